Background: an optimization exercise with open tools, aiming at small area. Do not read the settings as production practice. The RTL was checked by simulation tests, not by an equivalence proof against the original design. Runs are listed by start time; runs that overlapped did not see each other's results, and the first one shown may already differ from the original design. The series may have gaps, and a smaller design here may also do less where the tests do not look. No activity file was given, so power comes from the tool's default toggle rates.

==> design/flow/design.v <==
package fetch_pkg;
    localparam int XLEN = 32;
    typedef logic [4:0]      reg_idx_t;
    typedef logic [XLEN-1:0] word_t;
    localparam word_t RESET_PC = '0;
    localparam logic [6:0] OPC_JAL    = 7'b1101111;
    localparam logic [6:0] OPC_JALR   = 7'b1100111;
    localparam logic [6:0] OPC_BRANCH = 7'b1100011;
    localparam logic [2:0] F3_BEQ  = 3'b000;
    localparam logic [2:0] F3_BNE  = 3'b001;
    localparam logic [2:0] F3_BLT  = 3'b100;
    localparam logic [2:0] F3_BGE  = 3'b101;
    localparam logic [2:0] F3_BLTU = 3'b110;
    localparam logic [2:0] F3_BGEU = 3'b111;
    localparam logic [1:0] NEXT_SEQ       = 2'b00;
    localparam logic [1:0] NEXT_EX_SEQ    = 2'b01;
    localparam logic [1:0] NEXT_BTB       = 2'b10;
    localparam logic [1:0] NEXT_EX_TARGET = 2'b11;
    typedef struct packed {
        logic  valid;
        word_t pc;
        word_t instr;
        logic  btb_hit;
    } fetch_t;
    typedef struct packed {
        logic  valid;
        logic  is_jump;
        logic  taken;
        logic  btb_hit;
        word_t pc;
        word_t target;
    } resolve_t;
    typedef struct packed {
        logic     en;
        reg_idx_t addr;
        word_t    data;
    } reg_wr_t;
    typedef struct packed {
        logic  valid;
        word_t pc;
        word_t instr;
    } issue_t;
endpackage
`timescale 1ns/100ps
module btb_predictor #(
    parameter int BTB_INDEX_WIDTH = 6
) (
    input  logic               clk_i,
    input  logic               rst_i,
    input  fetch_pkg::word_t   pc_i,
    input  fetch_pkg::resolve_t resolve_i,
    input  fetch_pkg::word_t   ex_pc_plus4_i,
    output logic               btb_hit_o,
    output logic [1:0]         next_sel_o,
    output fetch_pkg::word_t   btb_target_o,
    output logic               flush_o
);
    localparam int TAG_WIDTH = fetch_pkg::XLEN - BTB_INDEX_WIDTH - 2;
    localparam int DEPTH     = 2 ** BTB_INDEX_WIDTH;
    logic [DEPTH-1:0]     valid_q;
    logic [TAG_WIDTH-1:0] tag_mem [DEPTH];
    fetch_pkg::word_t     target_mem [DEPTH];
    logic [BTB_INDEX_WIDTH-1:0] rd_index;
    logic [BTB_INDEX_WIDTH-1:0] wr_index;
    logic [TAG_WIDTH-1:0]       rd_tag;
    logic [TAG_WIDTH-1:0]       wr_tag;
    fetch_pkg::word_t           ex_pred_next;
    fetch_pkg::word_t           ex_actual_next;
    logic                       train;
    assign rd_index = pc_i[BTB_INDEX_WIDTH+1:2];
    assign rd_tag   = pc_i[fetch_pkg::XLEN-1:BTB_INDEX_WIDTH+2];
    assign btb_hit_o    = valid_q[rd_index] && (tag_mem[rd_index] == rd_tag);
    assign btb_target_o = target_mem[rd_index];
    assign wr_index = resolve_i.pc[BTB_INDEX_WIDTH+1:2];
    assign wr_tag   = resolve_i.pc[fetch_pkg::XLEN-1:BTB_INDEX_WIDTH+2];
    assign ex_pred_next   = resolve_i.btb_hit ? target_mem[wr_index] : ex_pc_plus4_i;
    assign ex_actual_next = resolve_i.taken ? resolve_i.target : ex_pc_plus4_i;
    assign flush_o = resolve_i.valid &&
                     ((resolve_i.btb_hit != resolve_i.taken) ||
                      (ex_pred_next != ex_actual_next));
    assign train = flush_o && resolve_i.is_jump && resolve_i.taken;
    always_comb begin
        if (flush_o) begin
            next_sel_o = resolve_i.taken ? fetch_pkg::NEXT_EX_TARGET
                                         : fetch_pkg::NEXT_EX_SEQ;
        end else if (btb_hit_o) begin
            next_sel_o = fetch_pkg::NEXT_BTB;
        end else begin
            next_sel_o = fetch_pkg::NEXT_SEQ;
        end
    end
    always_ff @(posedge clk_i or posedge rst_i) begin
        if (rst_i) begin
            valid_q <= '0;
        end else if (train) begin
            valid_q[wr_index] <= 1'b1;
        end
    end
    always_ff @(posedge clk_i) begin
        if (train) begin
            tag_mem[wr_index]    <= wr_tag;
            target_mem[wr_index] <= resolve_i.target;
        end
    end
endmodule
`timescale 1ns/100ps
module fetch_unit #(
    parameter int BTB_INDEX_WIDTH = 6
) (
    input  logic                clk_i,
    input  logic                rst_i,
    input  logic                stall_i,
    input  fetch_pkg::word_t    instr_i,
    input  fetch_pkg::resolve_t resolve_i,
    output fetch_pkg::word_t    pc_o,
    output fetch_pkg::fetch_t   fetch_o,
    output logic                flush_o
);
    fetch_pkg::word_t pc_q;
    fetch_pkg::word_t pc_plus4;
    fetch_pkg::word_t ex_pc_plus4;
    fetch_pkg::word_t next_pc;
    fetch_pkg::word_t btb_target;
    logic [1:0]       next_sel;
    logic             btb_hit;
    assign pc_plus4    = pc_q + fetch_pkg::word_t'(4);
    assign ex_pc_plus4 = resolve_i.pc + fetch_pkg::word_t'(4);
    btb_predictor #(
        .BTB_INDEX_WIDTH (BTB_INDEX_WIDTH)
    ) u_btb (
        .clk_i         (clk_i),
        .rst_i         (rst_i),
        .pc_i          (pc_q),
        .resolve_i     (resolve_i),
        .ex_pc_plus4_i (ex_pc_plus4),
        .btb_hit_o     (btb_hit),
        .next_sel_o    (next_sel),
        .btb_target_o  (btb_target),
        .flush_o       (flush_o)
    );
    always_comb begin
        unique case (next_sel)
            fetch_pkg::NEXT_EX_SEQ:    next_pc = ex_pc_plus4;
            fetch_pkg::NEXT_BTB:       next_pc = btb_target;
            fetch_pkg::NEXT_EX_TARGET: next_pc = resolve_i.target;
            default:                   next_pc = pc_plus4;
        endcase
    end
    always_ff @(posedge clk_i or posedge rst_i) begin
        if (rst_i) begin
            pc_q <= fetch_pkg::RESET_PC;
        end else if (flush_o || !stall_i) begin
            pc_q <= next_pc;
        end
    end
    assign pc_o = pc_q;
    assign fetch_o.valid   = 1'b1;
    assign fetch_o.pc      = pc_q;
    assign fetch_o.instr   = instr_i;
    assign fetch_o.btb_hit = btb_hit;
endmodule
`timescale 1ns/100ps
module fetch_buffer (
    input  logic              clk_i,
    input  logic              rst_i,
    input  logic              stall_i,
    input  logic              flush_i,
    input  fetch_pkg::fetch_t fetch_i,
    output fetch_pkg::fetch_t fetch_o
);
    logic              valid_q;
    fetch_pkg::fetch_t data_q;
    always_ff @(posedge clk_i or posedge rst_i) begin
        if (rst_i) begin
            valid_q <= 1'b0;
        end else if (flush_i) begin
            valid_q <= 1'b0;
        end else if (!stall_i) begin
            valid_q <= fetch_i.valid;
        end
    end
    always_ff @(posedge clk_i) begin
        if (!stall_i) begin
            data_q <= fetch_i;
        end
    end
    always_comb begin
        fetch_o       = data_q;
        fetch_o.valid = valid_q;
    end
endmodule
`timescale 1ns/100ps
module reg_file (
    input  logic                clk_i,
    input  logic                rst_i,
    input  fetch_pkg::reg_idx_t rs1_i,
    input  fetch_pkg::reg_idx_t rs2_i,
    input  fetch_pkg::reg_wr_t  wb_i,
    output fetch_pkg::word_t    rd1_o,
    output fetch_pkg::word_t    rd2_o
);
    fetch_pkg::word_t regs_q [32];
    always_ff @(posedge clk_i or posedge rst_i) begin
        if (rst_i) begin
            for (int i = 0; i < 32; i++) begin
                regs_q[i] <= '0;
            end
        end else if (wb_i.en && (wb_i.addr != '0)) begin
            regs_q[wb_i.addr] <= wb_i.data;
        end
    end
    assign rd1_o = (rs1_i == '0) ? '0 : regs_q[rs1_i];
    assign rd2_o = (rs2_i == '0) ? '0 : regs_q[rs2_i];
endmodule
`timescale 1ns/100ps
module decode_resolve (
    input  logic                clk_i,
    input  logic                rst_i,
    input  logic                stall_i,
    input  logic                flush_i,
    input  fetch_pkg::fetch_t   fetch_i,
    input  fetch_pkg::reg_wr_t  wb_i,
    output fetch_pkg::resolve_t resolve_o,
    output fetch_pkg::issue_t   issue_o
);
    typedef struct packed {
        logic             btb_hit;
        logic             is_uncond;
        logic             is_branch;
        logic             cmp_true;
        fetch_pkg::word_t pc;
        fetch_pkg::word_t instr;
        fetch_pkg::word_t target;
    } id_ex_t;
    logic [6:0]          opcode;
    logic [2:0]          funct3;
    fetch_pkg::reg_idx_t rs1;
    fetch_pkg::reg_idx_t rs2;
    fetch_pkg::word_t    rd1;
    fetch_pkg::word_t    rd2;
    fetch_pkg::word_t    imm;
    fetch_pkg::word_t    base;
    logic                is_jal;
    logic                is_jalr;
    logic                is_branch;
    logic                cmp_true;
    id_ex_t              id_d;
    id_ex_t              ex_q;
    logic                ex_valid_q;
    logic                ex_taken;
    assign opcode = fetch_i.instr[6:0];
    assign funct3 = fetch_i.instr[14:12];
    assign rs1    = fetch_i.instr[19:15];
    assign rs2    = fetch_i.instr[24:20];
    assign is_jal    = (opcode == fetch_pkg::OPC_JAL);
    assign is_jalr   = (opcode == fetch_pkg::OPC_JALR);
    assign is_branch = (opcode == fetch_pkg::OPC_BRANCH);
    reg_file u_reg_file (
        .clk_i (clk_i),
        .rst_i (rst_i),
        .rs1_i (rs1),
        .rs2_i (rs2),
        .wb_i  (wb_i),
        .rd1_o (rd1),
        .rd2_o (rd2)
    );
    always_comb begin
        if (is_jal) begin
            imm = {{12{fetch_i.instr[31]}}, fetch_i.instr[19:12], fetch_i.instr[20],
                   fetch_i.instr[30:21], 1'b0};
        end else if (is_jalr) begin
            imm = {{21{fetch_i.instr[31]}}, fetch_i.instr[30:20]};
        end else begin
            imm = {{20{fetch_i.instr[31]}}, fetch_i.instr[7], fetch_i.instr[30:25],
                   fetch_i.instr[11:8], 1'b0};
        end
    end
    always_comb begin
        unique case (funct3)
            fetch_pkg::F3_BEQ:  cmp_true = (rd1 == rd2);
            fetch_pkg::F3_BNE:  cmp_true = (rd1 != rd2);
            fetch_pkg::F3_BLT:  cmp_true = ($signed(rd1) < $signed(rd2));
            fetch_pkg::F3_BGE:  cmp_true = ($signed(rd1) >= $signed(rd2));
            fetch_pkg::F3_BLTU: cmp_true = (rd1 < rd2);
            fetch_pkg::F3_BGEU: cmp_true = (rd1 >= rd2);
            default:            cmp_true = 1'b0;
        endcase
    end
    assign base = is_jalr ? rd1 : fetch_i.pc;
    assign id_d.btb_hit   = fetch_i.btb_hit;
    assign id_d.is_uncond = is_jal || is_jalr;
    assign id_d.is_branch = is_branch;
    assign id_d.cmp_true  = cmp_true;
    assign id_d.pc        = fetch_i.pc;
    assign id_d.instr     = fetch_i.instr;
    assign id_d.target    = base + imm;
    always_ff @(posedge clk_i or posedge rst_i) begin
        if (rst_i) begin
            ex_valid_q <= 1'b0;
        end else if (stall_i || flush_i) begin
            ex_valid_q <= 1'b0;
        end else begin
            ex_valid_q <= fetch_i.valid;
        end
    end
    always_ff @(posedge clk_i) begin
        ex_q <= id_d;
    end
    assign ex_taken = ex_q.is_uncond || (ex_q.is_branch && ex_q.cmp_true);
    assign resolve_o.valid   = ex_valid_q;
    assign resolve_o.is_jump = ex_q.is_uncond || ex_q.is_branch;
    assign resolve_o.taken   = ex_taken;
    assign resolve_o.btb_hit = ex_q.btb_hit;
    assign resolve_o.pc      = ex_q.pc;
    assign resolve_o.target  = ex_q.target;
    assign issue_o.valid = ex_valid_q;
    assign issue_o.pc    = ex_q.pc;
    assign issue_o.instr = ex_q.instr;
endmodule
`timescale 1ns/100ps
module fetch_top (
    input  logic        clk_i,
    input  logic        rst_i,
    input  logic        stall_i,
    input  logic [31:0] fetch_instr_i,
    input  logic        wb_en_i,
    input  logic [4:0]  wb_addr_i,
    input  logic [31:0] wb_data_i,
    output logic [31:0] fetch_pc_o,
    output logic        issue_valid_o,
    output logic [31:0] issue_pc_o,
    output logic [31:0] issue_instr_o,
    output logic        mispredict_o
);
    localparam int BTB_INDEX_WIDTH = 5;
    fetch_pkg::reg_wr_t  wb;
    fetch_pkg::issue_t   issue;
    fetch_pkg::fetch_t   if_fetch;
    fetch_pkg::fetch_t   id_fetch;
    fetch_pkg::resolve_t ex_resolve;
    logic                flush;
    assign wb.en   = wb_en_i;
    assign wb.addr = wb_addr_i;
    assign wb.data = wb_data_i;
    fetch_unit #(
        .BTB_INDEX_WIDTH (BTB_INDEX_WIDTH)
    ) u_fetch_unit (
        .clk_i     (clk_i),
        .rst_i     (rst_i),
        .stall_i   (stall_i),
        .instr_i   (fetch_instr_i),
        .resolve_i (ex_resolve),
        .pc_o      (fetch_pc_o),
        .fetch_o   (if_fetch),
        .flush_o   (flush)
    );
    fetch_buffer u_fetch_buffer (
        .clk_i   (clk_i),
        .rst_i   (rst_i),
        .stall_i (stall_i),
        .flush_i (flush),
        .fetch_i (if_fetch),
        .fetch_o (id_fetch)
    );
    decode_resolve u_decode_resolve (
        .clk_i     (clk_i),
        .rst_i     (rst_i),
        .stall_i   (stall_i),
        .flush_i   (flush),
        .fetch_i   (id_fetch),
        .wb_i      (wb),
        .resolve_o (ex_resolve),
        .issue_o   (issue)
    );
    assign issue_valid_o = issue.valid;
    assign issue_pc_o    = issue.pc;
    assign issue_instr_o = issue.instr;
    assign mispredict_o  = flush;
endmodule
==> design/flow/run.sh <==
#!/bin/bash
# synth_recipe.tcl (not shown) runs the flow's synth.tcl, then flattens the netlist and writes it again
# the make line also repeats each setting of config.mk as NAME=value (left out here)
make -C /OpenROAD-flow-scripts/flow DESIGN_CONFIG=/design/flow/config.mk WORK_HOME=/design/flow/orfs CLKGATE_MAP_FILE= SYNTH_SCRIPT=/design/flow/synth_recipe.tcl finish
==> design/flow/config.mk <==
export PLATFORM = sky130hd
export DESIGN_NAME = fetch_top
export DESIGN_NICKNAME = fetch_top
export VERILOG_FILES = /design/flow/design.v
export SDC_FILE = /design/flow/constraint.sdc
export NUM_CORES = 4
export LEC_CHECK = 0
export CAP_MARGIN = 20
export CORE_MARGIN = 2
export CORE_UTILIZATION = 45
export SLEW_MARGIN = 20
==> design/flow/constraint.sdc <==
create_clock -name core_clock -period 10.0 [get_ports {clk_i}]
set_input_delay 2.0000 -clock core_clock [delete_from_list [all_inputs] [get_ports {clk_i}]]
set_output_delay 2.0000 -clock core_clock [all_outputs]
set_load 0.01 [all_outputs]
==> reports/results.txt, run 1 <==
Initial Utilization: 45.14%
floorplan die height: 559.9 um
Netlist Area Pre-Place: 0.1391 mm2
cell type with the highest aggregate area in the netlist: sky130_fd_sc_hd__edfxtp_1
core region area: 0.3081 mm2
Fin Clk Skew: 58.80 ps
via count of the first global-routing pass: 94540
EDFF count, synth: 1889
area taken by flip-flops and latches: 0.08524 mm2
HP Start: u_fetch_buffer.data_q[0]
final hold vios: 0
HPWL reported at the end of detailed placement: 344400 um
Total Routing Usage GR: 35.65%
switching power as a share of total power: 33.26%
area growth from synthesis to layout: 13.45%
biggest area contributors in the synthesized netlist: sky130_fd_sc_hd__edfxtp_1, sky130_fd_sc_hd__dfrtp_1, sky130_fd_sc_hd__mux4_2, sky130_fd_sc_hd__mux2_2, sky130_fd_sc_hd__mux2i_1
slack of the worst reg-to-reg path: 2170 ps
clock tree from TritonCTS: built
terminating pin of the worst hold path: u_decode_resolve.ex_q[99]
number of standard cells after synthesis: 8933
count of cells along the worst register-to-register path: 14
setup repair after global routing missed its margin: no
via density per instance: 7.224
final setup violating endpoints: 0
max-capacitance violation count: 0
violation count after the first detailed-routing iteration: 16940
drt total wl: 571500 um
f_max: 0.1097 GHz
Hold Crit Class: reg2reg
number of routed nets with antenna violations: 0
power share of the clock group: 31.1%
number of DRC violations after detailed routing: 0
Req. time, crit path: 8000 ps
commonest non-fill, non-tap cell in the layout: sky130_fd_sc_hd__edfxtp_1
vias after detailed routing: 97230
Tcrit/Tclk final: 91.16%
Port Buffers: 170
DRT Pass-1 Iters: 13
post-cts repair resize count: 0
sequential share of power: 41.9%
H-tree depth reported by CTS: 5
number of nets in the finished design: 9180
average wire length per cell after detail routing: 42.46 um
count of filler cells inserted in the layout: 25290
dominant register cell in the synthesized netlist: sky130_fd_sc_hd__edfxtp_1
arrival time reported for the critical path endpoint: 7120 ps
switching power total: 13.26 mW
Yosys top cell area share: 40.79%
area taken by multi-input logic gates: 0.05111 mm2
fraction of synthesis flops using an asynchronous set or reset pin: 34.72%
startpoint of the worst-slack reg-to-reg timing path: u_decode_resolve.ex_q[67]
Clock Root Buffer: sky130_fd_sc_hd__clkbuf_16
slew at the pin closest to its max-slew limit: 1245 ps
total CTS buffers: 334
final critical-path required period: 9116 ps
later-pin clock latency in the skew report: 960 ps
Avg Cell Area, Syn: 15.57 um2
reg-to-reg critical path endpoint: u_fetch_unit.u_btb.tag_mem[25][13]
critical path fanouts, max: 45
Seq/Total Area, Yosys: 61.27%
total of hold buffers inserted after clock tree synthesis: 0
overall die width: 559.9 um
proportion of layout cells with a drive suffix above 1: 30.35%
source of the critical timing path: u_decode_resolve.ex_q[67]
largest buffer count on any clock path: 4
worst supply voltage drop on vdd: 0.1974 mV
Clock transition at path regs: 60 ps
P_leak: 57.07 nW
Comb power frac: 26.9%
cell internal pwr: 26.60 mW
kind of start point of the critical path: flip-flop
Final Wtd Congestion: 0.9720
total overflow reported by the global router: 0
Crit. End Element: output pin
max-slew headroom at the worst pin: 16.37%
number of warnings reported in the yosys synthesis log: 6
Core Rows: 204
Power Dens Cells: 252.7 mW/mm2
Critical Setup Path Class: reg2out
commonest cells after routing, fill and taps aside: sky130_fd_sc_hd__edfxtp_1, sky130_fd_sc_hd__mux2_2, sky130_fd_sc_hd__dfrtp_1, sky130_fd_sc_hd__mux4_2, sky130_fd_sc_hd__a22oi_1
number of setup buffers added after CTS: 0
Setup WS pre-CTS: 2076 ps
clock sink count: 3047
first-pass GRT wire length: 779800 um
IO Count: 171
run status: finished clean
largest net degree at the start of global routing: 167
worst-case setup margin in the final layout: 883.7 ps
number of max-slew violations in the final report: 0
Power, Total: 39.86 mW
count of cells along the worst hold path: 0
die footprint: 0.3135 mm2
initial antenna violation count: 56
number of synthesized register bits: 3047
number of distinct library cells after synthesis: 92
## how the worst max path moves through the flow
stage                                  end  slack [ps]
2_1_floorplan  u_decode_resolve.ex_valid_q       -6590
3_3_place_gp                  mispredict_o        2180
3_5_place_dp                  mispredict_o        2080
4_1_cts                       mispredict_o        1080
5_1_grt                       mispredict_o        1030
6_report                      mispredict_o         880
## routing by layer
layer,global-route usage [%],vias up,share of wire [%]
li1,-,36510,-
met1,44.70,50350,35
met2,54.04,7960,45
met3,9.945,2363,12
met4,23.85,50,8.2
met5,0,-,0.061
## metrics by stage
stage               std cells  setup TNS, ps  area (um2)  util (%)  hold WS, ps
floorplan                8933       -6971700      139100         -        323.3
global placement        12820              0      146700     47.61        331.5
detailed placement      12820              0      146700     47.63        333.0
CTS                     13430              0      157700     51.19        354.6
global route            13440              0      157700     51.19        366.7
finish                  13460              0      157800     51.21        360.4
## power by group through the flow
stage | Sequential [mW] | Clock, mW | Combinational, mW
3_5_place_dp | 16.9 | 0 | 10.5
6_report | 16.7 | 12.4 | 10.7
5_1_grt | 16.8 | 13.0 | 11.1
3_3_place_gp | 16.8 | 0 | 10.4
4_1_cts | 16.6 | 12.5 | 10.5
2_1_floorplan | 16.6 | 0 | 6.34
## flip-flops by register name (all words and copies together) (netlist names)
name,flops
u_fetch_buffer.data_q,65
u_decode_resolve.u_reg_file.regs_q,992
u_fetch_unit.u_btb.tag_mem,800
u_decode_resolve.ex_valid_q,1
u_decode_resolve.ex_q,100
u_fetch_unit.pc_q,32
u_fetch_buffer.valid_q,1
u_fetch_unit.u_btb.valid_q,32
u_fetch_unit.u_btb.target_mem,1024
## cell usage after synthesis (40+ instances only)
| master | number |
|---|---|
| sky130_fd_sc_hd__a222oi_1 | 66 |
| sky130_fd_sc_hd__o22ai_1 | 137 |
| sky130_fd_sc_hd__nand3_1 | 153 |
| sky130_fd_sc_hd__nand2_1 | 278 |
| sky130_fd_sc_hd__nor3_1 | 78 |
| sky130_fd_sc_hd__dfxtp_1 | 100 |
| sky130_fd_sc_hd__o21ai_0 | 85 |
| sky130_fd_sc_hd__buf_2 | 106 |
| sky130_fd_sc_hd__xnor2_1 | 44 |
| sky130_fd_sc_hd__nand4_1 | 167 |
| sky130_fd_sc_hd__nor2_1 | 247 |
| sky130_fd_sc_hd__dfrtp_1 | 1058 |
| sky130_fd_sc_hd__buf_1 | 104 |
| sky130_fd_sc_hd__mux2_2 | 1112 |
| sky130_fd_sc_hd__mux2i_1 | 343 |
| sky130_fd_sc_hd__clkbuf_1 | 462 |
| sky130_fd_sc_hd__a221oi_1 | 257 |
| sky130_fd_sc_hd__edfxtp_1 | 1889 |
| sky130_fd_sc_hd__a22oi_1 | 377 |
| sky130_fd_sc_hd__ha_1 | 69 |
| sky130_fd_sc_hd__mux4_2 | 627 |
| sky130_fd_sc_hd__o31ai_1 | 40 |
| sky130_fd_sc_hd__buf_4 | 107 |
| sky130_fd_sc_hd__a22o_1 | 264 |
| sky130_fd_sc_hd__a21oi_1 | 177 |
## cell type report
cell class                      instances  share of cell area, %
Antenna cell                           28                0.04441
Multi-Input combinational cell       5072                  32.39
Inverter                               30                0.07534
Clock buffer                          436                  5.777
Timing Repair Buffer                  552                  3.249
Clock inverter                        174                  1.163
Sequential cell                      3047                  54.03
Tap cell                             4120                  3.267
## worst max-delay path: stages (launching register included)
cell and delay (ps):
sky130_fd_sc_hd__dfxtp_4 790, sky130_fd_sc_hd__buf_4 490, sky130_fd_sc_hd__or4_1 780, sky130_fd_sc_hd__buf_4 430, sky130_fd_sc_hd__o22ai_1 140, sky130_fd_sc_hd__nor4_1 460, sky130_fd_sc_hd__o21ai_0 450, sky130_fd_sc_hd__o221ai_1 370
sky130_fd_sc_hd__o2111ai_1 170, sky130_fd_sc_hd__nor4_1 380, sky130_fd_sc_hd__nand4_1 250, sky130_fd_sc_hd__o31ai_4 400, sky130_fd_sc_hd__inv_2 290, sky130_fd_sc_hd__clkdlybuf4s50_1 710
## cells by family (layout without fill, tap and decap cells)
group	count (synthesis)	count (layout)	synth area share (%)
buffers and inverters	814	1192	2.608
AO/OA/AOI/OAI	1670	1670	9.102
multiplexers	2082	2082	21.63
XOR/XNOR	76	76	0.4786
other	0	28	0
AND/OR/NAND/NOR	1174	1174	4.283
adder cells (fa/ha/maj)	70	70	0.6352
flip-flops	3047	3047	61.27
==> run 2, diff against run 1 <==
==> design/flow/design.v (replaced) <==
package fetch_pkg;
    localparam int XLEN = 32;
    typedef logic [4:0]      reg_idx_t;
    typedef logic [XLEN-1:0] word_t;
    localparam word_t RESET_PC = '0;
    localparam logic [6:0] OPC_JAL    = 7'b1101111;
    localparam logic [6:0] OPC_JALR   = 7'b1100111;
    localparam logic [6:0] OPC_BRANCH = 7'b1100011;
endpackage
module sel_aoi222 (
    input  logic a0, b0, a1, b1, a2, b2,
    output logic y_n
);
    assign y_n = ~((a0 & b0) | (a1 & b1) | (a2 & b2));
endmodule
module sel_aoi22 (
    input  logic a0, b0, a1, b1,
    output logic y_n
);
    assign y_n = ~((a0 & b0) | (a1 & b1));
endmodule
module onehot_mux32 #(
    parameter int W = 32
) (
    input  logic [31:0]   sel_i,
    input  logic [31:0][W-1:0] data_i,
    output logic [W-1:0]  data_o
);
    for (genvar b = 0; b < W; b++) begin : g_bit
        logic [10:0] part_n;
        for (genvar g = 0; g < 11; g++) begin : g_grp
            if (g < 10) begin : g_three
                sel_aoi222 u_aoi (
                    .a0 (sel_i[3*g]),   .b0 (data_i[3*g][b]),
                    .a1 (sel_i[3*g+1]), .b1 (data_i[3*g+1][b]),
                    .a2 (sel_i[3*g+2]), .b2 (data_i[3*g+2][b]),
                    .y_n (part_n[g])
                );
            end else begin : g_two
                sel_aoi22 u_aoi (
                    .a0 (sel_i[30]), .b0 (data_i[30][b]),
                    .a1 (sel_i[31]), .b1 (data_i[31][b]),
                    .y_n (part_n[g])
                );
            end
        end
        assign data_o[b] = ~&part_n;
    end
endmodule
`timescale 1ns/100ps
module btb_predictor (
    input  logic             clk_i,
    input  logic             rst_i,
    input  fetch_pkg::word_t pc_i,
    input  logic             wr_en_i,
    input  fetch_pkg::word_t wr_pc_i,
    input  fetch_pkg::word_t wr_target_i,
    output logic             hit_o,
    output fetch_pkg::word_t target_o
);
    logic [31:0] valid_q;
    logic [24:0] tag_mem    [32];
    logic [31:0] target_mem [32];
    logic [4:0] rd_index;
    logic [4:0] wr_index;
    assign rd_index = pc_i[6:2];
    assign wr_index = wr_pc_i[6:2];
    logic [31:0] rd_sel;
    logic [31:0][56:0] entry;
    logic [56:0] rd_entry;
    assign rd_sel = (32'd1 << rd_index) & valid_q;
    always_comb begin
        for (int i = 0; i < 32; i++) entry[i] = {tag_mem[i], target_mem[i]};
    end
    onehot_mux32 #(.W(57)) u_rd (.sel_i(rd_sel), .data_i(entry), .data_o(rd_entry));
    assign hit_o    = (|rd_sel) && (rd_entry[56:32] == pc_i[31:7]);
    assign target_o = rd_entry[31:0];
    always_ff @(posedge clk_i or posedge rst_i) begin
        if (rst_i) begin
            valid_q <= '0;
        end else if (wr_en_i) begin
            valid_q[wr_index] <= 1'b1;
        end
    end
    always_ff @(posedge clk_i) begin
        if (wr_en_i) begin
            tag_mem[wr_index]    <= wr_pc_i[31:7];
            target_mem[wr_index] <= wr_target_i;
        end
    end
endmodule
`timescale 1ns/100ps
module fetch_unit (
    input  logic             clk_i,
    input  logic             rst_i,
    input  logic             stall_i,
    input  logic             flush_i,
    input  logic             train_i,
    input  fetch_pkg::word_t ex_pc_i,
    input  fetch_pkg::word_t ex_next_i,
    output fetch_pkg::word_t pc_o,
    output logic             btb_hit_o
);
    fetch_pkg::word_t pc_q;
    fetch_pkg::word_t btb_target;
    fetch_pkg::word_t next_pc;
    btb_predictor u_btb (
        .clk_i       (clk_i),
        .rst_i       (rst_i),
        .pc_i        (pc_q),
        .wr_en_i     (train_i),
        .wr_pc_i     (ex_pc_i),
        .wr_target_i (ex_next_i),
        .hit_o       (btb_hit_o),
        .target_o    (btb_target)
    );
    always_comb begin
        if (flush_i)        next_pc = ex_next_i;
        else if (btb_hit_o) next_pc = btb_target;
        else                next_pc = pc_q + 32'd4;
    end
    always_ff @(posedge clk_i or posedge rst_i) begin
        if (rst_i) begin
            pc_q <= fetch_pkg::RESET_PC;
        end else if (flush_i || !stall_i) begin
            pc_q <= next_pc;
        end
    end
    assign pc_o = pc_q;
endmodule
`timescale 1ns/100ps
module fetch_buffer (
    input  logic             clk_i,
    input  logic             rst_i,
    input  logic             stall_i,
    input  logic             flush_i,
    input  fetch_pkg::word_t pc_i,
    input  fetch_pkg::word_t instr_i,
    input  logic             btb_hit_i,
    output logic             valid_o,
    output fetch_pkg::word_t pc_o,
    output fetch_pkg::word_t instr_o,
    output logic             btb_hit_o
);
    always_ff @(posedge clk_i or posedge rst_i) begin
        if (rst_i) begin
            valid_o <= 1'b0;
        end else if (flush_i) begin
            valid_o <= 1'b0;
        end else if (!stall_i) begin
            valid_o <= 1'b1;
        end
    end
    always_ff @(posedge clk_i) begin
        if (!stall_i) begin
            pc_o      <= pc_i;
            instr_o   <= instr_i;
            btb_hit_o <= btb_hit_i;
        end
    end
endmodule
`timescale 1ns/100ps
module reg_file (
    input  logic                clk_i,
    input  logic                rst_i,
    input  fetch_pkg::reg_idx_t rs1_i,
    input  fetch_pkg::reg_idx_t rs2_i,
    input  logic                wb_en_i,
    input  fetch_pkg::reg_idx_t wb_addr_i,
    input  fetch_pkg::word_t    wb_data_i,
    output fetch_pkg::word_t    rd1_o,
    output fetch_pkg::word_t    rd2_o
);
    logic [31:1][31:0] regs_q;
    logic [31:1]       written_q;
    logic [31:0][31:0] rd_data;
    for (genvar i = 1; i < 32; i++) begin : g_reg
        always_ff @(posedge clk_i or posedge rst_i) begin
            if (rst_i) begin
                written_q[i] <= 1'b0;
            end else if (wb_en_i && (wb_addr_i == i)) begin
                written_q[i] <= 1'b1;
            end
        end
        always_ff @(posedge clk_i) begin
            if (wb_en_i && (wb_addr_i == i)) begin
                regs_q[i] <= wb_data_i;
            end
        end
    end
    logic [31:0] sel1;
    logic [31:0] sel2;
    assign sel1    = (32'd1 << rs1_i) & {written_q, 1'b0};
    assign sel2    = (32'd1 << rs2_i) & {written_q, 1'b0};
    assign rd_data = {regs_q, 32'd0};
    onehot_mux32 #(.W(32)) u_rd1 (.sel_i(sel1), .data_i(rd_data), .data_o(rd1_o));
    onehot_mux32 #(.W(32)) u_rd2 (.sel_i(sel2), .data_i(rd_data), .data_o(rd2_o));
endmodule
`timescale 1ns/100ps
module decode_resolve (
    input  logic             clk_i,
    input  logic             rst_i,
    input  logic             stall_i,
    input  logic             id_valid_i,
    input  fetch_pkg::word_t id_pc_i,
    input  fetch_pkg::word_t id_instr_i,
    input  logic             id_btb_hit_i,
    input  fetch_pkg::word_t fetch_pc_i,
    input  logic             wb_en_i,
    input  fetch_pkg::reg_idx_t wb_addr_i,
    input  fetch_pkg::word_t wb_data_i,
    output logic             flush_o,
    output logic             train_o,
    output fetch_pkg::word_t ex_next_o,
    output logic             issue_valid_o,
    output fetch_pkg::word_t issue_pc_o,
    output fetch_pkg::word_t issue_instr_o
);
    logic [6:0]       opcode;
    logic [2:0]       funct3;
    fetch_pkg::word_t rd1;
    fetch_pkg::word_t rd2;
    fetch_pkg::word_t imm;
    fetch_pkg::word_t base;
    fetch_pkg::word_t target;
    logic             is_jal;
    logic             is_jalr;
    logic             is_branch;
    logic             eq;
    logic             lt;
    logic             cmp_true;
    logic             taken;
    logic             mis;
    logic             ex_valid_q;
    logic             ex_mis_q;
    logic             ex_taken_q;
    assign opcode = id_instr_i[6:0];
    assign funct3 = id_instr_i[14:12];
    assign is_jal    = (opcode == fetch_pkg::OPC_JAL);
    assign is_jalr   = (opcode == fetch_pkg::OPC_JALR);
    assign is_branch = (opcode == fetch_pkg::OPC_BRANCH);
    reg_file u_reg_file (
        .clk_i     (clk_i),
        .rst_i     (rst_i),
        .rs1_i     (id_instr_i[19:15]),
        .rs2_i     (id_instr_i[24:20]),
        .wb_en_i   (wb_en_i),
        .wb_addr_i (wb_addr_i),
        .wb_data_i (wb_data_i),
        .rd1_o     (rd1),
        .rd2_o     (rd2)
    );
    always_comb begin
        if (is_jal) begin
            imm = {{12{id_instr_i[31]}}, id_instr_i[19:12], id_instr_i[20],
                   id_instr_i[30:21], 1'b0};
        end else if (is_jalr) begin
            imm = {{21{id_instr_i[31]}}, id_instr_i[30:20]};
        end else begin
            imm = {{20{id_instr_i[31]}}, id_instr_i[7], id_instr_i[30:25],
                   id_instr_i[11:8], 1'b0};
        end
    end
    assign eq = (rd1 == rd2);
    assign lt = {rd1[31] ^ ~funct3[1], rd1[30:0]} < {rd2[31] ^ ~funct3[1], rd2[30:0]};
    always_comb begin
        if (funct3[2])      cmp_true = lt ^ funct3[0];
        else if (funct3[1]) cmp_true = 1'b0;
        else                cmp_true = eq ^ funct3[0];
    end
    assign base   = is_jalr ? rd1 : id_pc_i;
    assign target = base + imm;
    assign taken  = is_jal || is_jalr || (is_branch && cmp_true);
    assign mis = id_btb_hit_i ? (!taken || (fetch_pc_i != target)) : taken;
    always_ff @(posedge clk_i or posedge rst_i) begin
        if (rst_i) begin
            issue_valid_o <= 1'b0;
        end else begin
            issue_valid_o <= id_valid_i && !stall_i && !flush_o;
        end
    end
    always_ff @(posedge clk_i) begin
        ex_mis_q      <= mis;
        ex_taken_q    <= taken;
        issue_pc_o    <= id_pc_i;
        issue_instr_o <= id_instr_i;
        ex_next_o     <= taken ? target : id_pc_i + 32'd4;
    end
    assign ex_valid_q = issue_valid_o;
    assign flush_o    = ex_valid_q && ex_mis_q;
    assign train_o    = flush_o && ex_taken_q;
endmodule
`timescale 1ns/100ps
module fetch_top (
    input  logic        clk_i,
    input  logic        rst_i,
    input  logic        stall_i,
    input  logic [31:0] fetch_instr_i,
    input  logic        wb_en_i,
    input  logic [4:0]  wb_addr_i,
    input  logic [31:0] wb_data_i,
    output logic [31:0] fetch_pc_o,
    output logic        issue_valid_o,
    output logic [31:0] issue_pc_o,
    output logic [31:0] issue_instr_o,
    output logic        mispredict_o
);
    logic        flush;
    logic        train;
    logic [31:0] ex_next;
    logic        if_hit;
    logic        id_valid;
    logic [31:0] id_pc;
    logic [31:0] id_instr;
    logic        id_hit;
    fetch_unit u_fetch_unit (
        .clk_i     (clk_i),
        .rst_i     (rst_i),
        .stall_i   (stall_i),
        .flush_i   (flush),
        .train_i   (train),
        .ex_pc_i   (issue_pc_o),
        .ex_next_i (ex_next),
        .pc_o      (fetch_pc_o),
        .btb_hit_o (if_hit)
    );
    fetch_buffer u_fetch_buffer (
        .clk_i     (clk_i),
        .rst_i     (rst_i),
        .stall_i   (stall_i),
        .flush_i   (flush),
        .pc_i      (fetch_pc_o),
        .instr_i   (fetch_instr_i),
        .btb_hit_i (if_hit),
        .valid_o   (id_valid),
        .pc_o      (id_pc),
        .instr_o   (id_instr),
        .btb_hit_o (id_hit)
    );
    decode_resolve u_decode_resolve (
        .clk_i         (clk_i),
        .rst_i         (rst_i),
        .stall_i       (stall_i),
        .id_valid_i    (id_valid),
        .id_pc_i       (id_pc),
        .id_instr_i    (id_instr),
        .id_btb_hit_i  (id_hit),
        .fetch_pc_i    (fetch_pc_o),
        .wb_en_i       (wb_en_i),
        .wb_addr_i     (wb_addr_i),
        .wb_data_i     (wb_data_i),
        .flush_o       (flush),
        .train_o       (train),
        .ex_next_o     (ex_next),
        .issue_valid_o (issue_valid_o),
        .issue_pc_o    (issue_pc_o),
        .issue_instr_o (issue_instr_o)
    );
    assign mispredict_o = flush;
endmodule
--- a/design/flow/config.mk
+++ b/design/flow/config.mk
@@ -9,3 +9,4 @@
 export CORE_MARGIN = 2
 export CORE_UTILIZATION = 45
 export SLEW_MARGIN = 20
+export SYNTH_HIERARCHICAL = 1
==> reports/results.txt, run 2 <==
DRT Pass-1 Iters: 13
worst hold slack: 365.1 ps
slowest library cell on the worst path: sky130_fd_sc_hd__nor4_1
number of routed nets with antenna violations: 0
final critical-path required period: 7059 ps
fraction of the mapped netlist area in compound gates: 13.88%
floorplan die height: 513.1 um
max-capacitance violation count: 0
register with the most flip-flops: u_fetch_unit.u_btb.target_mem
parity-gate share of the synthesized area counting xor and xnor cells: 1.005%
HPWL reported at the end of detailed placement: 244400 um
total CTS buffers: 324
commonest non-fill, non-tap cell in the layout: sky130_fd_sc_hd__edfxtp_1
initial antenna violation count: 40
overall die width: 513.1 um
later-pin clock latency in the skew report: 900 ps
Seq/Total Area, Yosys: 77.93%
clock tree from TritonCTS: built
DP Cell Count: 10190
capture point of the worst path: u_decode_resolve.ex_next_o[27]
final hold vios: 0
Req. time, crit path: 10750 ps
area fraction in and, or, nand and nor cells after synthesis: 5.382%
Total Neg Setup Slack: 0 ps
leading registers by flop count: u_fetch_unit.u_btb.target_mem: 1024 flops, u_decode_resolve.u_reg_file.regs_q: 992 flops, u_fetch_unit.u_btb.tag_mem: 800 flops
count of cells along the worst register-to-register path: 18
number of synthesized register bits: 3076
number of warnings reported in the yosys synthesis log: 11
number of DRC violations after detailed routing: 0
H-tree depth reported by CTS: 5
Hold Crit Class: reg2reg
Crit. End Element: flip-flop
critical path fanouts, max: 55
P_leak: 43.78 nW
via count of the first global-routing pass: 73870
cell type with the highest aggregate area in the netlist: sky130_fd_sc_hd__edfxtp_1
Netlist Area Pre-Place: 0.1167 mm2
clock sink count: 3076
max-slew headroom at the worst pin: 23.28%
Clock Root Buffer: sky130_fd_sc_hd__clkbuf_16
average wire length per cell after detail routing: 38.39 um
reg-to-reg critical path endpoint: u_decode_resolve.ex_next_o[27]
Clock transition at path regs: 60 ps
Core Rows: 186
non-filler cells in the finished layout: 10790
Final Wtd Congestion: 0.9270
total overflow reported by the global router: 0
slack of the worst reg-to-reg path: 2940 ps
Fin Clk Skew: 72.36 ps
Power Dens Cells: 214.9 mW/mm2
Initial Utilization: 45.32%
final instance area: 0.1360 mm2
max reg flops: 1024
post-cts repair resize count: 0
slowest cell delay on critical path: 920 ps
biggest area contributors in the synthesized netlist: sky130_fd_sc_hd__edfxtp_1, sky130_fd_sc_hd__a222oi_1, sky130_fd_sc_hd__dfrtp_1, sky130_fd_sc_hd__dfxtp_1, sky130_fd_sc_hd__nand4_1
Avg Cell Area, Syn: 18.50 um2
f_max: 0.1417 GHz
vias after detailed routing: 76970
combinational family with the most area after synthesis: compound AO/OA/AOI/OAI gates
number of max-slew violations in the final report: 0
number of distinct library cells after synthesis: 99
arrival time reported for the critical path endpoint: 7810 ps
dominant register cell in the synthesized netlist: sky130_fd_sc_hd__edfxtp_1
run status: finished clean
first-pass GRT wire length: 568100 um
post-place instance area: 0.1256 mm2
startpoint of the worst-slack reg-to-reg timing path: u_fetch_buffer.instr_o[17]
final setup violating endpoints: 0
most frequently used cell type in the post-synthesis netlist: sky130_fd_sc_hd__edfxtp_1
via density per instance: 7.135
violation count after the first detailed-routing iteration: 17920
total of hold buffers inserted after clock tree synthesis: 0
area share of fa/ha/maj cells after synthesis: 0.7573%
core region area: 0.2574 mm2
source of the critical timing path: u_fetch_buffer.instr_o[17]
die footprint: 0.2633 mm2
fraction of synthesis flops using an asynchronous set or reset pin: 3.153%
cell types with the highest counts after synthesis: sky130_fd_sc_hd__edfxtp_1, sky130_fd_sc_hd__a222oi_1, sky130_fd_sc_hd__nand4_1, sky130_fd_sc_hd__nand3_1, sky130_fd_sc_hd__nor2_1
number of standard cells after synthesis: 6305
Yosys top cell area share: 74.16%
EDFF count, synth: 2881
number of setup buffers added after CTS: 0
worst supply voltage drop on vdd: 0.1574 mV
largest net degree at the start of global routing: 56
commonest cells after routing, fill and taps aside: sky130_fd_sc_hd__edfxtp_1, sky130_fd_sc_hd__a222oi_1, sky130_fd_sc_hd__clkbuf_16, sky130_fd_sc_hd__buf_4, sky130_fd_sc_hd__nand4_1
Total Routing Usage GR: 30.41%
instance count on the critical path: 18
Critical Setup Path Class: reg2reg
largest buffer count on any clock path: 4
number of nets in the finished design: 7280
worst-path cell chain: and3b_1 -> and3_1 -> buf_4 -> a222oi_1 -> nand4_1 -> or3_1 -> ha_1 -> nand4_1 -> nor4_1 -> nand3_1 -> xor2_1 -> nor2_1 -> nor2_1 -> o41ai_1 -> nand2_2 -> buf_4 -> clkinv_1 -> o21ai_0
drt total wl: 414100 um
Tcrit/Tclk final: 70.59%
worst path bufs/invs: 3
kind of start point of the critical path: flip-flop
share of cell area taken by muxes after synthesis: 0.5299%
setup repair after global routing missed its margin: no
count of filler cells inserted in the layout: 20410
Port Buffers: 170
IO Count: 171
Power, Total: 29.22 mW
slew at the pin closest to its max-slew limit: 1151 ps
area growth from synthesis to layout: 16.56%
proportion of layout cells with a drive suffix above 1: 14.60%
top cell family by delay on the critical path: simple AND/OR/NAND/NOR gates
==> run 2: cell types whose count changed after synthesis, sizes merged, moves of 294 or more <==
cell    delta
a222oi  +1147
buf      -294
clkbuf   -406
dfrtp    -961
edfxtp   +992
mux2    -1074
mux2i    -324
mux4     -627
==> run 2: power breakdown <==
group / internal, mW / switching (mW)
clock network: 6.93 / 4.92
logic: 0.756 / 1.53
registers: 14.6 / 0.506
==> run 2: how the worst min path moves through the flow <==
stage	from	endpoint	slack, ps	cells after the start
after floorplan	u_fetch_buffer.instr_o[4]	u_decode_resolve.issue_instr_o[4]	340	0
after global placement	u_fetch_buffer.instr_o[4]	u_decode_resolve.issue_instr_o[4]	350	0
after detailed placement	u_fetch_buffer.instr_o[4]	u_decode_resolve.issue_instr_o[4]	350	0
after CTS	u_fetch_buffer.instr_o[4]	u_decode_resolve.issue_instr_o[4]	370	0
after global routing	u_fetch_buffer.instr_o[4]	u_decode_resolve.issue_instr_o[4]	370	0
final	u_fetch_buffer.instr_o[4]	u_decode_resolve.issue_instr_o[4]	370	0
==> run 2: routing by layer <==
layer / GRT usage (%) / routed length [um] / up-vias
met5: 0 / 170 / -
met4: 14.18 / 21800 / 20
met3: 7.022 / 54910 / 1030
met2: 48.22 / 191400 / 6295
met1: 39.82 / 145800 / 39090
li1: - / - / 30540
==> run 2: area by class of cell <==
type                       count  area [um2]  area share, %
multi-input combinational   3213       26300          19.34
inverter                      59       222.7         0.1638
clock inverter               159        1558          1.146
antenna                       20       50.05        0.03681
timing repair buffer         463        3891          2.862
clock buffer                 414        8790          6.465
sequential                  3076       90920          66.87
tap                         3384        4234          3.114
==> run 2: metrics by stage <==
stage | util, % | setup slack, ps
after CTS | 52.82 | 3281
after floorplan | - | 3612
after global placement | 48.78 | 3255
after global routing | 52.82 | 2904
final | 52.82 | 2941
after detailed placement | 48.80 | 3297
==> run 2: cells by family after synthesis <==
group / Yosys count
other cells: 1
buf+inv: 143
simple gates: 1126
xor+xnor: 119
compound gates: 1713
fa+ha+maj: 70
mux: 57
flops: 3076
==> run 2: Yosys stat by module (local to each module, per instance), a selection <==
module | flip-flops and latches | copies in the design
decode_resolve | 99 | 1
fetch_unit | 32 | 1
reg_file | 1023 | 1
sel_aoi222 | 0 | 1210
btb_predictor | 1856 | 1
fetch_buffer | 66 | 1
sel_aoi22 | 0 | 121
==> run 2: worst register-to-register path, delay by kind of cell, from the launching register on <==
kind / cells / cell delay [ps]
AO/OA/AOI/OAI: 3 / 1000
buffers and inverters: 3 / 1190
flip-flops: 1 / 820
XOR/XNOR: 1 / 260
AND/OR/NAND/NOR: 10 / 3310
adder cells (fa/ha/maj): 1 / 370
==> run 3, diff against run 2 <==
--- a/design/flow/design.v
+++ b/design/flow/design.v
@@ -13,36 +13,27 @@
 );
     assign y_n = ~((a0 & b0) | (a1 & b1) | (a2 & b2));
 endmodule
-module sel_aoi22 (
-    input  logic a0, b0, a1, b1,
-    output logic y_n
-);
-    assign y_n = ~((a0 & b0) | (a1 & b1));
-endmodule
 module onehot_mux32 #(
-    parameter int W = 32
+    parameter int W = 32,
+    parameter int N = 32
 ) (
-    input  logic [31:0]   sel_i,
-    input  logic [31:0][W-1:0] data_i,
-    output logic [W-1:0]  data_o
+    input  logic [N-1:0]        sel_i,
+    input  logic [N-1:0][W-1:0] data_i,
+    output logic [W-1:0]        data_o
 );
+    localparam int P = (N == 32) ? 12 : 11;
     for (genvar b = 0; b < W; b++) begin : g_bit
-        logic [10:0] part_n;
-        for (genvar g = 0; g < 11; g++) begin : g_grp
-            if (g < 10) begin : g_three
-                sel_aoi222 u_aoi (
-                    .a0 (sel_i[3*g]),   .b0 (data_i[3*g][b]),
-                    .a1 (sel_i[3*g+1]), .b1 (data_i[3*g+1][b]),
-                    .a2 (sel_i[3*g+2]), .b2 (data_i[3*g+2][b]),
-                    .y_n (part_n[g])
-                );
-            end else begin : g_two
-                sel_aoi22 u_aoi (
-                    .a0 (sel_i[30]), .b0 (data_i[30][b]),
-                    .a1 (sel_i[31]), .b1 (data_i[31][b]),
-                    .y_n (part_n[g])
-                );
-            end
+        logic [P-1:0] part_n;
+        for (genvar g = 0; g < 10; g++) begin : g_grp
+            sel_aoi222 u_aoi (
+                .a0 (sel_i[3*g]),   .b0 (data_i[3*g][b]),
+                .a1 (sel_i[3*g+1]), .b1 (data_i[3*g+1][b]),
+                .a2 (sel_i[3*g+2]), .b2 (data_i[3*g+2][b]),
+                .y_n (part_n[g])
+            );
+        end
+        for (genvar e = 30; e < N; e++) begin : g_one
+            assign part_n[e - 20] = ~(sel_i[e] & data_i[e][b]);
         end
         assign data_o[b] = ~&part_n;
     end
@@ -173,7 +164,6 @@
 );
     logic [31:1][31:0] regs_q;
     logic [31:1]       written_q;
-    logic [31:0][31:0] rd_data;
     for (genvar i = 1; i < 32; i++) begin : g_reg
         always_ff @(posedge clk_i or posedge rst_i) begin
             if (rst_i) begin
@@ -188,13 +178,16 @@
             end
         end
     end
-    logic [31:0] sel1;
-    logic [31:0] sel2;
-    assign sel1    = (32'd1 << rs1_i) & {written_q, 1'b0};
-    assign sel2    = (32'd1 << rs2_i) & {written_q, 1'b0};
-    assign rd_data = {regs_q, 32'd0};
-    onehot_mux32 #(.W(32)) u_rd1 (.sel_i(sel1), .data_i(rd_data), .data_o(rd1_o));
-    onehot_mux32 #(.W(32)) u_rd2 (.sel_i(sel2), .data_i(rd_data), .data_o(rd2_o));
+    logic [31:0] dec1;
+    logic [31:0] dec2;
+    logic [31:1] sel1;
+    logic [31:1] sel2;
+    assign dec1 = 32'd1 << rs1_i;
+    assign dec2 = 32'd1 << rs2_i;
+    assign sel1 = dec1[31:1] & written_q;
+    assign sel2 = dec2[31:1] & written_q;
+    onehot_mux32 #(.W(32), .N(31)) u_rd1 (.sel_i(sel1), .data_i(regs_q), .data_o(rd1_o));
+    onehot_mux32 #(.W(32), .N(31)) u_rd2 (.sel_i(sel2), .data_i(regs_q), .data_o(rd2_o));
 endmodule
 `timescale 1ns/100ps
 module decode_resolve (
==> design/flow/flow/run.sh (new file) <==
#!/bin/bash
# Standard layout, with a lighter clock tree (no dummy loads, sink clusters
# of at most 20 flip-flops within 90 um on clkbuf_16) and buf_1 port buffers.
set -euo pipefail
bash standard.sh \
  "CTS_ARGS=-sink_clustering_enable -repair_clock_nets -dont_use_dummy_load -buf_list sky130_fd_sc_hd__clkbuf_16 -sink_clustering_size 20 -sink_clustering_max_diameter 90" \
  "BUFFER_PORTS_ARGS=-buffer_cell sky130_fd_sc_hd__buf_1" \
  finish > make_finish.log 2>&1
==> design/flow/standard.sh (new file) <==
#!/bin/bash
# synth_recipe.tcl (not shown) runs the flow's synth.tcl, then flattens the netlist and writes it again
# the make line also repeats each setting of config.mk as NAME=value (left out here)
make -C /OpenROAD-flow-scripts/flow DESIGN_CONFIG=/design/flow/config.mk WORK_HOME=/design/flow/orfs CLKGATE_MAP_FILE= SYNTH_SCRIPT=/design/flow/synth_recipe.tcl "${@:-finish}"
removed: design/flow/run.sh
==> reports/results.txt, run 3 <==
run status: finished clean
setup repair after global routing missed its margin: no
Total Neg Setup Slack: 0 ps
number of routed nets with antenna violations: 0
Initial Utilization: 45.17%
number of distinct library cells after synthesis: 99
non-filler cells in the finished layout: 10140
die footprint: 0.2613 mm2
arrival time reported for the critical path endpoint: 8170 ps
Total Routing Usage GR: 29.50%
HP Start: u_fetch_buffer.instr_o[7]
largest buffer count on any clock path: 3
EDFF count, synth: 2881
Power Dens Cells: 191.3 mW/mm2
register with the most flip-flops: u_fetch_unit.u_btb.target_mem
startpoint of the worst-slack reg-to-reg timing path: u_fetch_unit.pc_q[2]
via count of the first global-routing pass: 70690
vias after detailed routing: 74250
slowest library cell on the worst path: sky130_fd_sc_hd__dfrtp_1
IO Count: 171
initial antenna violation count: 17
commonest non-fill, non-tap cell in the layout: sky130_fd_sc_hd__edfxtp_1
worst supply voltage drop on vdd: 0.2121 mV
most frequently used cell type in the post-synthesis netlist: sky130_fd_sc_hd__edfxtp_1
slew at the pin closest to its max-slew limit: 1119 ps
floorplan die height: 511.1 um
slowest cell delay on critical path: 730 ps
number of DRC violations after detailed routing: 0
Fin Clk Skew: 102.9 ps
count of filler cells inserted in the layout: 20770
Yosys top cell area share: 74.75%
dominant register cell in the synthesized netlist: sky130_fd_sc_hd__edfxtp_1
number of standard cells after synthesis: 6202
cell type with the highest aggregate area in the netlist: sky130_fd_sc_hd__edfxtp_1
Final Wtd Congestion: 0.9081
Core Rows: 186
Critical Setup Path Class: reg2reg
Hold Crit Class: reg2reg
max-slew headroom at the worst pin: 25.20%
DP Cell Count: 9956
total overflow reported by the global router: 0
fraction of synthesis flops using an asynchronous set or reset pin: 3.153%
clock sink count: 3076
proportion of layout cells with a drive suffix above 1: 9.960%
Req. time, crit path: 10660 ps
P_leak: 40.21 nW
number of setup buffers added after CTS: 0
number of synthesized register bits: 3076
worst path bufs/invs: 3
H-tree depth reported by CTS: 4
end-of-flow core utilization: 49.78%
final critical-path required period: 7514 ps
clock tree from TritonCTS: built
number of max-slew violations in the final report: 0
largest net degree at the start of global routing: 67
Tcrit/Tclk final: 75.14%
via density per instance: 7.323
cell types with the highest counts after synthesis: sky130_fd_sc_hd__edfxtp_1, sky130_fd_sc_hd__a222oi_1, sky130_fd_sc_hd__nand4_1, sky130_fd_sc_hd__nand2_1, sky130_fd_sc_hd__nor2_1
Seq/Total Area, Yosys: 78.54%
Power, Total: 24.40 mW
biggest area contributors in the synthesized netlist: sky130_fd_sc_hd__edfxtp_1, sky130_fd_sc_hd__a222oi_1, sky130_fd_sc_hd__dfrtp_1, sky130_fd_sc_hd__dfxtp_1, sky130_fd_sc_hd__nand4_1
Port Buffers: 170
total CTS buffers: 175
count of cells along the worst register-to-register path: 17
Clock Root Buffer: sky130_fd_sc_hd__clkbuf_16
HPWL reported at the end of detailed placement: 237100 um
leading registers by flop count: u_fetch_unit.u_btb.target_mem: 1024 flops, u_decode_resolve.u_reg_file.regs_q: 992 flops, u_fetch_unit.u_btb.tag_mem: 800 flops
post-cts repair resize count: 0
core region area: 0.2562 mm2
drt total wl: 399100 um
overall die width: 511.1 um
number of warnings reported in the yosys synthesis log: 11
number of nets in the finished design: 6892
max reg flops: 1024
final hold vios: 0
DRT Pass-1 Iters: 14
Crit. End Element: flip-flop
count of cells along the worst hold path: 0
max-capacitance violation count: 0
top cell family by delay on the critical path: simple AND/OR/NAND/NOR gates
source of the critical timing path: u_fetch_unit.pc_q[2]
later-pin clock latency in the skew report: 870 ps
area growth from synthesis to layout: 10.20%
commonest cells after routing, fill and taps aside: sky130_fd_sc_hd__edfxtp_1, sky130_fd_sc_hd__a222oi_1, sky130_fd_sc_hd__buf_4, sky130_fd_sc_hd__nand4_1, sky130_fd_sc_hd__nand2_1
kind of start point of the critical path: flip-flop
Netlist Area Pre-Place: 0.1157 mm2
instance count on the critical path: 17
violation count after the first detailed-routing iteration: 18300
worst-path cell chain: and2_0 -> and3_4 -> buf_4 -> a222oi_1 -> nand4_1 -> or4_1 -> xnor2_1 -> nand4_1 -> nor3_1 -> nand4_1 -> a31oi_4 -> buf_4 -> or2_0 -> buf_4 -> nor2_1 -> a222oi_1 -> o21ai_0
average wire length per cell after detail routing: 39.36 um
f_max: 0.1331 GHz
final setup violating endpoints: 0
Clock transition at path regs: 80 ps
first-pass GRT wire length: 548100 um
critical path fanouts, max: 36
total of hold buffers inserted after clock tree synthesis: 0
Avg Cell Area, Syn: 18.66 um2
[run 3: logic make-up (layout without fill, tap and decap cells)]
kind of cell,Yosys count,after routing,synth area share (%)
AND/OR/NAND/NOR,1017,1017,4.859
flip-flops,3076,3076,78.54
multiplexers,59,59,0.5546
AO/OA/AOI/OAI,1702,1702,13.65
adder cells (fa/ha/maj),70,70,0.7632
XOR/XNOR,127,127,1.013
buffers and inverters,151,696,0.6238
other,0,9,0
[run 3: power by group]
part | switching (mW) | internal, mW | total, mW
Clock | 3.92 | 3.10 | 7.02
Sequential | 0.347 | 14.5 | 14.9
Combinational | 1.80 | 0.693 | 2.49
Total | 6.06 | 18.3 | 24.4
[run 3: worst register-to-register path: stages, from the launching register on]
cell and delay, ps:
sky130_fd_sc_hd__dfrtp_1 730, sky130_fd_sc_hd__and2_0 510, sky130_fd_sc_hd__and3_4 430, sky130_fd_sc_hd__buf_4 390, sky130_fd_sc_hd__a222oi_1 750, sky130_fd_sc_hd__nand4_1 360
sky130_fd_sc_hd__or4_1 640, sky130_fd_sc_hd__xnor2_1 540, sky130_fd_sc_hd__nand4_1 240, sky130_fd_sc_hd__nor3_1 540, sky130_fd_sc_hd__nand4_1 330, sky130_fd_sc_hd__a31oi_4 250
sky130_fd_sc_hd__buf_4 390, sky130_fd_sc_hd__or2_0 470, sky130_fd_sc_hd__buf_4 310, sky130_fd_sc_hd__nor2_1 60, sky130_fd_sc_hd__a222oi_1 320, sky130_fd_sc_hd__o21ai_0 130
[run 3: final timing paths]
| path | slack (ps) | endpoint |
|---|---|---|
| worst max-delay path | 2490 | u_fetch_unit.pc_q[9] |
| worst min-delay path | 370 | u_decode_resolve.issue_instr_o[7] |
| worst max register to register | 2490 | u_fetch_unit.pc_q[9] |
| worst min register to register | 370 | u_decode_resolve.issue_instr_o[7] |
| max in group asynchronous | 8040 | u_fetch_unit.pc_q[20] |
| min in group asynchronous | 1220 | u_decode_resolve.issue_valid_o |
[run 3: cell type report]
class                      instances  area, um2  share of cell area, %
tap                             3384       4234                  3.320
clock buffer                     175       4379                  3.434
timing repair buffer             466       2982                  2.338
antenna                            9      22.52                0.01766
inverter                          55      207.7                 0.1629
multi-input combinational       2975      24810                  19.45
sequential                      3076      90910                  71.28
[run 3: per-stage QoR]
stage	setup slack, ps	hold WS, ps	cell area [um2]
3_5_place_dp	2646	366.1	123100
3_3_place_gp	2689	367.3	122900
6_report	2486	367.8	127500
4_1_cts	2668	371.7	127500
2_1_floorplan	3891	344.1	115700
5_1_grt	2521	369.9	127500
[run 3: layer usage]
metal / global-route usage [%] / routed length, um / up-vias
met3: 5.963 / 47530 / 947
met2: 48.30 / 189600 / 5832
met4: 13.03 / 20020 / 4
met5: 0 / 30 / -
li1: - / - / 29370
met1: 38.13 / 142000 / 38100
[run 3: Yosys stat by module (local to each module, per instance), excerpt]
module | times used | flops+latches | area, um2 | cells inside
fetch_unit | 1 | 32 | 2323 | 300
sel_aoi222 | 1210 | 0 | 10.01 | 1
fetch_buffer | 1 | 66 | 1997 | 70
reg_file | 1 | 1023 | 31730 | 1210
btb_predictor | 1 | 1856 | 57040 | 2086
decode_resolve | 1 | 99 | 6745 | 767
==> run 4, diff against run 3 <==
==> design/flow/flow/run.sh (replaced) <==
#!/bin/bash
# Standard layout, with no dummy loads in the clock tree and buf_1 port
# buffers.
set -euo pipefail
bash standard.sh \
  "CTS_ARGS=-sink_clustering_enable -repair_clock_nets -dont_use_dummy_load" \
  "BUFFER_PORTS_ARGS=-buffer_cell sky130_fd_sc_hd__buf_1" \
  finish > make_finish.log 2>&1
==> reports/results.txt, run 4 <==
run status: finished clean
largest net degree at the start of global routing: 67
Setup WS pre-CTS: 2646 ps
post-cts repair resize count: 0
largest buffer count on any clock path: 4
cell type with the highest aggregate area in the netlist: sky130_fd_sc_hd__edfxtp_1
drt total wl: 401800 um
Final Wtd Congestion: 0.9081
overall die width: 511.1 um
area taken by flip-flops and latches: 0.09091 mm2
Port Buffers: 170
worst supply voltage drop on vdd: 0.1935 mV
max reg flops: 1024
Hold Crit Class: reg2reg
final hold vios: 0
slew at the pin closest to its max-slew limit: 1129 ps
later-pin clock latency in the skew report: 960 ps
f_max: 0.1333 GHz
Req. time, crit path: 10730 ps
total of hold buffers inserted after clock tree synthesis: 0
end-of-flow core utilization: 51.26%
area growth from synthesis to layout: 13.48%
proportion of layout cells with a drive suffix above 1: 11.94%
P_leak: 42.08 nW
number of standard cells after synthesis: 6202
Clock Root Buffer: sky130_fd_sc_hd__clkbuf_16
fraction of synthesis flops using an asynchronous set or reset pin: 3.153%
Yosys top cell area share: 74.75%
critical path fanouts, max: 36
core region area: 0.2562 mm2
kind of start point of the critical path: flip-flop
Crit. End Element: flip-flop
initial antenna violation count: 15
number of max-slew violations in the final report: 0
Tcrit/Tclk final: 75.03%
H-tree depth reported by CTS: 5
number of nets in the finished design: 7044
commonest non-fill, non-tap cell in the layout: sky130_fd_sc_hd__edfxtp_1
number of synthesized register bits: 3076
slack of the worst reg-to-reg path: 2500 ps
leading registers by flop count: u_fetch_unit.u_btb.target_mem: 1024 flops, u_decode_resolve.u_reg_file.regs_q: 992 flops, u_fetch_unit.u_btb.tag_mem: 800 flops
arrival time reported for the critical path endpoint: 8230 ps
Clock transition at path regs: 50 ps
number of distinct library cells after synthesis: 99
final critical-path required period: 7503 ps
Seq/Total Area, Yosys: 78.54%
number of setup buffers added after CTS: 0
Fin Clk Skew: 117.0 ps
violation count after the first detailed-routing iteration: 17400
number of warnings reported in the yosys synthesis log: 11
Avg Cell Area, Syn: 18.66 um2
dominant register cell in the synthesized netlist: sky130_fd_sc_hd__edfxtp_1
vias after detailed routing: 75260
register with the most flip-flops: u_fetch_unit.u_btb.target_mem
Power, Total: 27.57 mW
Initial Utilization: 45.17%
first-pass GRT wire length: 553400 um
via count of the first global-routing pass: 72150
Total Routing Usage GR: 29.77%
Netlist Area Pre-Place: 0.1157 mm2
die footprint: 0.2613 mm2
Critical Setup Path Class: reg2reg
count of filler cells inserted in the layout: 20400
number of DRC violations after detailed routing: 0
number of routed nets with antenna violations: 0
floorplan die height: 511.1 um
average wire length per cell after detail routing: 39.04 um
Core Rows: 186
worst-case setup margin in the final layout: 2497 ps
cell types with the highest counts after synthesis: sky130_fd_sc_hd__edfxtp_1, sky130_fd_sc_hd__a222oi_1, sky130_fd_sc_hd__nand4_1, sky130_fd_sc_hd__nand2_1, sky130_fd_sc_hd__nor2_1
total CTS buffers: 327
max-slew headroom at the worst pin: 24.54%
HPWL reported at the end of detailed placement: 237100 um
clock sink count: 3076
EDFF count, synth: 2881
Total Neg Setup Slack: 0 ps
commonest cells after routing, fill and taps aside: sky130_fd_sc_hd__edfxtp_1, sky130_fd_sc_hd__a222oi_1, sky130_fd_sc_hd__clkbuf_16, sky130_fd_sc_hd__buf_4, sky130_fd_sc_hd__nand4_1
final setup violating endpoints: 0
max-capacitance violation count: 0
clock tree from TritonCTS: built
biggest area contributors in the synthesized netlist: sky130_fd_sc_hd__edfxtp_1, sky130_fd_sc_hd__a222oi_1, sky130_fd_sc_hd__dfrtp_1, sky130_fd_sc_hd__dfxtp_1, sky130_fd_sc_hd__nand4_1
via density per instance: 7.312
IO Count: 171
Power Dens Cells: 209.9 mW/mm2
most frequently used cell type in the post-synthesis netlist: sky130_fd_sc_hd__edfxtp_1
area taken by multi-input logic gates: 0.02481 mm2
setup repair after global routing missed its margin: no
total overflow reported by the global router: 0
DRT Pass-1 Iters: 17
## run 4: cell count changes in the layout (fill, tap and decap cells not counted)
| cell | before | now |
|---|---|---|
| sky130_fd_sc_hd__clkbuf_16 | 175 | 327 |
## run 4: per-stage QoR
step           hold WS, ps  instances  cell area (um2)
5_1_grt              378.8      10290           131300
3_3_place_gp         367.3       9946           122900
4_1_cts              378.7      10280           131300
6_report             376.1      10290           131300
2_1_floorplan        344.1       6202           115700
3_5_place_dp         366.1       9956           123100
## run 4: Yosys stat by module, one instance, submodules excluded, a selection
module,cells inside,copies in the design,cell area [um2],flip-flops and latches
sel_aoi222,1,1210,10.01,0
reg_file,1210,1,31730,1023
fetch_buffer,70,1,1997,66
decode_resolve,767,1,6745,99
btb_predictor,2086,1,57040,1856
fetch_unit,300,1,2323,32
## run 4: where the power goes
group          total [mW]  internal (mW)  switching [mW]  leakage, nW
Combinational        2.48          0.692            1.79         10.2
Sequential           14.9           14.6           0.348         27.8
Clock                10.2           5.72            4.45         4.03
Total                27.6           21.0            6.59         42.1
## run 4: layer usage
layer | up-vias | GRT usage (%) | part of all wire [%]
met5 | - | 0 | 0.018
met4 | 10 | 14.18 | 5.4
met1 | 38410 | 38.19 | 35
met2 | 6045 | 48.37 | 47
li1 | 29720 | - | -
met3 | 1076 | 6.347 | 12
## run 4: cell families after synthesis
kind of cell	Yosys count	share of synthesized area [%]
buf+inv	151	0.6238
xor+xnor	127	1.013
simple gates	1017	4.859
flops	3076	78.54
mux	59	0.5546
compound gates	1702	13.65
fa+ha+maj	70	0.7632
## run 4: area by class of cell
class,instances,area share (%)
tap,3384,3.224
inverter,55,0.1581
multi-input combinational,2975,18.89
clock buffer,327,6.230
antenna,9,0.01715
timing repair buffer,466,2.270
sequential,3076,69.21
## run 4: worst max-delay path, cell delays in order (launching register included)
cell                       delay, ps
sky130_fd_sc_hd__dfrtp_1        1010
sky130_fd_sc_hd__and3b_4         330
sky130_fd_sc_hd__and3_4          320
sky130_fd_sc_hd__buf_4           380
sky130_fd_sc_hd__a222oi_1        630
sky130_fd_sc_hd__nand4_1         360
sky130_fd_sc_hd__or4_1           640
sky130_fd_sc_hd__xnor2_1         530
sky130_fd_sc_hd__nand4_1         210
sky130_fd_sc_hd__nor3_1          520
sky130_fd_sc_hd__nand4_1         330
sky130_fd_sc_hd__a31oi_4         250
sky130_fd_sc_hd__buf_4           390
sky130_fd_sc_hd__or2_0           470
sky130_fd_sc_hd__buf_4           310
sky130_fd_sc_hd__nor2_1           60
sky130_fd_sc_hd__a222oi_1        310
sky130_fd_sc_hd__o21ai_0         120
## run 4: final timing paths
path | start | end | cells after the start
max | u_fetch_unit.pc_q[4] | u_fetch_unit.pc_q[9] | 17
min | u_fetch_buffer.instr_o[31] | u_decode_resolve.issue_instr_o[31] | 0
max reg2reg | u_fetch_unit.pc_q[4] | u_fetch_unit.pc_q[9] | 17
min reg2reg | u_fetch_buffer.instr_o[31] | u_decode_resolve.issue_instr_o[31] | 0
max in group asynchronous | rst_i | u_fetch_unit.pc_q[13] | 4
min in group asynchronous | rst_i | u_decode_resolve.issue_valid_o | 3
==> run 5, diff against run 4 <==
==> design/flow/flow/run.sh (replaced) <==
#!/bin/bash
# Standard layout, with a lighter clock tree (no dummy loads, sink clusters
# of at most 8 flip-flops within 60 um on clkbuf_4) and buf_1 port buffers.
set -euo pipefail
bash standard.sh \
  "CTS_ARGS=-sink_clustering_enable -repair_clock_nets -dont_use_dummy_load -buf_list sky130_fd_sc_hd__clkbuf_4 -sink_clustering_size 8 -sink_clustering_max_diameter 60" \
  "BUFFER_PORTS_ARGS=-buffer_cell sky130_fd_sc_hd__buf_1" \
  finish > make_finish.log 2>&1
==> reports/results.txt, run 5 <==
run status: finished clean
post-place instance area: 0.1231 mm2
drt total wl: 403700 um
first-pass GRT wire length: 555600 um
worst path bufs/invs: 3
critical path fanouts, max: 36
Netlist Area Pre-Place: 0.1157 mm2
dominant register cell in the synthesized netlist: sky130_fd_sc_hd__edfxtp_1
Clock transition at path regs: 110 ps
Hold Crit Class: reg2reg
number of warnings reported in the yosys synthesis log: 11
via density per instance: 7.279
Yosys top cell area share: 74.75%
Avg Cell Area, Syn: 18.66 um2
Seq/Total Area, Yosys: 78.54%
Initial Utilization: 45.17%
area share of fa/ha/maj cells after synthesis: 0.7632%
final critical-path required period: 7461 ps
setup repair after global routing missed its margin: no
fraction of the mapped netlist area in compound gates: 13.65%
share of cell area taken by muxes after synthesis: 0.5546%
DRT Pass-1 Iters: 17
worst-case setup margin in the final layout: 2539 ps
total overflow reported by the global router: 0
proportion of layout cells with a drive suffix above 1: 13.34%
final hold vios: 0
max reg flops: 1024
die footprint: 0.2613 mm2
final setup violating endpoints: 0
final instance area: 0.1265 mm2
biggest area contributors in the synthesized netlist: sky130_fd_sc_hd__edfxtp_1, sky130_fd_sc_hd__a222oi_1, sky130_fd_sc_hd__dfrtp_1, sky130_fd_sc_hd__dfxtp_1, sky130_fd_sc_hd__nand4_1
HPWL reported at the end of detailed placement: 237100 um
worst-path cell chain: and3b_4 -> and3_4 -> buf_4 -> a222oi_1 -> nand4_1 -> or4_1 -> xnor2_1 -> nand4_1 -> nor3_1 -> nand4_1 -> a31oi_4 -> buf_4 -> or2_0 -> buf_4 -> nor2_1 -> a222oi_1 -> o21ai_0
commonest non-fill, non-tap cell in the layout: sky130_fd_sc_hd__edfxtp_1
count of cells along the worst register-to-register path: 17
number of standard cells after synthesis: 6202
later-pin clock latency in the skew report: 1480 ps
slew at the pin closest to its max-slew limit: 1105 ps
area fraction in and, or, nand and nor cells after synthesis: 4.859%
leading registers by flop count: u_fetch_unit.u_btb.target_mem: 1024 flops, u_decode_resolve.u_reg_file.regs_q: 992 flops, u_fetch_unit.u_btb.tag_mem: 800 flops
Power Dens Cells: 185.1 mW/mm2
number of DRC violations after detailed routing: 0
Setup WS pre-CTS: 2646 ps
Total Routing Usage GR: 29.87%
core region area: 0.2562 mm2
combinational family with the most area after synthesis: compound AO/OA/AOI/OAI gates
kind of start point of the critical path: flip-flop
Fin Clk Skew: 198.2 ps
IO Count: 171
commonest cells after routing, fill and taps aside: sky130_fd_sc_hd__edfxtp_1, sky130_fd_sc_hd__a222oi_1, sky130_fd_sc_hd__clkbuf_4, sky130_fd_sc_hd__buf_4, sky130_fd_sc_hd__nand4_1
Crit. End Element: flip-flop
number of setup buffers added after CTS: 0
number of max-slew violations in the final report: 0
Critical Setup Path Class: reg2reg
slowest cell delay on critical path: 1030 ps
initial antenna violation count: 16
f_max: 0.1340 GHz
post-cts repair resize count: 0
cell types with the highest counts after synthesis: sky130_fd_sc_hd__edfxtp_1, sky130_fd_sc_hd__a222oi_1, sky130_fd_sc_hd__nand4_1, sky130_fd_sc_hd__nand2_1, sky130_fd_sc_hd__nor2_1
instance count on the critical path: 17
Final Wtd Congestion: 0.9081
P_leak: 40.06 nW
fraction of synthesis flops using an asynchronous set or reset pin: 3.153%
count of cells along the worst hold path: 0
via count of the first global-routing pass: 72840
Tcrit/Tclk final: 74.61%
clock tree from TritonCTS: built
largest net degree at the start of global routing: 67
Total Neg Setup Slack: 0 ps
worst supply voltage drop on vdd: 0.1279 mV
largest buffer count on any clock path: 4
number of nets in the finished design: 7155
Req. time, crit path: 11290 ps
violation count after the first detailed-routing iteration: 17830
EDFF count, synth: 2881
vias after detailed routing: 75810
top cell family by delay on the critical path: simple AND/OR/NAND/NOR gates
slowest library cell on the worst path: sky130_fd_sc_hd__dfrtp_1
register with the most flip-flops: u_fetch_unit.u_btb.target_mem
number of routed nets with antenna violations: 0
average wire length per cell after detail routing: 38.77 um
cell type with the highest aggregate area in the netlist: sky130_fd_sc_hd__edfxtp_1
floorplan die height: 511.1 um
total of hold buffers inserted after clock tree synthesis: 0
clock sink count: 3076
max-slew headroom at the worst pin: 26.14%
most frequently used cell type in the post-synthesis netlist: sky130_fd_sc_hd__edfxtp_1
overall die width: 511.1 um
H-tree depth reported by CTS: 5
Port Buffers: 170
arrival time reported for the critical path endpoint: 8750 ps
parity-gate share of the synthesized area counting xor and xnor cells: 1.013%
max-capacitance violation count: 0
number of distinct library cells after synthesis: 99
area growth from synthesis to layout: 9.277%
number of synthesized register bits: 3076
Core Rows: 186
total CTS buffers: 438
Clock Root Buffer: sky130_fd_sc_hd__clkbuf_4
## run 5: cell counts after synthesis
Identical to the previous run, type by type.
## run 5: final timing paths
check | start | to | slack [ps]
max in group asynchronous | rst_i | u_fetch_unit.pc_q[27] | 8650
max reg2reg | u_fetch_unit.pc_q[4] | u_fetch_unit.pc_q[9] | 2540
min in group asynchronous | rst_i | u_decode_resolve.issue_valid_o | 550
min reg2reg | u_fetch_buffer.instr_o[8] | u_decode_resolve.issue_instr_o[8] | 380
min | u_fetch_buffer.instr_o[8] | u_decode_resolve.issue_instr_o[8] | 380
max | u_fetch_unit.pc_q[4] | u_fetch_unit.pc_q[9] | 2540
## run 5: final cells by class
cell class / instances / area [um2]
fillers: 21090 / 129800
well taps: 3384 / 4234
multi-input cells: 2975 / 24810
clock buffers: 438 / 3288
inverters: 55 / 207.7
repair buffers: 466 / 2982
diodes: 20 / 50.05
flip-flops and latches: 3076 / 90910
## run 5: where the power goes
part           internal (mW)  leakage [nW]  switching, mW
sequential              14.5          27.8          0.349
clock                   2.00          2.02           4.03
combinational          0.692          10.2           1.79
total                   17.2          40.1           6.17
## run 5: metal layers
layer  track usage (%)  wire length (um)  vias to the layer above
met5                 0                57                        -
met4             14.67             21890                        8
met3             6.345             49370                     1091
met2             48.31            190400                     6285
met1             38.35            141900                    38390
li1                  -                 -                    30030
## run 5: logic make-up after synthesis
logic type | count (synthesis)
flip-flops | 3076
AO/OA/AOI/OAI | 1702
AND/OR/NAND/NOR | 1017
buffers and inverters | 151
XOR/XNOR | 127
adder cells (fa/ha/maj) | 70
multiplexers | 59
## run 5: modules after synthesis (local to each module, per instance), a selection
module | times used | flops+latches
fetch_buffer | 1 | 66
sel_aoi222 | 1210 | 0
fetch_unit | 1 | 32
decode_resolve | 1 | 99
reg_file | 1 | 1023
btb_predictor | 1 | 1856
## run 5: through the flow
step | hold WS, ps | power, mW | util, % | cells
after floorplan | 344.1 | 16.25 | - | 6202
after global placement | 367.3 | 17.55 | 47.98 | 9946
after detailed placement | 366.1 | 17.58 | 48.06 | 9956
after CTS | 378.0 | 23.43 | 49.34 | 10390
after global routing | 382.8 | 24.11 | 49.35 | 10400
final | 379.2 | 23.41 | 49.36 | 10410
## run 5: worst reg2reg max path, delay by kind of cell, from the launching register on
kind / cells / cell delay, ps
AND/OR/NAND/NOR: 9 / 3270
flip-flops: 1 / 1030
XOR/XNOR: 1 / 570
AO/OA/AOI/OAI: 4 / 1350
buffers and inverters: 3 / 1080
==> run 6, diff against run 5 <==
==> design/flow/flow/run.sh (replaced) <==
#!/bin/bash
# Standard layout, with a lighter clock tree (no dummy loads, sink clusters
# of at most 7 flip-flops within 60 um on clkbuf_4) and buf_1 port buffers.
set -euo pipefail
bash standard.sh \
  "CTS_ARGS=-sink_clustering_enable -repair_clock_nets -dont_use_dummy_load -buf_list sky130_fd_sc_hd__clkbuf_4 -sink_clustering_size 7 -sink_clustering_max_diameter 60" \
  "BUFFER_PORTS_ARGS=-buffer_cell sky130_fd_sc_hd__buf_1" \
  finish > make_finish.log 2>&1
==> reports/results.txt, run 6 <==
end-of-flow core utilization: 49.49%
leading registers by flop count: u_fetch_unit.u_btb.target_mem: 1024 flops, u_decode_resolve.u_reg_file.regs_q: 992 flops, u_fetch_unit.u_btb.tag_mem: 800 flops
overall die width: 511.1 um
commonest cells after routing, fill and taps aside: sky130_fd_sc_hd__edfxtp_1, sky130_fd_sc_hd__a222oi_1, sky130_fd_sc_hd__clkbuf_4, sky130_fd_sc_hd__buf_4, sky130_fd_sc_hd__nand4_1
Tcrit/Tclk final: 75.47%
non-filler cells in the finished layout: 10450
number of nets in the finished design: 7201
Yosys top cell area share: 74.75%
register with the most flip-flops: u_fetch_unit.u_btb.target_mem
total overflow reported by the global router: 0
topmost layer with routed signal wires: met5
max reg flops: 1024
total of hold buffers inserted after clock tree synthesis: 0
Critical Setup Path Class: reg2reg
via count of the first global-routing pass: 73450
Avg Cell Area, Syn: 18.66 um2
initial antenna violation count: 21
slowest library cell on the worst path: sky130_fd_sc_hd__dfrtp_1
fraction of synthesis flops using an asynchronous set or reset pin: 3.153%
proportion of layout cells with a drive suffix above 1: 13.90%
Core Rows: 186
IO Count: 171
commonest non-fill, non-tap cell in the layout: sky130_fd_sc_hd__edfxtp_1
kind of start point of the critical path: flip-flop
first-pass GRT wire length: 556600 um
DP Cell Count: 9956
floorplan die height: 511.1 um
number of DRC violations after detailed routing: 0
P_leak: 40.28 nW
max-capacitance violation count: 0
worst-case setup margin in the final layout: 2453 ps
dominant register cell in the synthesized netlist: sky130_fd_sc_hd__edfxtp_1
cell types with the highest counts after synthesis: sky130_fd_sc_hd__edfxtp_1, sky130_fd_sc_hd__a222oi_1, sky130_fd_sc_hd__nand4_1, sky130_fd_sc_hd__nand2_1, sky130_fd_sc_hd__nor2_1
slew at the pin closest to its max-slew limit: 1117 ps
final setup violating endpoints: 0
clock tree from TritonCTS: built
number of setup buffers added after CTS: 0
Fin Clk Skew: 203.7 ps
startpoint of the worst-slack reg-to-reg timing path: u_fetch_unit.pc_q[4]
drt total wl: 403600 um
f_max: 0.1325 GHz
worst path bufs/invs: 3
area growth from synthesis to layout: 9.556%
H-tree depth reported by CTS: 5
most frequently used cell type in the post-synthesis netlist: sky130_fd_sc_hd__edfxtp_1
Port Buffers: 170
Total Neg Setup Slack: 0 ps
count of cells along the worst hold path: 0
Hold Crit Class: reg2reg
run status: finished clean
later-pin clock latency in the skew report: 1370 ps
HPWL reported at the end of detailed placement: 237100 um
number of synthesized register bits: 3076
worst hold slack: 381.2 ps
Clock transition at path regs: 90 ps
terminating pin of the worst hold path: u_decode_resolve.issue_instr_o[31]
slowest cell delay on critical path: 1010 ps
violation count after the first detailed-routing iteration: 17490
Req. time, crit path: 11140 ps
die footprint: 0.2613 mm2
length of routed met3 wiring: 48940 um
EDFF count, synth: 2881
count of filler cells inserted in the layout: 21100
clock sink count: 3076
count of cells along the worst register-to-register path: 17
reg-to-reg critical path endpoint: u_fetch_unit.pc_q[9]
DRT Pass-1 Iters: 17
Crit. End Element: flip-flop
number of standard cells after synthesis: 6202
Detail Route met2 WL: 190500 um
Initial Utilization: 45.17%
via density per instance: 7.267
worst-path cell chain: and3b_4 -> and3_4 -> buf_4 -> a222oi_1 -> nand4_1 -> or4_1 -> xnor2_1 -> nand4_1 -> nor3_1 -> nand4_1 -> a31oi_4 -> buf_4 -> or2_0 -> buf_4 -> nor2_1 -> a222oi_1 -> o21ai_0
number of warnings reported in the yosys synthesis log: 11
post-cts repair resize count: 0
top cell family by delay on the critical path: simple AND/OR/NAND/NOR gates
largest net degree at the start of global routing: 67
HP Start: u_fetch_buffer.instr_o[31]
biggest area contributors in the synthesized netlist: sky130_fd_sc_hd__edfxtp_1, sky130_fd_sc_hd__a222oi_1, sky130_fd_sc_hd__dfrtp_1, sky130_fd_sc_hd__dfxtp_1, sky130_fd_sc_hd__nand4_1
vias after detailed routing: 75950
final critical-path required period: 7547 ps
number of distinct library cells after synthesis: 99
largest buffer count on any clock path: 4
max-slew headroom at the worst pin: 25.38%
Netlist Area Pre-Place: 0.1157 mm2
final hold vios: 0
Seq/Total Area, Yosys: 78.54%
Power Dens Cells: 186.6 mW/mm2
source of the critical timing path: u_fetch_unit.pc_q[4]
setup repair after global routing missed its margin: no
Total Routing Usage GR: 29.83%
worst supply voltage drop on vdd: 0.1200 mV
Setup WS pre-CTS: 2646 ps
arrival time reported for the critical path endpoint: 8680 ps
cell type with the highest aggregate area in the netlist: sky130_fd_sc_hd__edfxtp_1
total CTS buffers: 484
Met1 Wirelength: 142200 um
Final Wtd Congestion: 0.9081
average wire length per cell after detail routing: 38.62 um
Clock Root Buffer: sky130_fd_sc_hd__clkbuf_4
critical path fanouts, max: 36
core region area: 0.2562 mm2
number of max-slew violations in the final report: 0
number of routed nets with antenna violations: 0
slack of the worst reg-to-reg path: 2450 ps
[run 6: cell counts after synthesis]
No cell type changed its count.
[run 6: area by class of cell]
type,instances,area [um2],share of cell area [%]
Tap cell,3384,4234,3.339
Inverter,55,207.7,0.1638
Multi-Input combinational cell,2975,24810,19.57
Antenna cell,11,27.53,0.02171
Timing Repair Buffer,466,2982,2.351
Clock buffer,484,3633,2.866
Sequential cell,3076,90910,71.69
[run 6: routing by layer]
metal / up-vias / global-route usage, %
li1: 30160 / -
met5: - / 0
met1: 38530 / 38.09
met3: 1120 / 6.597
met4: 10 / 14.64
met2: 6131 / 48.29
[run 6: per-module statistics from Yosys (local to each module, per instance), excerpt]
module	flip-flops and latches	times used	cell area, um2
decode_resolve	99	1	6745
sel_aoi222	0	1210	10.01
fetch_buffer	66	1	1997
fetch_unit	32	1	2323
btb_predictor	1856	1	57040
reg_file	1023	1	31730
[run 6: through the flow]
step	power, mW	cell area, um2
CTS	23.70	126800
global placement	17.55	122900
floorplan	16.25	115700
detailed placement	17.58	123100
finish	23.66	126800
global route	24.39	126800
[run 6: worst max path at each step]
stage | endpoint | cells past startpoint
floorplan | u_decode_resolve.ex_next_o[1] | 15
detailed placement | u_fetch_unit.pc_q[9] | 17
global route | u_fetch_unit.pc_q[14] | 17
finish | u_fetch_unit.pc_q[9] | 17
global placement | u_fetch_unit.pc_q[7] | 17
CTS | u_fetch_unit.pc_q[7] | 17
[run 6: kinds of logic (layout without fill, tap and decap cells)]
logic type                 count (synthesis)  count (layout)  synth area share, %
adders and majority gates                 70              70               0.7632
and+or+nand+nor                         1017            1017                4.859
DFF                                     3076            3076                78.54
other                                      0              11                    0
xor gates and xnor gates                 127             127                1.013
buffers and inverters                    151            1005               0.6238
muxes                                     59              59               0.5546
AOI/OAI and AO/OA                       1702            1702                13.65
[run 6: report_power, final]
group / total [mW] / leakage, nW / switching (mW) / internal (mW)
Sequential: 14.9 / 27.8 / 0.347 / 14.5
Clock: 6.28 / 2.23 / 4.08 / 2.20
Combinational: 2.48 / 10.2 / 1.79 / 0.692
Total: 23.7 / 40.3 / 6.21 / 17.4

separate check: timing with driven ports:
The results above use ideal ports. As a check the final layouts listed here were re-extracted and re-timed, cells and wires unchanged.
Step 1: set_driving_cell puts a clkbuf_16 on clk_i and a buf_2 on each other input, an assumption about the parent block.
Step 2 also shifts input and output timing later by t, the mid clock arrival at the registers, as if the neighbouring blocks saw the same clock.
Slacks: ideal / step 1 / step 2; pairs: ideal / step 1.
| run | t (ns) | setup slack, ns | worst setup path after step 2 | clock arrival spread, ns |
|---|---|---|---|---|
| run 1 | 1.044 | 0.884 / 0.769 / 1.813 | register to output | 0.059 / 0.058 |
| run 2 | 0.966 | 2.941 / 2.941 / 2.941 | register to register | 0.075 / 0.075 |
| run 3 | 0.934 | 2.486 / 2.486 / 2.486 | register to register | 0.125 / 0.124 |
| run 4 | 1.015 | 2.497 / 2.497 / 2.497 | register to register | 0.130 / 0.131 |
| run 5 | 1.492 | 2.539 / 2.539 / 2.539 | register to register | 0.213 / 0.213 |
| run 6 | 1.374 | 2.453 / 2.453 / 2.453 | register to register | 0.210 / 0.210 |
After both steps every run listed still meets setup and hold.
